What follows belongs to an exercise in optimizing a design on an open flow for small area and a short achievable clock period; a production flow would make more cautious choices.
Function was checked by simulation only, so behaviour that the tests miss may differ from the original.
Runs are listed by start time; runs that overlapped did not see each other's results, and the first one shown may already differ from the original design.
Not every run is shown, and edits may drop behaviour that the tests do not exercise.
No activity file was given, so power comes from the tool's default toggle rates.

**design/flow/design.v**
```verilog
package buff_writer_pkg;
  localparam int          DEF_N_BYTES   = 100;
  localparam int          DEF_ADDR_W    = 13;
  localparam logic [12:0] DEF_START_LOC = 13'h800;
  localparam int          CNT_W         = 7;
  typedef enum logic [1:0] {
    IDLE  = 2'd0,
    WRITE = 2'd1,
    DONE  = 2'd2
  } state_t;
endpackage
module D_FF_Reg #(
  parameter int N_BIT = 8
) (
  input  logic             clk,
  input  logic             rst,
  input  logic             en,
  input  logic [N_BIT-1:0] d,
  output logic [N_BIT-1:0] q
);
  always_ff @(posedge clk) begin
    if (rst)     q <= '0;
    else if (en) q <= d;
  end
endmodule
module UDL_CNT #(
  parameter int N_BIT = 7
) (
  input  logic             clk,
  input  logic             rst,
  input  logic             en,
  input  logic             up,
  input  logic             load,
  input  logic [N_BIT-1:0] din,
  output logic [N_BIT-1:0] q
);
  always_ff @(posedge clk) begin
    if (rst)       q <= '0;
    else if (load) q <= din;
    else if (en)   q <= up ? q + N_BIT'(1) : q - N_BIT'(1);
  end
endmodule
module buff_writer #(
  parameter int                N_BYTES   = buff_writer_pkg::DEF_N_BYTES,
  parameter int                ADDR_W    = buff_writer_pkg::DEF_ADDR_W,
  parameter logic [ADDR_W-1:0] START_LOC = ADDR_W'(buff_writer_pkg::DEF_START_LOC)
) (
  input  logic                 clk,
  input  logic                 rst,
  input  logic                 en,
  input  logic                 trg,
  input  logic [N_BYTES*8-1:0] data_in,
  output logic [ADDR_W-1:0]    mem_addr,
  output logic [7:0]           mem_data,
  output logic                 mem_we,
  output logic                 busy,
  output logic                 done
);
  buff_writer_pkg::state_t               state, state_nxt;
  logic [N_BYTES*8-1:0] shadow;
  logic [buff_writer_pkg::CNT_W-1:0]     cnt;
  logic [7:0]           cur_byte;
  logic                 accept;
  logic                 cnt_en;
  logic                 last;
  assign accept = (state == buff_writer_pkg::IDLE) && trg && en;
  assign cnt_en = (state == buff_writer_pkg::WRITE) && en;
  assign last   = (cnt == buff_writer_pkg::CNT_W'(N_BYTES - 1));
  D_FF_Reg #(.N_BIT(N_BYTES*8)) u_shadow (
    .clk (clk),
    .rst (rst),
    .en  (accept),
    .d   (data_in),
    .q   (shadow)
  );
  UDL_CNT #(.N_BIT(buff_writer_pkg::CNT_W)) u_cnt (
    .clk  (clk),
    .rst  (rst),
    .en   (cnt_en),
    .up   (1'b1),
    .load (accept),
    .din  ('0),
    .q    (cnt)
  );
  always_ff @(posedge clk) begin
    if (rst) state <= buff_writer_pkg::IDLE;
    else     state <= state_nxt;
  end
  always_comb begin
    state_nxt = state;
    case (state)
      buff_writer_pkg::IDLE:    if (accept) state_nxt = buff_writer_pkg::WRITE;
      buff_writer_pkg::WRITE:   if (en && last) state_nxt = buff_writer_pkg::DONE;
      buff_writer_pkg::DONE:    state_nxt = buff_writer_pkg::IDLE;
      default: state_nxt = buff_writer_pkg::IDLE;
    endcase
  end
  always_comb begin
    cur_byte = '0;
    for (int i = 0; i < N_BYTES; i++) begin
      if (cnt == buff_writer_pkg::CNT_W'(i)) cur_byte = shadow[8*i +: 8];
    end
  end
  always_comb begin
    mem_we   = cnt_en;
    mem_addr = '0;
    mem_data = '0;
    busy         = (state != buff_writer_pkg::IDLE);
    done         = (state == buff_writer_pkg::DONE);
    if (cnt_en) begin
      mem_addr = START_LOC + ADDR_W'(cnt);
      mem_data = cur_byte;
    end
  end
endmodule
```
**design/flow/run.sh**
```bash
#!/bin/bash
# synth_recipe.tcl (not shown) runs the flow's synth.tcl, then flattens the netlist and writes it again
# the make line also repeats each setting of config.mk as NAME=value (left out here)
make -C /OpenROAD-flow-scripts/flow DESIGN_CONFIG=/design/flow/config.mk WORK_HOME=/design/flow/orfs CLKGATE_MAP_FILE= SYNTH_SCRIPT=/design/flow/synth_recipe.tcl finish
```
**design/flow/config.mk**
```make
export PLATFORM = sky130hd
export DESIGN_NAME = buff_writer
export DESIGN_NICKNAME = buff_writer
export VERILOG_FILES = /design/flow/design.v
export SDC_FILE = /design/flow/constraint.sdc
export NUM_CORES = 4
export LEC_CHECK = 0
export CAP_MARGIN = 20
export CORE_MARGIN = 2
export CORE_UTILIZATION = 40
export SETUP_SLACK_MARGIN = 0.4
export SLEW_MARGIN = 20
```
**design/flow/constraint.sdc**
```tcl
create_clock -name core_clock -period 8.0 [get_ports {clk}]
set_input_delay 1.6000 -clock core_clock [delete_from_list [all_inputs] [get_ports {clk}]]
set_output_delay 1.6000 -clock core_clock [all_outputs]
set_load 0.01 [all_outputs]
```
==> out/qor.yml, run 1 <==
status:
  run_status: "no timing/DRC/antenna violations"
logic_synthesis:
  synth_cell_types: 102
  synth-seq-area-share: 0.4222
  synth_area_sq_mm: 0.03836
  syn_avg_cell_area_sq_um: 7.232
  ys.flop_type: "dfxtp_1"
  synth-edff-count: 0
  async_flop_share: 0
  ys_warn_count: 3
  synth_cells: 5304
  ys_ff_latch: 809
floorplanning:
  num_rows: 113
  start_util: 0.4037
  die_height_um: 313.7
  core_sq_mm: 0.09501
  pin_count: 828
  die_w_um: 313.7
  die_area_sq_mm: 0.09839
routing:
  drt_first_pass_iters: 6
  wire_per_inst_um: 27.51
  drc: 0
  ant_nets: 0
  drt_iter0_markers: 5349
  viasPerCell: 5.944
  routed_wl_mm: 198.2
  vias: 42820
clock_tree:
  clock_path_buffers: 3
  cts-root-buf: "clkbuf_16"
  insertion_delay_ns: 0.68
  htree_levels: 3
  cts_made_buffers: 87
  cts_setup_buffers: 0
  cts_sinks: 809
  cts_tree: "done"
  cts.clk_slew.worst_paths_ns: 0.06
worst_setup_path:
  critPathTopFamily: "simple AND/OR/NAND/NOR gates"
  r2r-start: "state[1]$_SDFFE_PP0P_"
  arrival_ns: 6.08
  cp-start-kind: "flop"
  endpoint_kind: "output pin"
  crit_slowest_cell: "nor4_1"
  cp_max_fo: 66
  cp_cell_sequence: "inv_1 -> ha_4 -> and4bb_1 -> nand2_1 -> nand2_1 -> nor4_1 -> nor4_1 -> o311ai_0 -> or3_1 -> a21oi_1 -> clkdlybuf4s50_1"
  slowest_delay_ns: 0.92
  rr_worst_depth: 6
  regToRegSetupSlack_ns: 4.87
  worstSetupPathType: "reg2out"
  r2r-end: "u_shadow.q[118]$_SDFFE_PP0P_"
  worstPathRequired_ns: 6.40
  critPathBufInv: 2
timing:
  max_freq_mhz: 130.2
  period_needed_ns: 7.682
  timing.final.hold_violations: 0
  report.final.setup_viol: 0
  rsz0062_at_grt: "true"
  period_share: 0.9602
  slew_headroom: 0.2091
  clock-skew-final_ns: 0.01601
  maxSlewViolCount: 0
  worst_slew_pin_slew_ns: 1.156
  fin_setup_tns_ns: 0
placed_design:
  portBuffers: 822
  place.gp.congestion: 1.024
  dp.cells: 7052
  dpl.hpwl_mm: 155.7
power_and_ir_drop:
  total_leakage_power_nw: 17.70
  power.density_mw_per_mm2: 192.9
  peakVddDrop_v: 0.0001402
finish:
  nets: 6684
  mostFrequentLayoutCells: "1,823 x nand2_1, 946 x a21oi_1, 821 x clkdlybuf4s50_1"
  area_growth_pct: 30.72
  drive_above_1_share: 0.05237
  fin_cells: 7204
  layout_commonest_cell: "nand2_1"
grt:
  grt_max_degree: 211
  antenna_found_initial: 9
  grt_pass1_vias: 40070
  grt_pass1_wl_mm: 278.7
  overflow: 0
  grt_use_total: 0.3850
hold_path:
  hp-class: "reg2reg"
  min_delay_path_depth: 2
  min_from: "u_shadow.q[292]$_SDFFE_PP0P_"
  hold_end: "u_shadow.q[292]$_SDFFE_PP0P_"
job:
  maxCapViolCount: 0
==> per-layer routing <==
layer / GRT usage / routed length (um) / up-vias
li1: - / - / 19630
met1: 0.4785 / 78810 / 20580
met2: 0.6410 / 92920 / 2148
met3: 0.07963 / 16080 / 441
met4: 0.1741 / 10310 / 12
met5: 0 / 89 / -
==> report_power, final <==
part / leakage, nW / internal [W] / switching [W] / total (W)
Combinational: 9.62 / 0.000501 / 0.000470 / 0.000971
Clock: 1.48 / 0.00253 / 0.00173 / 0.00426
Sequential: 6.60 / 0.00422 / 0.000222 / 0.00444
==> how the worst max path moves through the flow <==
stage / endpoint / depth (start not counted) / startpoint / slack [ns]
4_1_cts: mem_data[6] / 12 / u_cnt.q[1]$_SDFFE_PP0P_ / 0.46
6_report: mem_data[6] / 11 / u_cnt.q[0]$_SDFFE_PP0P_ / 0.32
3_3_place_gp: mem_data[3] / 12 / u_cnt.q[1]$_SDFFE_PP0P_ / 0.15
3_5_place_dp: mem_data[0] / 11 / u_cnt.q[0]$_SDFFE_PP0P_ / 0.89
5_1_grt: mem_data[6] / 11 / u_cnt.q[0]$_SDFFE_PP0P_ / 0.29
2_1_floorplan: mem_data[7] / 8 / en / 2.97
==> timing repair <==
item,in CTS,in global routing
hold buffers,0,0
setup endpoints to repair,4,7
gates resized for setup,5,8
endpoints found under the hold margin,0,0
==> registers in the layout, indices dropped and copies added, names as in the netlist <==
name and count:
state 2, u_cnt.q 7, u_shadow.q 800
==> through the flow <==
stage | setup slack, ns | hold slack [ns] | instance area, sq um | util | power, W
5_1_grt | 0.2890 | 0.4625 | 50140 | 0.5277 | 0.009943
3_3_place_gp | 0.1502 | 0.4391 | 47070 | 0.4954 | 0.005475
6_report | 0.3185 | 0.4528 | 50140 | 0.5278 | 0.009671
2_1_floorplan | 2.975 | 0.4311 | 38370 | - | 0.004804
4_1_cts | 0.4590 | 0.4493 | 50120 | 0.5275 | 0.009689
3_5_place_dp | 0.8889 | 0.4416 | 47100 | 0.4958 | 0.005479
==> layout make-up <==
cell class,count,area (sq um)
inverter,13,48.80
antenna,1,2.502
multi-input combinational,4069,20390
clock inverter,28,420.4
clock buffer,123,2575
sequential,809,16200
fill,9409,44870
tap,1265,1583
timing repair buffer,896,8924
==> Yosys cell counts, drive strengths merged (15+ instances only) <==
cell        n  area share
a31oi      30      0.0049
a221oi     54       0.012
nand2b     18      0.0029
nor2      225       0.023
o211ai     43      0.0084
clkbuf    294       0.029
nand2    1830        0.18
o22ai      54      0.0088
nor3       94       0.013
a22oi      29      0.0057
nor4       41      0.0068
a211oi     28      0.0055
dfxtp     809        0.42
nand3      95       0.013
o2111ai    28      0.0064
a2111oi    33      0.0084
o221ai     39      0.0089
o21ai     133       0.017
and3       19      0.0031
nand3b     15      0.0029
a221o      21      0.0055
nand4      29      0.0047
a21oi     946        0.12
or3        15      0.0024
nor2b      15      0.0025
buf       123       0.020
==> worst register-to-register path, stage by stage (launching register included) <==
cell and delay, ns:
dfxtp_1 0.32, nor2_1 0.54, and3_4 0.82, buf_12 0.35, buf_4 0.64, nand2_1 0.22, a21oi_1 0.16
==> cell families (layout without fill, tap and decap cells) <==
family                   count (synthesis)  count (layout)  synth area share
multiplexers                             5               5          0.001305
flip-flops                             809             809            0.4222
AND/OR/NAND/NOR                       2478            2478            0.2774
other                                    1               6        0.00009776
adder cells (fa/ha/maj)                  4               4          0.001305
AO/OA/AOI/OAI                         1573            1573            0.2472
buffers and inverters                  430            1060           0.04958
XOR/XNOR                                 4               4         0.0009135
==> run 2: changes to the inputs <==
==> design/flow/design.v (replaced) <==
package buff_writer_pkg;
  localparam int          DEF_N_BYTES   = 100;
  localparam int          DEF_ADDR_W    = 13;
  localparam logic [12:0] DEF_START_LOC = 13'h800;
  localparam int          CNT_W         = 7;
  typedef enum logic [1:0] {
    IDLE  = 2'd0,
    WRITE = 2'd1,
    DONE  = 2'd2
  } state_t;
endpackage
module D_FF_Reg #(
  parameter int N_BIT = 8
) (
  input  logic             clk,
  input  logic             rst,
  input  logic             en,
  input  logic [N_BIT-1:0] d,
  output logic [N_BIT-1:0] q
);
  always_ff @(posedge clk) begin
    if (rst)     q <= '0;
    else if (en) q <= d;
  end
endmodule
module UDL_CNT #(
  parameter int N_BIT = 7
) (
  input  logic             clk,
  input  logic             rst,
  input  logic             en,
  input  logic             up,
  input  logic             load,
  input  logic [N_BIT-1:0] din,
  output logic [N_BIT-1:0] q
);
  always_ff @(posedge clk) begin
    if (rst)       q <= '0;
    else if (load) q <= din;
    else if (en)   q <= up ? q + N_BIT'(1) : q - N_BIT'(1);
  end
endmodule
module buff_writer #(
  parameter int                N_BYTES   = buff_writer_pkg::DEF_N_BYTES,
  parameter int                ADDR_W    = buff_writer_pkg::DEF_ADDR_W,
  parameter logic [ADDR_W-1:0] START_LOC = ADDR_W'(buff_writer_pkg::DEF_START_LOC)
) (
  input  logic                 clk,
  input  logic                 rst,
  input  logic                 en,
  input  logic                 trg,
  input  logic [N_BYTES*8-1:0] data_in,
  output logic [ADDR_W-1:0]    mem_addr,
  output logic [7:0]           mem_data,
  output logic                 mem_we,
  output logic                 busy,
  output logic                 done
);
  localparam int CW = buff_writer_pkg::CNT_W;
  logic                   busy_q;    
  logic                   wr_q;      
  logic                   done_q;    
  logic [CW-1:0]          cnt;       
  logic [N_BYTES*8-1:8]   shadow;    
  logic [7:0]             cur;       
  logic [7:0]             nxt_byte;  
  logic                   idle;
  logic                   accept;
  logic                   step;
  logic                   last;
  assign idle   = ~busy_q;
  assign accept = idle && trg && en;
  assign step   = wr_q && en;
  assign last   = (cnt == CW'(N_BYTES - 1));
  always_ff @(posedge clk) begin
    if (rst) begin
      busy_q <= 1'b0;
      wr_q   <= 1'b0;
      done_q <= 1'b0;
    end else begin
      busy_q <= accept || wr_q;
      wr_q   <= accept || (wr_q && !(en && last));
      done_q <= step && last;
    end
  end
  always_ff @(posedge clk) begin
    if (rst || !wr_q || (en && last)) cnt <= '0;
    else if (en)                      cnt <= cnt + CW'(1);
  end
  always_ff @(posedge clk) begin
    if (idle) shadow <= data_in[N_BYTES*8-1:8];
  end
  localparam int NG = (N_BYTES + 1) / 3;   
  logic [3*NG-1:0]        sel;
  logic [7:0]             dec_lo;
  logic [15:0]            dec_hi;
  logic [7:0][NG-1:0]     grp_n;
  always_comb begin
    for (int j = 0; j < 8; j++)  dec_lo[j] = (cnt[2:0] == 3'(j));
    for (int k = 0; k < 16; k++) dec_hi[k] = (cnt[CW-1:3] == (CW-3)'(k));
    sel = '0;
    for (int i = 0; i < N_BYTES - 1; i++) sel[i] = dec_hi[i/8] & dec_lo[i%8];
  end
  for (genvar b = 0; b < 8; b++) begin : g_bit
    for (genvar g = 0; g < NG; g++) begin : g_grp
      logic [2:0] d;
      for (genvar t = 0; t < 3; t++) begin : g_term
        if (3*g + t < N_BYTES - 1) begin : g_on
          assign d[t] = shadow[8*(3*g+t+1) + b];
        end else begin : g_off
          assign d[t] = 1'b0;
        end
      end
      buff_writer_aoi3 u_aoi (.s(sel[3*g +: 3]), .d(d), .y(grp_n[b][g]));
    end
    assign nxt_byte[b] = ~&grp_n[b];
  end
  always_ff @(posedge clk) begin
    if (rst || !wr_q) cur <= (accept && !rst) ? data_in[7:0] : 8'h00;
    else if (en)      cur <= nxt_byte;
  end
  always_comb begin
    mem_we   = step;
    mem_addr = (step ? START_LOC : '0) + (ADDR_W'(cnt) & {ADDR_W{en}});
    mem_data = cur & {8{en}};
    busy     = busy_q;
    done     = done_q;
  end
endmodule
module buff_writer_aoi3 (
  input  logic [2:0] s,
  input  logic [2:0] d,
  output logic       y
);
  assign y = ~|(s & d);
endmodule
--- a/design/flow/config.mk
+++ b/design/flow/config.mk
@@ -8,5 +8,6 @@
 export CAP_MARGIN = 20
 export CORE_MARGIN = 2
-export CORE_UTILIZATION = 40
-export SETUP_SLACK_MARGIN = 0.4
+export CORE_UTILIZATION = 55
+export SETUP_SLACK_MARGIN = 4.6
 export SLEW_MARGIN = 20
+export SYNTH_HIERARCHICAL = 1
==> out/qor.yml, run 2 <==
placed_design:
  dpl.hpwl_mm: 82.51  # was 155.7 mm
  dp.cells: 2884  # was 7,052
  portBuffers: 822  # unchanged
  place.gp.congestion: 0.9333  # was 1.024
timing:
  fin_setup_tns_ns: 0  # unchanged
  report.final.setup_viol: 0  # unchanged
  hold_ws_ns: 0.6204  # was 0.4528 ns
  period_share: 0.4794  # was 0.9602
  worst_slew_pin_slew_ns: 1.150  # was 1.156 ns
  slew_headroom: 0.2331  # was 0.2091
  clock-skew-final_ns: 0.01136  # was 0.01601 ns
  max_freq_mhz: 260.7  # was 130.2 MHz
  maxSlewViolCount: 0  # unchanged
  rsz0062_at_grt: "true"  # unchanged
  period_needed_ns: 3.835  # was 7.682 ns
  timing.final.hold_violations: 0  # unchanged
clock_tree:
  insertion_delay_ns: 0.62  # was 0.68 ns
  hold_buffers: 0  # unchanged
  htree_levels: 3  # unchanged
  cts_sinks: 810  # was 809
  cts.clk_slew.worst_paths_ns: 0.06  # about the same
  cts-root-buf: "clkbuf_16"  # unchanged
  clock_path_buffers: 3  # unchanged
  cts_tree: "done"  # unchanged
  cts_made_buffers: 79  # was 87
finish:
  fin_cells: 3099  # was 7,204
  layout_commonest_cell: "clkdlybuf4s50_1"  # was nand2_1
  largest_reg_flops: 792  # was 800
  top_regs: "shadow: 792 flops, cur: 8 flops, cnt: 7 flops"  # was u_shadow.q: 800 flops, u_cnt.q: 7 flops, state: 2 flops
  drive_above_1_share: 0.08351  # was 0.05237
  top_register: "shadow"  # was u_shadow.q
  mostFrequentLayoutCells: "804 x clkdlybuf4s50_1, 800 x edfxtp_1, 264 x a222oi_1"  # was 1,823 x nand2_1, 946 x a21oi_1, 821 x clkdlybuf4s50_1
  nets: 3104  # was 6,684
  area_growth_pct: 42.30  # was 30.72%
  postLayoutCoreUtil: 0.7926  # was 0.5278
  fillerInstances: 2871  # was 9,409
logic_synthesis:
  synth_area_sq_mm: 0.02858  # was 0.03836 sq mm
  synthXorXnorAreaFrac: 0.0009195  # was 0.0009133
  synth_cells: 1393  # was 5,304
  synthMuxAreaShare: 0.0007443  # was 0.001305
  async_flop_share: 0  # unchanged
  syn_avg_cell_area_sq_um: 20.51  # was 7.232 sq um
  synth-compound-area-share: 0.09707  # was 0.2472
  yosys.area.top_type_share: 0.8407  # was 0.4222
  yosysTopAreaCell: "edfxtp_1"  # was dfxtp_1
  yosys.area_share.simple: 0.04453  # was 0.2774
  yosysMostFrequentCell: "edfxtp_1"  # was nand2_1
  synth_comb_area_leader: "compound AO/OA/AOI/OAI gates"  # was simple AND/OR/NAND/NOR gates
  ys_ff_latch: 810  # was 809
  synth_area_leaders: "edfxtp_1 84%, a222oi_1 9.2%, nor2_1 1.4%, nand4_1 1.3%, dfxtp_1 0.70%"  # was dfxtp_1 42%, nand2_1 18%, a21oi_1 12%, clkbuf_1 2.9%, nor2_1 2.1%
  synth_adder_area_share: 0.002627  # was 0.001305
  synth-seq-area-share: 0.8477  # was 0.4222
  synth_cell_types: 35  # was 102
  ys.flop_type: "edfxtp_1"  # was dfxtp_1
  synth-edff-count: 800  # was 0
  ys_top_cells_by_count: "800 x edfxtp_1, 264 x a222oi_1, 106 x nor2_1"  # was 1,823 x nand2_1, 946 x a21oi_1, 809 x dfxtp_1
  ys_warn_count: 7  # was 3
routing:
  routed_wl_mm: 108.5  # was 198.2 mm
  ant_nets: 0  # unchanged
  drt_first_pass_iters: 10  # was 6
  viasPerCell: 6.513  # was 5.944
  vias: 20190  # was 42,820
  wire_per_inst_um: 35.01  # was 27.51 um
  drc: 0  # unchanged
  drt_iter0_markers: 4253  # was 5,349
worst_setup_path:
  cp-start-kind: "input pin"  # was flop
  cp_max_fo: 5  # was 66
  cp_cell_sequence: "buf_12 -> buf_12 -> buf_8 -> and2_4 -> buf_6"  # was inv_1 -> ha_4 -> and4bb_1 -> nand2_1 -> nand2_1 -> nor4_1 -> nor4_1 -> o311ai_0 -> or3_1 -> a21oi_1 -> clkdlybuf4s50_1
  crit_slowest_cell: "and2_4"  # was nor4_1
  endpoint_kind: "output pin"  # unchanged
  worstPathRequired_ns: 6.40  # about the same
  arrival_ns: 2.24  # was 6.08 ns
  critPathTopFamily: "buffers and inverters"  # was simple AND/OR/NAND/NOR gates
  worstSetupStartpoint: "en"  # was u_cnt.q[0]$_SDFFE_PP0P_
  critPathBufInv: 4  # was 2
  regToRegSetupSlack_ns: 4.58  # was 4.87 ns
  path_common_cell: "buf_12"
  slowest_delay_ns: 0.14  # was 0.92 ns
  r2r-start: "cnt[1]$_SDFFE_PP0P_"  # was state[1]$_SDFFE_PP0P_
  worstSetupPathType: "in2out"  # was reg2out
floorplanning:
  pin_count: 828  # unchanged
  num_rows: 83  # was 113
  die_height_um: 231.9  # was 313.7 um
  die_w_um: 231.9  # was 313.7 um
  die_area_sq_mm: 0.05380  # was 0.09839 sq mm
  start_util: 0.5570  # was 0.4037
  core_sq_mm: 0.05130  # was 0.09501 sq mm
hold_path:
  hp-class: "reg2reg"  # unchanged
  min_from: "cnt[0]$_SDFFE_PP0P_"  # was u_shadow.q[292]$_SDFFE_PP0P_
status:
  run_status: "no timing/DRC/antenna violations"  # unchanged
grt:
  grt_max_degree: 203  # was 211
  grt_use_total: 0.3952  # was 0.3850
  overflow: 0  # unchanged
  grt_pass1_wl_mm: 144.8  # was 278.7 mm
  grt_pass1_vias: 19420  # was 40,070
  antenna_found_initial: 65  # was 9
power_and_ir_drop:
  power.density_mw_per_mm2: 235.0  # was 192.9 mW/mm^2
  total_leakage_power_nw: 14.15  # was 17.70 nW
  finalPower_w: 0.009558  # was 0.009671 W
  peakVddDrop_v: 0.0001665  # was 0.0001402 V
job:
  maxCapViolCount: 0  # unchanged
run 2: path summary, 6_finish.rpt:
| path | end | cells after the start |
|---|---|---|
| max | mem_addr[0] | 5 |
| max reg2reg | cur[6]$_DFFE_PP_ | 8 |
| min | cnt[0]$_SDFFE_PP0P_ | 2 |
| min reg2reg | cnt[0]$_SDFFE_PP0P_ | 2 |
run 2: final cells by class:
cell class              count  area, sq um  share of cell area
diodes                     60        150.1            0.003692
clock buffers              96         2126             0.05228
clock inverters            50        426.7             0.01049
inverters                   6        33.78           0.0008308
multi-input cells         557         4350              0.1070
flip-flops and latches    810        24230              0.5958
well taps                 680        850.8             0.02092
repair buffers            840         8499              0.2090
run 2: through the flow:
step           setup WS, ns  instance area [sq um]
2_1_floorplan        -4.653                  28600
3_3_place_gp          2.988                  37610
3_5_place_dp          2.980                  37610
4_1_cts               4.169                  40470
5_1_grt               4.163                  40630
6_report              4.165                  40660
run 2: cell families after synthesis:
kind of cell / Yosys count
adders and majority gates: 6
DFF: 810
and+or+nand+nor: 256
other: 1
AOI/OAI and AO/OA: 285
muxes: 2
buffers and inverters: 30
xor gates and xnor gates: 3
run 2: where the power goes:
group / switching [W] / internal [W] / leakage [nW]
logic: 0.000237 / 0.000382 / 4.56
registers: 0.000126 / 0.00510 / 8.33
clock network: 0.00159 / 0.00212 / 1.27
total: 0.00195 / 0.00760 / 14.2
run 2: repair_timing:
item	CTS	global route
setup buffers	7	0
endpoints found under the setup margin	25	25
cloned	2	0
pin swaps	2	2
resized for setup	133	10
run 2: worst register-to-register path, stage by stage, from the launching register on:
cell        delay [ns]
dfxtp_1           0.42
ha_1              0.30
ha_1              0.23
clkinvlp_4        0.35
nor2_1            0.32
a222oi_1          0.69
nand4_1           0.27
nor4_2            0.41
a31oi_1           0.16
run 2: per-module statistics from Yosys (local to each module, per instance):
module            cell area, sq um  flops+latches
buff_writer                  25930            810
buff_writer_aoi3             10.01              0
run 2: per-layer routing:
metal | global-route usage | up-vias | part of all wire
li1 | - | 8190 | -
met1 | 0.4682 | 9796 | 0.31
met2 | 0.6348 | 1884 | 0.49
met3 | 0.1413 | 291 | 0.14
met4 | 0.2135 | 24 | 0.049
met5 | 0 | - | 0.0013
==> run 3: changes to the inputs <==
==> design/flow/flow/run.sh (new file) <==
#!/bin/bash
# Standard ORFS layout (standard.sh, standard synthesis unchanged),
# with the port buffers made from the smallest plain buffer instead of the
# default delay cell; every input and output port still gets its buffer.
set -euo pipefail
export BUFFER_PORTS_ARGS="-buffer_cell sky130_fd_sc_hd__buf_1"
bash standard.sh finish > standard.log 2>&1
==> design/flow/standard.sh (new file) <==
#!/bin/bash
# synth_recipe.tcl (not shown) runs the flow's synth.tcl, then flattens the netlist and writes it again
# the make line also repeats each setting of config.mk as NAME=value (left out here)
make -C /OpenROAD-flow-scripts/flow DESIGN_CONFIG=/design/flow/config.mk WORK_HOME=/design/flow/orfs CLKGATE_MAP_FILE= SYNTH_SCRIPT=/design/flow/synth_recipe.tcl "${@:-finish}"
removed: design/flow/run.sh
==> out/qor.yml, run 3 <==
placed_design:
  dp.cells: 2883  # was 2,884
  place.gp.congestion: 0.9750  # was 0.9333
  dpl.hpwl_mm: 80.81  # was 82.51 mm
  dpl_worst_slack_ns: 3.756  # was 2.980 ns
  portBuffers: 822  # unchanged
floorplanning:
  num_rows: 83  # unchanged
  die_height_um: 231.9  # unchanged
  start_util: 0.5570  # unchanged
  die_area_sq_mm: 0.05380  # unchanged
  die_w_um: 231.9  # unchanged
  pin_count: 828  # unchanged
  core_sq_mm: 0.05130  # unchanged
timing:
  slew_headroom: 0.2715  # was 0.2331
  worst_slew_pin_slew_ns: 1.093  # was 1.150 ns
  max_freq_mhz: 262.9  # was 260.7 MHz
  rsz0062_at_grt: "true"  # unchanged
  period_share: 0.4755  # was 0.4794
  setup_ws_ns: 4.196  # was 4.165 ns
  clock-skew-final_ns: 0.01287  # was 0.01136 ns
  report.final.setup_viol: 0  # unchanged
  maxSlewViolCount: 0  # unchanged
  timing.final.hold_violations: 0  # unchanged
  hold_ws_ns: 0.6268  # was 0.6204 ns
  period_needed_ns: 3.804  # was 3.835 ns
logic_synthesis:
  syn_avg_cell_area_sq_um: 20.51  # unchanged
  ys_top_cells_by_count: "800 x edfxtp_1, 264 x a222oi_1, 106 x nor2_1"  # unchanged
  synth-edff-count: 800  # unchanged
  yosysMostFrequentCell: "edfxtp_1"  # unchanged
  ys.flop_type: "edfxtp_1"  # unchanged
  synth_comb_area_leader: "compound AO/OA/AOI/OAI gates"  # unchanged
  ys_ff_latch: 810  # unchanged
  synth_area_sq_mm: 0.02858  # unchanged
  yosys.area.top_type_share: 0.8407  # unchanged
  synth_cell_types: 35  # unchanged
  synth_cells: 1393  # unchanged
  yosys.area_share.simple: 0.04453  # unchanged
  synthMuxAreaShare: 0.0007443  # unchanged
  async_flop_share: 0  # unchanged
  yosysTopAreaCell: "edfxtp_1"  # unchanged
  synth-seq-area-share: 0.8477  # unchanged
  synth_adder_area_share: 0.002627  # unchanged
  synthXorXnorAreaFrac: 0.0009195  # unchanged
  synth-compound-area-share: 0.09707  # unchanged
  ys_warn_count: 7  # unchanged
  synth_area_leaders: "edfxtp_1 84%, a222oi_1 9.2%, nor2_1 1.4%, nand4_1 1.3%, dfxtp_1 0.70%"  # unchanged
finish:
  drive_above_1_share: 0.07571  # was 0.08351
  top_register: "shadow"  # unchanged
  top_regs: "shadow: 792 flops, cur: 8 flops, cnt: 7 flops"  # unchanged
  mostFrequentLayoutCells: "804 x buf_1, 800 x edfxtp_1, 264 x a222oi_1"  # was 804 x clkdlybuf4s50_1, 800 x edfxtp_1, 264 x a222oi_1
  postLayoutCoreUtil: 0.6952  # was 0.7926
  area_growth_pct: 24.80  # was 42.30%
  fillerInstances: 3591  # was 2,871
  largest_reg_flops: 792  # unchanged
  layout_commonest_cell: "buf_1"  # was clkdlybuf4s50_1
  nets: 3100  # was 3,104
  fin_cells: 3084  # was 3,099
hold_path:
  min_delay_path_depth: 1  # was 2
  min_from: "cnt[2]$_SDFFE_PP0P_"  # was cnt[0]$_SDFFE_PP0P_
  hp-class: "reg2reg"  # unchanged
  hold_end: "done_q$_SDFF_PP0_"  # was cnt[0]$_SDFFE_PP0P_
routing:
  viasPerCell: 6.545  # was 6.513
  routed_wl_mm: 105.8  # was 108.5 mm
  drc: 0  # unchanged
  ant_nets: 0  # unchanged
  vias: 20180  # was 20,190
  wire_per_inst_um: 34.30  # was 35.01 um
  drt_iter0_markers: 4163  # was 4,253
  drt_first_pass_iters: 10  # unchanged
grt:
  grt_pass1_vias: 19100  # was 19,420
  grt_max_degree: 200  # was 203
  overflow: 0  # unchanged
  antenna_found_initial: 68  # was 65
  grt_use_total: 0.3853  # was 0.3952
  grt_pass1_wl_mm: 141.1  # was 144.8 mm
worst_setup_path:
  cp_cell_sequence: "buf_12 -> buf_12 -> and2_4 -> buf_6"  # was buf_12 -> buf_12 -> buf_8 -> and2_4 -> buf_6
  cp_max_fo: 7  # was 5
  slowest_delay_ns: 0.20  # was 0.14 ns
  r2r-end: "cur[7]$_DFFE_PP_"  # was cur[6]$_DFFE_PP_
  rr_worst_depth: 9  # was 8
  arrival_ns: 2.20  # was 2.24 ns
  regToRegSetupSlack_ns: 4.60  # was 4.58 ns
  endpoint_kind: "output pin"  # unchanged
  path_common_cell: "buf_12"  # unchanged
  r2r-start: "cnt[0]$_SDFFE_PP0P_"  # was cnt[1]$_SDFFE_PP0P_
  worstSetupPathType: "in2out"  # unchanged
  cp-start-kind: "input pin"  # unchanged
  crit_slowest_cell: "and2_4"  # unchanged
  worstPathRequired_ns: 6.40  # about the same
power_and_ir_drop:
  power.density_mw_per_mm2: 264.6  # was 235.0 mW/mm^2
  pwr-share-seq: 0.554  # was 0.547
  clock_power_share: 0.406  # was 0.389
  power.internal_w: 0.007490  # was 0.007604 W
  peakVddDrop_v: 0.0002828  # was 0.0001665 V
  switchingPower_w: 0.001947  # was 0.001954 W
  switching_share: 0.2063  # was 0.2045
  pwr-share-comb: 0.039  # was 0.065
  finalPower_w: 0.009438  # was 0.009558 W
  total_leakage_power_nw: 11.96  # was 14.15 nW
clock_tree:
  cts-root-buf: "clkbuf_16"  # unchanged
  cts_made_buffers: 81  # was 79
  cts.clk_slew.worst_paths_ns: 0.06  # about the same
  hold_buffers: 0  # unchanged
  cts_sinks: 810  # unchanged
  htree_levels: 3  # unchanged
  cts_tree: "done"  # unchanged
  insertion_delay_ns: 0.61  # was 0.62 ns
  clock_path_buffers: 3  # unchanged
job:
  maxCapViolCount: 0  # unchanged
status:
  run_status: "no timing/DRC/antenna violations"  # unchanged
## run 3: cell counts after synthesis
Identical to the previous run, type by type.
## run 3: power by group through the flow
| stage | Clock [W] | Combinational (W) | Sequential, W |
|---|---|---|---|
| after global routing | 0.00401 | 0.000395 | 0.00525 |
| after floorplan | 0 | 0.000122 | 0.00539 |
| after CTS | 0.00385 | 0.000361 | 0.00522 |
| after global placement | 0 | 0.000333 | 0.00531 |
| final | 0.00384 | 0.000372 | 0.00523 |
| after detailed placement | 0 | 0.000344 | 0.00531 |
## run 3: kinds of logic after synthesis
| family | after synthesis |
|---|---|
| flip-flops | 810 |
| AND/OR/NAND/NOR | 256 |
| other | 1 |
| AO/OA/AOI/OAI | 285 |
| buffers and inverters | 30 |
| XOR/XNOR | 3 |
| multiplexers | 2 |
| adder cells (fa/ha/maj) | 6 |
## run 3: area by class of cell
class / count / area (sq um) / area share
Inverter: 6 / 33.78 / 0.0009473
Antenna cell: 53 / 132.6 / 0.003719
Sequential cell: 810 / 24230 / 0.6794
Clock inverter: 38 / 400.4 / 0.01123
Multi-Input combinational cell: 557 / 4380 / 0.1228
Tap cell: 680 / 850.8 / 0.02386
Clock buffer: 106 / 2248 / 0.06305
Timing Repair Buffer: 834 / 3388 / 0.09501
## run 3: per-layer routing
metal  vias to the layer above  GRT usage  part of all wire  wire [um]
li1                       8169          -                 -          -
met1                      9917     0.4791              0.33      34980
met2                      1809     0.6187              0.49      51940
met3                       255     0.1250              0.13      14150
met4                        34     0.1781             0.042       4491
met5                         -          0            0.0020        215
## run 3: per-module statistics from Yosys (local to each module, per instance)
module            cell area [sq um]  cells
buff_writer                   25930   1129
buff_writer_aoi3              10.01      1
## run 3: worst max-delay path by stage
stage                      startpoint               endpoint  slack [ns]  cells after the start
finish                             en           mem_addr[11]        4.20                      4
global placement                   en           mem_addr[11]        3.77                      4
CTS                                en                 mem_we        4.20                      4
global route                       en           mem_addr[11]        4.22                      4
floorplan           busy_q$_SDFF_PP0_  shadow[100]$_DFFE_PN_       -4.65                      1
detailed placement                 en           mem_addr[11]        3.76                      4
## run 3: repair_timing
item                                    in CTS  in global routing
cloned                                       2                  0
setup buffers                                1                  0
resized for setup                           72                 15
endpoints found under the setup margin      25                 25
pin swaps                                    2                  5
endpoints found under the hold margin        0                  0
## run 3: critical path: cells and delay by family
| kind | cells | cell delay, ns |
|---|---|---|
| buffers and inverters | 3 | 0.40 |
| and+or+nand+nor | 1 | 0.20 |
## run 3: per-stage QoR
stage | setup TNS, ns | cell area (sq um)
after floorplan | -3685.20 | 28600
after global placement | 0 | 32470
after detailed placement | 0 | 32470
after CTS | 0 | 35440
after global routing | 0 | 35630
final | 0 | 35660
==> run 4: changes to the inputs <==
--- a/design/flow/config.mk
+++ b/design/flow/config.mk
@@ -9,4 +9,5 @@
 export CORE_MARGIN = 2
 export CORE_UTILIZATION = 55
+export CTS_BUF_LIST = sky130_fd_sc_hd__clkbuf_4
 export SETUP_SLACK_MARGIN = 4.6
 export SLEW_MARGIN = 20
==> out/qor.yml, run 4 <==
logic_synthesis:
  yosysMostFrequentCell: "edfxtp_1"  # unchanged
  synth-seq-area-share: 0.8477  # unchanged
  synth_area_sq_mm: 0.02858  # unchanged
  synth_area_leaders: "edfxtp_1 84%, a222oi_1 9.2%, nor2_1 1.4%, nand4_1 1.3%, dfxtp_1 0.70%"  # unchanged
  synth_cells: 1393  # unchanged
  async_flop_share: 0  # unchanged
  yosys.area.top_type_share: 0.8407  # unchanged
  ys.flop_type: "edfxtp_1"  # unchanged
  ys_ff_latch: 810  # unchanged
  ys_warn_count: 7  # unchanged
  syn_avg_cell_area_sq_um: 20.51  # unchanged
  ys_top_cells_by_count: "800 x edfxtp_1, 264 x a222oi_1, 106 x nor2_1"  # unchanged
  synth-edff-count: 800  # unchanged
  yosysTopAreaCell: "edfxtp_1"  # unchanged
  synth_cell_types: 35  # unchanged
routing:
  viasPerCell: 6.331  # was 6.545
  ant_nets: 0  # unchanged
  drt_first_pass_iters: 10  # unchanged
  drt_iter0_markers: 4151  # was 4,163
  vias: 20760  # was 20,180
  wire_per_inst_um: 32.47  # was 34.30 um
  drc: 0  # unchanged
  routed_wl_mm: 106.5  # was 105.8 mm
timing:
  period_share: 0.4742  # was 0.4755
  maxSlewViolCount: 0  # unchanged
  worst_slew_pin_slew_ns: 1.189  # was 1.093 ns
  max_freq_mhz: 263.6  # was 262.9 MHz
  setup_ws_ns: 4.207  # was 4.196 ns
  timing.final.hold_violations: 0  # unchanged
  rsz0062_at_grt: "true"  # unchanged
  fin_setup_tns_ns: 0  # unchanged
  slew_headroom: 0.2074  # was 0.2715
  report.final.setup_viol: 0  # unchanged
  clock-skew-final_ns: 0.05721  # was 0.01287 ns
  period_needed_ns: 3.793  # was 3.804 ns
clock_tree:
  insertion_delay_ns: 1.09  # was 0.61 ns
  htree_levels: 4  # was 3
  hold_buffers: 0  # unchanged
  cts_sinks: 810  # unchanged
  cts_tree: "done"  # unchanged
  cts.clk_slew.worst_paths_ns: 0.06  # about the same
  cts_made_buffers: 201  # was 81
  clock_path_buffers: 3  # unchanged
  cts-root-buf: "clkbuf_4"  # was clkbuf_16
grt:
  grt_pass1_vias: 20060  # was 19,100
  grt_max_degree: 200  # unchanged
  grt_pass1_wl_mm: 143.0  # was 141.1 mm
  antenna_found_initial: 56  # was 68
  grt_use_total: 0.3916  # was 0.3853
  overflow: 0  # unchanged
worst_setup_path:
  cp-start-kind: "input pin"  # unchanged
  worstSetupPathType: "in2out"  # unchanged
  crit_slowest_cell: "and2_4"  # unchanged
  critPathTopFamily: "buffers and inverters"  # unchanged
  critPathBufInv: 3  # unchanged
  slowest_delay_ns: 0.20  # about the same
  arrival_ns: 2.19  # was 2.20 ns
  cp_cell_sequence: "buf_12 -> buf_12 -> and2_4 -> buf_6"  # unchanged
  cp_max_fo: 7  # unchanged
  endpoint_kind: "output pin"  # unchanged
  worstPathRequired_ns: 6.40  # about the same
  path_common_cell: "buf_12"  # unchanged
power_and_ir_drop:
  switchingPower_w: 0.002023  # was 0.001947 W
  pwr-share-comb: 0.041  # was 0.039
  peakVddDrop_v: 0.0001458  # was 0.0002828 V
  power.internal_w: 0.006951  # was 0.007490 W
  power.density_mw_per_mm2: 253.1  # was 264.6 mW/mm^2
  clock_power_share: 0.376  # was 0.406
  pwr-share-seq: 0.583  # was 0.554
  switching_share: 0.2255  # was 0.2063
  total_leakage_power_nw: 12.15  # was 11.96 nW
placed_design:
  dp.cells: 2883  # unchanged
  dpl_worst_slack_ns: 3.756  # unchanged
  place.gp.congestion: 0.9750  # unchanged
  dpl.hpwl_mm: 80.81  # unchanged
  portBuffers: 822  # unchanged
floorplanning:
  die_area_sq_mm: 0.05380  # unchanged
  die_height_um: 231.9  # unchanged
  die_w_um: 231.9  # unchanged
  num_rows: 83  # unchanged
  core_sq_mm: 0.05130  # unchanged
  pin_count: 828  # unchanged
  start_util: 0.5570  # unchanged
job:
  maxCapViolCount: 0  # unchanged
finish:
  mostFrequentLayoutCells: "803 x buf_1, 800 x edfxtp_1, 285 x clkbuf_4"  # was 804 x buf_1, 800 x edfxtp_1, 264 x a222oi_1
  fin_cells: 3279  # was 3,084
  area_growth_pct: 24.10  # was 24.80%
  postLayoutCoreUtil: 0.6913  # was 0.6952
  nets: 3220  # was 3,100
  layout_commonest_cell: "buf_1"  # unchanged
  drive_above_1_share: 0.1490  # was 0.07571
  top_regs: "shadow: 792 flops, cur: 8 flops, cnt: 7 flops"  # unchanged
  largest_reg_flops: 792  # unchanged
  top_register: "shadow"  # unchanged
status:
  run_status: "no timing/DRC/antenna violations"  # unchanged
hold_path:
  hp-class: "reg2reg"  # unchanged
## run 4: what timing repair did
item / CTS / global route
setup buffers: 1 / 0
setup endpoints to repair: 26 / 25
resized for setup: 74 / 15
pin swaps: 2 / 5
gates cloned: 2 / 0
## run 4: cell type report
cell class	instances	area [sq um]
antenna	49	122.6
clock buffer	285	2140
clock inverter	58	320.3
fill	3722	15840
inverter	6	33.78
multi-input combinational	557	4377
sequential	810	24230
tap	680	850.8
timing repair buffer	834	3390
## run 4: per-module statistics from Yosys (local to each module, per instance)
module | flops+latches | times used | cells | area (sq um)
buff_writer | 810 | 1 | 1129 | 25930
buff_writer_aoi3 | 0 | 264 | 1 | 10.01
## run 4: kinds of logic after synthesis
logic type,share of synthesized area
AOI/OAI and AO/OA,0.09707
xor gates and xnor gates,0.0009196
adders and majority gates,0.002627
buffers and inverters,0.006305
DFF,0.8477
muxes,0.0007443
other,0.0001312
and+or+nand+nor,0.04453
## run 4: metrics by stage
stage	hold WS, ns	total power [W]	instance area, sq um
4_1_cts	0.6110	0.008984	35250
2_1_floorplan	0.5521	0.005508	28600
5_1_grt	0.6240	0.009264	35410
3_3_place_gp	0.6576	0.005641	32470
6_report	0.6249	0.008975	35460
3_5_place_dp	0.6689	0.005650	32470
## run 4: worst paths after layout
check / from / endpoint / slack, ns / depth (start not counted)
setup / recovery: en / mem_addr[11] / 4.21 / 4
hold reg to reg: cnt[2]$_SDFFE_PP0P_ / done_q$_SDFF_PP0_ / 0.62 / 1
setup reg to reg: cnt[0]$_SDFFE_PP0P_ / cur[7]$_DFFE_PP_ / 4.59 / 9
hold / removal: cnt[2]$_SDFFE_PP0P_ / done_q$_SDFF_PP0_ / 0.62 / 1
## run 4: per-layer routing
| metal | share of wire | wire length, um | track usage | up-vias |
|---|---|---|---|---|
| met3 | 0.14 | 14600 | 0.1332 | 282 |
| met4 | 0.041 | 4343 | 0.1985 | 38 |
| met5 | 0.0023 | 241 | 0 | - |
| met1 | 0.33 | 34910 | 0.4784 | 10070 |
| met2 | 0.49 | 52370 | 0.6252 | 1853 |
| li1 | - | - | - | 8515 |
## run 4: power groups by stage
stage          clock [W]  sequential, W  combinational, W
2_1_floorplan          0        0.00539          0.000122
3_3_place_gp           0        0.00531          0.000333
3_5_place_dp           0        0.00531          0.000344
4_1_cts          0.00340        0.00522          0.000360
5_1_grt          0.00362        0.00525          0.000394
6_report         0.00338        0.00523          0.000369
==> run 5: changes to the inputs <==
==> design/flow/flow/run.sh (replaced) <==
#!/bin/bash
# Standard ORFS layout (standard.sh, standard synthesis unchanged),
# with the port buffers made from the smallest plain buffer instead of the
# default delay cell (every input and output port still gets its buffer),
# and the control and write-port pins kept together (flow/io.tcl).
set -euo pipefail
export BUFFER_PORTS_ARGS="-buffer_cell sky130_fd_sc_hd__buf_1"
export IO_CONSTRAINTS="$PWD/flow/io.tcl"
bash standard.sh finish > standard.log 2>&1
==> design/flow/flow/io.tcl (new file) <==
# Keep the write port, en and the status pins together on one edge, with en
# in the middle of the outputs it gates, so the en -> output paths are short.
set_io_pin_constraint -group -order -region bottom:* -pin_names {
  mem_data[0] mem_data[1] mem_data[2] mem_data[3]
  mem_data[4] mem_data[5] mem_data[6] mem_data[7]
  en mem_we
  mem_addr[11] mem_addr[0] mem_addr[1] mem_addr[2] mem_addr[3]
  mem_addr[4] mem_addr[5] mem_addr[6]
}
set_io_pin_constraint -group -order -region bottom:* -pin_names {
  busy done trg rst
  mem_addr[7] mem_addr[8] mem_addr[9] mem_addr[10] mem_addr[12]
}
==> out/qor.yml, run 5 <==
status:
  run_status: "no timing/DRC/antenna violations"  # unchanged
logic_synthesis:
  ys.flop_type: "edfxtp_1"  # unchanged
  syn_avg_cell_area_sq_um: 20.51  # unchanged
  synth_cell_types: 35  # unchanged
  synth_cells: 1393  # unchanged
  synth_area_sq_mm: 0.02858  # unchanged
  ys_warn_count: 7  # unchanged
  synth_area_leaders: "edfxtp_1 84%, a222oi_1 9.2%, nor2_1 1.4%, nand4_1 1.3%, dfxtp_1 0.70%"  # unchanged
  async_flop_share: 0  # unchanged
  synth-seq-area-share: 0.8477  # unchanged
  yosysTopAreaCell: "edfxtp_1"  # unchanged
  yosysMostFrequentCell: "edfxtp_1"  # unchanged
  ys_top_cells_by_count: "800 x edfxtp_1, 264 x a222oi_1, 106 x nor2_1"  # unchanged
  ys_ff_latch: 810  # unchanged
  yosys.area.top_type_share: 0.8407  # unchanged
  synth-edff-count: 800  # unchanged
power_and_ir_drop:
  peakVddDrop_v: 0.0001608  # was 0.0001458 V
  switchingPower_w: 0.002027  # was 0.002023 W
  total_leakage_power_nw: 12.23  # was 12.15 nW
  pwr-share-seq: 0.574  # was 0.583
  pwr-share-comb: 0.041  # about the same
  clock_power_share: 0.385  # was 0.376
  power.internal_w: 0.007075  # was 0.006951 W
  power.density_mw_per_mm2: 255.8  # was 253.1 mW/mm^2
  switching_share: 0.2227  # was 0.2255
finish:
  largest_reg_flops: 792  # unchanged
  drive_above_1_share: 0.1543  # was 0.1490
  mostFrequentLayoutCells: "803 x buf_1, 800 x edfxtp_1, 304 x clkbuf_4"  # was 803 x buf_1, 800 x edfxtp_1, 285 x clkbuf_4
  area_growth_pct: 24.51  # was 24.10%
  fillerInstances: 3653  # was 3,722
  fin_cells: 3288  # was 3,279
  top_register: "shadow"  # unchanged
  top_regs: "shadow: 792 flops, cur: 8 flops, cnt: 7 flops"  # unchanged
  nets: 3223  # was 3,220
  layout_commonest_cell: "buf_1"  # unchanged
worst_setup_path:
  endpoint_kind: "output pin"  # unchanged
  arrival_ns: 1.97  # was 2.19 ns
  worstPathRequired_ns: 6.40  # about the same
  regToRegSetupSlack_ns: 4.59  # about the same
  cp-start-kind: "input pin"  # unchanged
  r2r-end: "cur[0]$_DFFE_PP_"  # was cur[7]$_DFFE_PP_
  rr_worst_depth: 8  # was 9
  cp_max_fo: 7  # unchanged
  r2r-start: "cnt[0]$_SDFFE_PP0P_"  # unchanged
  worstSetupPathType: "in2out"  # unchanged
floorplanning:
  die_height_um: 231.9  # unchanged
  die_area_sq_mm: 0.05380  # unchanged
  start_util: 0.5570  # unchanged
  core_sq_mm: 0.05130  # unchanged
  pin_count: 828  # unchanged
  die_w_um: 231.9  # unchanged
  num_rows: 83  # unchanged
hold_path:
  hold_end: "cnt[5]$_SDFFE_PP0P_"  # was done_q$_SDFF_PP0_
  min_delay_path_depth: 2  # was 1
  min_from: "cnt[5]$_SDFFE_PP0P_"  # was cnt[2]$_SDFFE_PP0P_
  hp-class: "reg2reg"  # unchanged
grt:
  grt_pass1_vias: 20120  # was 20,060
  grt_pass1_wl_mm: 142.0  # was 143.0 mm
  overflow: 0  # unchanged
  grt_max_degree: 203  # was 200
  antenna_found_initial: 53  # was 56
  grt_use_total: 0.3891  # was 0.3916
timing:
  hold_ws_ns: 0.6180  # was 0.6249 ns
  rsz0062_at_grt: "true"  # unchanged
  period_share: 0.4468  # was 0.4742
  slew_headroom: 0.2418  # was 0.2074
  report.final.setup_viol: 0  # unchanged
  max_freq_mhz: 279.8  # was 263.6 MHz
  clock-skew-final_ns: 0.03336  # was 0.05721 ns
  maxSlewViolCount: 0  # unchanged
  timing.final.hold_violations: 0  # unchanged
  worst_slew_pin_slew_ns: 1.137  # was 1.189 ns
  period_needed_ns: 3.574  # was 3.793 ns
placed_design:
  dp.cells: 2885  # was 2,883
  dpl.hpwl_mm: 80.99  # was 80.81 mm
  place.gp.congestion: 0.9986  # was 0.9750
  portBuffers: 822  # unchanged
routing:
  wire_per_inst_um: 32.53  # was 32.47 um
  routed_wl_mm: 106.9  # was 106.5 mm
  ant_nets: 0  # unchanged
  drt_first_pass_iters: 10  # unchanged
  drt_iter0_markers: 4175  # was 4,151
  drc: 0  # unchanged
  vias: 20750  # was 20,760
  viasPerCell: 6.310  # was 6.331
clock_tree:
  cts_made_buffers: 200  # was 201
  clock_path_buffers: 3  # unchanged
  cts.clk_slew.worst_paths_ns: 0.06  # about the same
  insertion_delay_ns: 1.05  # was 1.09 ns
  cts_sinks: 810  # unchanged
  htree_levels: 4  # unchanged
  cts-root-buf: "clkbuf_4"  # unchanged
  hold_buffers: 0  # unchanged
  cts_tree: "done"  # unchanged
job:
  maxCapViolCount: 0  # unchanged
[run 5: logic make-up (layout without fill, tap and decap cells)]
logic type	Yosys count	in the layout	synth area share
buffers and inverters	30	1200	0.006305
AOI/OAI and AO/OA	285	285	0.09707
and+or+nand+nor	256	256	0.04453
xor gates and xnor gates	3	3	0.0009196
DFF	810	810	0.8477
muxes	2	2	0.0007443
adders and majority gates	6	6	0.002627
other	1	46	0.0001312
[run 5: how the worst max path moves through the flow]
stage / start / to / slack (ns) / cells after the start
after floorplan: busy_q$_SDFF_PP0_ / shadow[100]$_DFFE_PN_ / -4.65 / 1
after global placement: en / mem_addr[3] / 3.81 / 3
after detailed placement: en / mem_addr[3] / 3.73 / 3
after CTS: en / mem_addr[2] / 4.43 / 3
after global routing: en / mem_addr[11] / 4.42 / 3
final: en / mem_addr[11] / 4.43 / 3
[run 5: final cells by class]
class / count / area (sq um) / share of cell area
diodes: 41 / 102.6 / 0.002884
clock inverters: 52 / 304.0 / 0.008545
well taps: 680 / 850.8 / 0.02391
inverters: 6 / 33.78 / 0.0009495
repair buffers: 838 / 3430 / 0.09639
flip-flops and latches: 810 / 24230 / 0.6810
multi-input cells: 557 / 4347 / 0.1222
clock buffers: 304 / 2282 / 0.06414
[run 5: power by group through the flow]
| stage | sequential (W) | clock (W) | combinational, W |
|---|---|---|---|
| after detailed placement | 0.00531 | 0 | 0.000347 |
| after CTS | 0.00522 | 0.00353 | 0.000363 |
| final | 0.00523 | 0.00350 | 0.000374 |
| after global placement | 0.00530 | 0 | 0.000340 |
| after floorplan | 0.00539 | 0 | 0.000122 |
| after global routing | 0.00525 | 0.00375 | 0.000397 |
[run 5: through the flow]
stage	instance area, sq um	total power, W	worst slack [ns]	setup TNS [ns]	utilization
3_3_place_gp	32470	0.005643	3.808	0	0.6330
4_1_cts	35370	0.009112	4.434	0	0.6895
6_report	35580	0.009101	4.426	0	0.6936
3_5_place_dp	32470	0.005654	3.734	0	0.6330
5_1_grt	35560	0.009397	4.420	0	0.6932
2_1_floorplan	28600	0.005508	-4.653	-3685.20	-
[run 5: modules after synthesis (local to each module, per instance)]
module,area (sq um),times used
buff_writer,25930,1
buff_writer_aoi3,10.01,264
[run 5: critical path, stage by stage]
cell and delay, ns:
buf_12 0.11, and2_4 0.14, buf_6 0.12
[run 5: per-layer routing]
layer,part of all wire,vias up,GRT usage
li1,-,8514,-
met1,0.33,10050,0.4748
met2,0.49,1869,0.6181
met3,0.13,285,0.1286
met4,0.049,32,0.2113
met5,0.0019,-,0
[run 5: repair_timing]
item / 4_1_cts / 5_1_grt
pin swaps: 3 / 3
setup buffers: 1 / 3
gates cloned: 2 / 0
endpoints found under the setup margin: 26 / 25
gates resized for setup: 78 / 11
==> run 6: changes to the inputs <==
==> design/flow/flow/run.sh (replaced) <==
#!/bin/bash
# Standard ORFS layout (standard.sh, standard synthesis unchanged),
# with:
#  - the port buffers made from the smallest plain buffer instead of the
#    default delay cell (every input and output port still gets its buffer);
#  - the control and write-port pins kept together (flow/io.tcl);
#  - a clock tree of small buffers in clusters of up to 8 flip-flops,
#    without dummy balancing loads.
set -euo pipefail
export BUFFER_PORTS_ARGS="-buffer_cell sky130_fd_sc_hd__buf_1"
export IO_CONSTRAINTS="$PWD/flow/io.tcl"
export CTS_ARGS="-sink_clustering_enable -repair_clock_nets -sink_clustering_size 8 -sink_clustering_max_diameter 30 -buf_list sky130_fd_sc_hd__clkbuf_4 -dont_use_dummy_load"
bash standard.sh finish > standard.log 2>&1
--- a/design/flow/config.mk
+++ b/design/flow/config.mk
@@ -9,5 +9,4 @@
 export CORE_MARGIN = 2
 export CORE_UTILIZATION = 55
-export CTS_BUF_LIST = sky130_fd_sc_hd__clkbuf_4
 export SETUP_SLACK_MARGIN = 4.6
 export SLEW_MARGIN = 20
==> out/qor.yml, run 6 <==
finish:
  layout_commonest_cell: "buf_1"  # unchanged
  fillerInstances: 3751  # was 3,653
  mostFrequentLayoutCells: "804 x buf_1, 800 x edfxtp_1, 264 x a222oi_1"  # was 803 x buf_1, 800 x edfxtp_1, 304 x clkbuf_4
  nets: 3173  # was 3,223
  top_register: "shadow"  # unchanged
  top_regs: "shadow: 792 flops, cur: 8 flops, cnt: 7 flops"  # unchanged
  seqCellArea_sq_mm: 0.02423  # unchanged
  area_growth_pct: 19.36  # was 24.51%
  largest_reg_flops: 792  # unchanged
  drive_above_1_share: 0.09784  # was 0.1543
  multi_input_area_sq_mm: 0.004349  # was 0.004347 sq mm
worst_setup_path:
  crit_slowest_cell: "and2_4"  # unchanged
  cp_cell_sequence: "buf_12 -> and2_4 -> buf_6"  # unchanged
  worstSetupStartpoint: "en"  # unchanged
  arrival_ns: 1.97  # about the same
  endpoint_kind: "output pin"  # unchanged
  worstPathRequired_ns: 6.40  # about the same
  critPathTopFamily: "buffers and inverters"  # unchanged
  cp_max_fo: 7  # unchanged
  critPathBufInv: 2  # unchanged
  rr_worst_depth: 8  # unchanged
  cp-endpoint: "mem_addr[2]"  # was mem_addr[11]
  r2r-start: "cnt[0]$_SDFFE_PP0P_"  # unchanged
  worstSetupPathType: "in2out"  # unchanged
  slowest_delay_ns: 0.15  # was 0.14 ns
  r2r-end: "cur[0]$_DFFE_PP_"  # unchanged
  cp_num_cells: 3  # unchanged
  cp-start-kind: "input pin"  # unchanged
  regToRegSetupSlack_ns: 4.57  # was 4.59 ns
logic_synthesis:
  synth_area_leaders: "edfxtp_1 84%, a222oi_1 9.2%, nor2_1 1.4%, nand4_1 1.3%, dfxtp_1 0.70%"  # unchanged
  ys.flop_type: "edfxtp_1"  # unchanged
  synth_cells: 1393  # unchanged
  yosysMostFrequentCell: "edfxtp_1"  # unchanged
  ys_ff_latch: 810  # unchanged
  ys_top_cells_by_count: "800 x edfxtp_1, 264 x a222oi_1, 106 x nor2_1"  # unchanged
  synth_cell_types: 35  # unchanged
  yosysTopAreaCell: "edfxtp_1"  # unchanged
  ys_warn_count: 7  # unchanged
  synth-seq-area-share: 0.8477  # unchanged
  synth_area_sq_mm: 0.02858  # unchanged
  syn_avg_cell_area_sq_um: 20.51  # unchanged
  synth-edff-count: 800  # unchanged
  async_flop_share: 0  # unchanged
  yosys.area.top_type_share: 0.8407  # unchanged
timing:
  period_needed_ns: 3.573  # was 3.574 ns
  maxSlewViolCount: 0  # unchanged
  clock-skew-final_ns: 0.05741  # was 0.03336 ns
  fin_setup_tns_ns: 0  # unchanged
  slew_headroom: 0.1896  # was 0.2418
  max_freq_mhz: 279.9  # was 279.8 MHz
  rsz0062_at_grt: "true"  # unchanged
  report.final.setup_viol: 0  # unchanged
  timing.final.hold_violations: 0  # unchanged
  worst_slew_pin_slew_ns: 1.216  # was 1.137 ns
  period_share: 0.4466  # was 0.4468
floorplanning:
  die_area_sq_mm: 0.05380  # unchanged
  num_rows: 83  # unchanged
  pin_count: 828  # unchanged
  start_util: 0.5570  # unchanged
  core_sq_mm: 0.05130  # unchanged
  die_w_um: 231.9  # unchanged
  die_height_um: 231.9  # unchanged
grt:
  overflow: 0  # unchanged
  antenna_found_initial: 47  # was 53
  grt_pass1_wl_mm: 139.8  # was 142.0 mm
  grt_use_total: 0.3841  # was 0.3891
  grt_pass1_vias: 19430  # was 20,120
  grt_max_degree: 203  # unchanged
clock_tree:
  cts-root-buf: "clkbuf_4"  # unchanged
  insertion_delay_ns: 1.01  # was 1.05 ns
  clock_path_buffers: 3  # unchanged
  cts_sinks: 810  # unchanged
  hold_buffers: 0  # unchanged
  cts_made_buffers: 150  # was 200
  htree_levels: 4  # unchanged
  cts_tree: "done"  # unchanged
  cts.clk_slew.worst_paths_ns: 0.07  # was 0.06 ns
placed_design:
  dpl.hpwl_mm: 80.99  # unchanged
  portBuffers: 822  # unchanged
  place.gp.congestion: 0.9986  # unchanged
routing:
  drt_iter0_markers: 4071  # was 4,175
  ant_nets: 0  # unchanged
  drc: 0  # unchanged
  wire_per_inst_um: 34.24  # was 32.53 um
  routed-wl-met3_mm: 13.58  # was 14.13 mm
  wl_met1_mm: 34.93  # was 35.36 mm
  vias: 20130  # was 20,750
  drt_first_pass_iters: 10  # unchanged
  highest_layer: "met5"  # unchanged
  dr_wl_met2_mm: 51.50  # was 52.00 mm
  routed_wl_mm: 105.4  # was 106.9 mm
  viasPerCell: 6.542  # was 6.310
status:
  run_status: "no timing/DRC/antenna violations"  # unchanged
power_and_ir_drop:
  finalPower_w: 0.007805  # was 0.009101 W
  peakVddDrop_v: 0.0001506  # was 0.0001608 V
  power.density_mw_per_mm2: 228.8  # was 255.8 mW/mm^2
  total_leakage_power_nw: 11.37  # was 12.23 nW
hold_path:
  hp-class: "reg2reg"  # unchanged
  min_delay_path_depth: 2  # unchanged
job:
  maxCapViolCount: 0  # unchanged
[run 6: cell types whose count changed in the layout (fill, tap and decap cells not counted), sizes merged]
cell,before,now
bufinv,4,0
clkbuf,304,150
clkinv,44,0
diode,41,36
inv,7,3
[run 6: worst reg2reg max path, cell delays in order (launching register included)]
cell and delay, ns:
dfxtp_1 0.50, inv_1 0.11, ha_1 0.26, nand2_2 0.34
nor2_1 0.30, a222oi_1 0.74, nand4_1 0.31, nor3_1 0.46
a31oi_1 0.14
[run 6: modules after synthesis (local to each module, per instance)]
module	flip-flops and latches	copies in the design	cells	area (sq um)
buff_writer	810	1	1129	25930
buff_writer_aoi3	0	264	1	10.01
[run 6: logic make-up (layout without fill, tap and decap cells)]
group,count (synthesis),in the layout,share of synthesized area
AO/OA/AOI/OAI,285,285,0.09707
adder cells (fa/ha/maj),6,6,0.002627
AND/OR/NAND/NOR,256,256,0.04453
flip-flops,810,810,0.8477
XOR/XNOR,3,3,0.0009196
buffers and inverters,30,994,0.006305
multiplexers,2,2,0.0007443
other,1,41,0.0001312
[run 6: timing repair]
item | in CTS | in global routing
setup endpoints to repair | 25 | 23
setup buffers | 1 | 3
pin swaps | 3 | 4
cloned | 2 | 0
gates resized for setup | 77 | 12
[run 6: worst min-delay path by stage]
stage	from	end	slack [ns]
after floorplan	cnt[1]$_SDFFE_PP0P_	cnt[1]$_SDFFE_PP0P_	0.55
after global placement	cnt[1]$_SDFFE_PP0P_	cnt[1]$_SDFFE_PP0P_	0.61
after detailed placement	cnt[0]$_SDFFE_PP0P_	cnt[0]$_SDFFE_PP0P_	0.64
after CTS	cnt[5]$_SDFFE_PP0P_	cnt[5]$_SDFFE_PP0P_	0.62
after global routing	cnt[6]$_SDFFE_PP0P_	cnt[6]$_SDFFE_PP0P_	0.66
final	cnt[5]$_SDFFE_PP0P_	cnt[5]$_SDFFE_PP0P_	0.61
[run 6: report_power, final]
| part | total [W] | internal [W] | switching [W] | leakage (nW) |
|---|---|---|---|---|
| combinational | 0.000373 | 0.000127 | 0.000246 | 2.35 |
| sequential | 0.00522 | 0.00509 | 0.000128 | 8.33 |
| clock | 0.00221 | 0.000857 | 0.00135 | 0.690 |
| total | 0.00780 | 0.00608 | 0.00173 | 11.4 |
[run 6: cell type report]
class,instances,area share
flip-flops and latches,810,0.7104
inverters,6,0.0009904
well taps,680,0.02494
diodes,36,0.002641
multi-input cells,557,0.1275
clock buffers,150,0.03301
repair buffers,838,0.1005
[run 6: metal layers]
metal / vias up / global-route usage
met2: 1768 / 0.6138
met1: 9757 / 0.4712
met4: 36 / 0.2015
li1: 8271 / -
met3: 297 / 0.1228
met5: - / 0
[run 6: per-stage QoR]
stage               hold WS, ns  setup slack, ns  instances  instance area [sq um]  utilization
global route             0.6612            4.423       3069                  34090       0.6645
detailed placement       0.6393            3.734       2885                  32470       0.6330
CTS                      0.6184            4.434       3038                  33910       0.6610
finish                   0.6144            4.427       3077                  34110       0.6649
global placement         0.6144            3.808       2885                  32470       0.6330
floorplan                0.5521           -4.653       1397                  28600            -
==> run 7: changes to the inputs <==
--- a/design/flow/config.mk
+++ b/design/flow/config.mk
@@ -9,5 +9,5 @@
 export CORE_MARGIN = 2
 export CORE_UTILIZATION = 55
-export SETUP_SLACK_MARGIN = 4.6
+export SETUP_SLACK_MARGIN = 5
 export SLEW_MARGIN = 20
 export SYNTH_HIERARCHICAL = 1
==> out/qor.yml, run 7 <==
status:
  run_status: "no timing/DRC/antenna violations"  # unchanged
routing:
  drt_first_pass_iters: 11  # was 10
  routed_wl_mm: 105.8  # was 105.4 mm
  ant_nets: 0  # unchanged
  drc: 0  # unchanged
  viasPerCell: 6.541  # was 6.542
  vias: 20280  # was 20,130
  drt_iter0_markers: 4016  # was 4,071
  wire_per_inst_um: 34.13  # was 34.24 um
timing:
  period_share: 0.4467  # was 0.4466
  clock-skew-final_ns: 0.05626  # was 0.05741 ns
  maxSlewViolCount: 0  # unchanged
  report.final.setup_viol: 0  # unchanged
  rsz0062_at_grt: "true"  # unchanged
  max_freq_mhz: 279.8  # was 279.9 MHz
  timing.final.hold_violations: 0  # unchanged
  period_needed_ns: 3.574  # was 3.573 ns
  slew_headroom: 0.2454  # was 0.1896
  worst_slew_pin_slew_ns: 1.132  # was 1.216 ns
floorplanning:
  start_util: 0.5570  # unchanged
  pin_count: 828  # unchanged
  die_height_um: 231.9  # unchanged
  die_w_um: 231.9  # unchanged
  num_rows: 83  # unchanged
  core_sq_mm: 0.05130  # unchanged
  die_area_sq_mm: 0.05380  # unchanged
logic_synthesis:
  synth-compound-area-share: 0.09707  # unchanged
  synth-seq-area-share: 0.8477  # unchanged
  synth_area_sq_mm: 0.02858  # unchanged
  yosysTopAreaCell: "edfxtp_1"  # unchanged
  async_flop_share: 0  # unchanged
  yosys.area.top_type_share: 0.8407  # unchanged
  yosysMostFrequentCell: "edfxtp_1"  # unchanged
  synth_cell_types: 35  # unchanged
  ys_warn_count: 7  # unchanged
  yosys.area_share.simple: 0.04453  # unchanged
  synthXorXnorAreaFrac: 0.0009195  # unchanged
  synthMuxAreaShare: 0.0007443  # unchanged
  ys_top_cells_by_count: "800 x edfxtp_1, 264 x a222oi_1, 106 x nor2_1"  # unchanged
  ys.flop_type: "edfxtp_1"  # unchanged
  synth_adder_area_share: 0.002627  # unchanged
  synth_cells: 1393  # unchanged
  synth-edff-count: 800  # unchanged
  synth_comb_area_leader: "compound AO/OA/AOI/OAI gates"  # unchanged
  synth_area_leaders: "edfxtp_1 84%, a222oi_1 9.2%, nor2_1 1.4%, nand4_1 1.3%, dfxtp_1 0.70%"  # unchanged
  syn_avg_cell_area_sq_um: 20.51  # unchanged
  ys_ff_latch: 810  # unchanged
clock_tree:
  cts-root-buf: "clkbuf_4"  # unchanged
  insertion_delay_ns: 1.03  # was 1.01 ns
  cts_tree: "done"  # unchanged
  cts_sinks: 810  # unchanged
  cts_made_buffers: 150  # unchanged
  hold_buffers: 0  # unchanged
  htree_levels: 4  # unchanged
  cts.clk_slew.worst_paths_ns: 0.06  # was 0.07 ns
  clock_path_buffers: 3  # unchanged
power_and_ir_drop:
  power.density_mw_per_mm2: 226.7  # was 228.8 mW/mm^2
  finalPower_w: 0.007817  # was 0.007805 W
  clock_power_share: 0.284  # was 0.283
  switchingPower_w: 0.001736  # was 0.001726 W
  power.internal_w: 0.006081  # was 0.006079 W
  pwr-share-seq: 0.668  # was 0.669
  pwr-share-comb: 0.049  # was 0.048
  total_leakage_power_nw: 11.51  # was 11.37 nW
  switching_share: 0.2220  # was 0.2212
  peakVddDrop_v: 0.0001499  # was 0.0001506 V
worst_setup_path:
  slowest_delay_ns: 0.15  # about the same
  crit_slowest_cell: "and2_4"  # unchanged
  worstPathRequired_ns: 6.40  # about the same
  cp_cell_sequence: "buf_12 -> and2_4 -> buf_6"  # unchanged
  endpoint_kind: "output pin"  # unchanged
  r2r-end: "cur[3]$_DFFE_PP_"  # was cur[0]$_DFFE_PP_
  r2r-start: "cnt[2]$_SDFFE_PP0P_"  # was cnt[0]$_SDFFE_PP0P_
  worstSetupPathType: "in2out"  # unchanged
  arrival_ns: 1.97  # about the same
  cp-start-kind: "input pin"  # unchanged
  cp_max_fo: 7  # unchanged
  regToRegSetupSlack_ns: 4.93  # was 4.57 ns
  worstSetupStartpoint: "en"  # unchanged
  rr_worst_depth: 10  # was 8
placed_design:
  place.gp.congestion: 0.9986  # unchanged
  dpl.hpwl_mm: 80.99  # unchanged
  portBuffers: 822  # unchanged
  dpl-instance-area_sq_mm: 0.03247  # unchanged
  dp.cells: 2885  # unchanged
finish:
  largest_reg_flops: 792  # unchanged
  mostFrequentLayoutCells: "802 x buf_1, 800 x edfxtp_1, 264 x a222oi_1"  # was 804 x buf_1, 800 x edfxtp_1, 264 x a222oi_1
  top_register: "shadow"  # unchanged
  final_area_sq_mm: 0.03448  # was 0.03411 sq mm
  nets: 3189  # was 3,173
  top_regs: "shadow: 792 flops, cur: 8 flops, cnt: 7 flops"  # unchanged
  layout_commonest_cell: "buf_1"  # unchanged
  fin_cells: 3100  # was 3,077
  area_growth_pct: 20.64  # was 19.36%
  drive_above_1_share: 0.1199  # was 0.09784
hold_path:
  hold_end: "cnt[0]$_SDFFE_PP0P_"  # was cnt[5]$_SDFFE_PP0P_
  min_from: "cnt[0]$_SDFFE_PP0P_"  # was cnt[5]$_SDFFE_PP0P_
  hp-class: "reg2reg"  # unchanged
  min_delay_path_depth: 2  # unchanged
grt:
  grt_pass1_wl_mm: 140.1  # was 139.8 mm
  grt_use_total: 0.3850  # was 0.3841
  grt_max_degree: 203  # unchanged
  overflow: 0  # unchanged
  antenna_found_initial: 48  # was 47
  grt_pass1_vias: 19500  # was 19,430
job:
  maxCapViolCount: 0  # unchanged
-- run 7: cell counts after synthesis --
No cell type changed its count.
-- run 7: cell families after synthesis --
logic type	after synthesis
AND/OR/NAND/NOR	256
buffers and inverters	30
AO/OA/AOI/OAI	285
flip-flops	810
adder cells (fa/ha/maj)	6
multiplexers	2
XOR/XNOR	3
other	1
-- run 7: final cells by class --
| class | count | area (sq um) |
|---|---|---|
| timing repair buffer | 854 | 3601 |
| clock buffer | 150 | 1126 |
| tap | 680 | 850.8 |
| multi-input combinational | 557 | 4513 |
| inverter | 6 | 37.54 |
| fill | 3724 | 16830 |
| antenna | 43 | 107.6 |
| sequential | 810 | 24240 |
-- run 7: worst max-delay path: cells and delay by family --
| kind | cells | cell delay (ns) |
|---|---|---|
| AND/OR/NAND/NOR | 1 | 0.15 |
| buffers and inverters | 2 | 0.22 |
-- run 7: power groups by stage --
stage | logic (W) | clock network (W) | registers, W
3_5_place_dp | 0.000347 | 0 | 0.00531
5_1_grt | 0.000402 | 0.00241 | 0.00524
2_1_floorplan | 0.000122 | 0 | 0.00539
4_1_cts | 0.000368 | 0.00223 | 0.00522
6_report | 0.000379 | 0.00222 | 0.00522
3_3_place_gp | 0.000340 | 0 | 0.00530
-- run 7: timing repair --
action                                  in CTS  in global routing
gates cloned                                 2                  0
setup buffers                                7                 13
endpoints found under the setup margin      56                 27
endpoints found under the hold margin        0                  0
pin swaps                                   25                 34
gates resized for setup                    115                 27
-- run 7: how the worst max path moves through the flow --
stage | depth (start not counted) | end | slack, ns
floorplan | 1 | shadow[100]$_DFFE_PN_ | -4.65
global placement | 3 | mem_addr[3] | 3.81
detailed placement | 3 | mem_addr[3] | 3.73
CTS | 3 | mem_addr[2] | 4.43
global route | 3 | mem_addr[2] | 4.42
finish | 3 | mem_addr[2] | 4.43
-- run 7: stage by stage --
| stage | TNS [ns] | util | hold WS, ns | setup slack (ns) |
|---|---|---|---|---|
| floorplan | -3685.20 | - | 0.5521 | -4.653 |
| global placement | 0 | 0.6330 | 0.6144 | 3.808 |
| detailed placement | 0 | 0.6330 | 0.6393 | 3.734 |
| CTS | 0 | 0.6655 | 0.5872 | 4.434 |
| global route | 0 | 0.6714 | 0.6348 | 4.423 |
| finish | 0 | 0.6720 | 0.5836 | 4.426 |
-- run 7: Yosys stat by module, one instance, submodules excluded --
module,copies in the design,cells inside
buff_writer,1,1129
buff_writer_aoi3,264,1
-- run 7: metal layers --
layer	share of wire	vias to the layer above	GRT usage
met3	0.13	281	0.1229
met1	0.33	9882	0.4704
li1	-	8300	-
met5	0.0019	-	0
met4	0.046	32	0.2025
met2	0.49	1781	0.6172
==> run 8: changes to the inputs <==
==> design/flow/flow/run.sh (replaced) <==
#!/bin/bash
# Standard ORFS layout (standard.sh, standard synthesis unchanged),
# with:
#  - the port buffers made from the smallest plain buffer instead of the
#    default delay cell (every input and output port still gets its buffer);
#  - the control and write-port pins kept together (flow/io.tcl), with pins
#    allowed one routing track apart;
#  - a clock tree of small buffers in clusters of up to 8 flip-flops,
#    without dummy balancing loads.
set -euo pipefail
export BUFFER_PORTS_ARGS="-buffer_cell sky130_fd_sc_hd__buf_1"
export IO_CONSTRAINTS="$PWD/flow/io.tcl"
export PLACE_PINS_ARGS="-min_distance 1 -min_distance_in_tracks"
export CTS_ARGS="-sink_clustering_enable -repair_clock_nets -sink_clustering_size 8 -sink_clustering_max_diameter 30 -buf_list sky130_fd_sc_hd__clkbuf_4 -dont_use_dummy_load"
bash standard.sh finish > standard.log 2>&1
--- a/design/flow/config.mk
+++ b/design/flow/config.mk
@@ -8,6 +8,6 @@
 export CAP_MARGIN = 20
 export CORE_MARGIN = 2
-export CORE_UTILIZATION = 55
-export SETUP_SLACK_MARGIN = 5
+export CORE_UTILIZATION = 62
+export SETUP_SLACK_MARGIN = 4.6
 export SLEW_MARGIN = 20
 export SYNTH_HIERARCHICAL = 1
==> out/qor.yml, run 8 <==
worst_setup_path:
  rr_worst_depth: 8  # was 10
  cp_max_fo: 6  # was 7
  r2r-end: "cur[7]$_DFFE_PP_"  # was cur[3]$_DFFE_PP_
  arrival_ns: 1.98  # was 1.97 ns
  crit_slowest_cell: "and2_4"  # unchanged
  cp_cell_sequence: "buf_16 -> and2_4 -> buf_6"  # was buf_12 -> and2_4 -> buf_6
  endpoint_kind: "output pin"  # unchanged
  r2r-start: "cnt[2]$_SDFFE_PP0P_"  # unchanged
  slowest_delay_ns: 0.14  # was 0.15 ns
  worstPathRequired_ns: 6.40  # about the same
  cp-start-kind: "input pin"  # unchanged
  worstSetupPathType: "in2out"  # unchanged
  regToRegSetupSlack_ns: 4.55  # was 4.93 ns
logic_synthesis:
  synth_cells: 1393  # unchanged
  synth_cell_types: 35  # unchanged
  yosysTopAreaCell: "edfxtp_1"  # unchanged
  yosys.area.top_type_share: 0.8407  # unchanged
  async_flop_share: 0  # unchanged
  synth_area_sq_mm: 0.02858  # unchanged
  synth-seq-area-share: 0.8477  # unchanged
  ys_top_cells_by_count: "800 x edfxtp_1, 264 x a222oi_1, 106 x nor2_1"  # unchanged
  yosysMostFrequentCell: "edfxtp_1"  # unchanged
  synth_area_leaders: "edfxtp_1 84%, a222oi_1 9.2%, nor2_1 1.4%, nand4_1 1.3%, dfxtp_1 0.70%"  # unchanged
  ys_ff_latch: 810  # unchanged
  synth-edff-count: 800  # unchanged
  ys.flop_type: "edfxtp_1"  # unchanged
  ys_warn_count: 7  # unchanged
  syn_avg_cell_area_sq_um: 20.51  # unchanged
finish:
  layout_commonest_cell: "buf_1"  # unchanged
  area_growth_pct: 19.54  # was 20.64%
  mostFrequentLayoutCells: "803 x buf_1, 800 x edfxtp_1, 264 x a222oi_1"  # was 802 x buf_1, 800 x edfxtp_1, 264 x a222oi_1
  top_regs: "shadow: 792 flops, cur: 8 flops, cnt: 7 flops"  # unchanged
  nets: 3165  # was 3,189
  fillerInstances: 2948  # was 3,724
  largest_reg_flops: 792  # unchanged
  final_area_sq_mm: 0.03416  # was 0.03448 sq mm
  top_register: "shadow"  # unchanged
  drive_above_1_share: 0.09520  # was 0.1199
floorplanning:
  pin_count: 828  # unchanged
  start_util: 0.6283  # was 0.5570
  num_rows: 78  # was 83
  die_w_um: 218.7  # was 231.9 um
  die_height_um: 218.7  # was 231.9 um
  core_sq_mm: 0.04548  # was 0.05130 sq mm
  die_area_sq_mm: 0.04782  # was 0.05380 sq mm
routing:
  drc: 0  # unchanged
  vias: 20170  # was 20,280
  ant_nets: 0  # unchanged
  drt_first_pass_iters: 9  # was 11
  viasPerCell: 6.584  # was 6.541
  wire_per_inst_um: 30.50  # was 34.13 um
  routed_wl_mm: 93.45  # was 105.8 mm
  drt_iter0_markers: 3906  # was 4,016
timing:
  period_needed_ns: 3.579  # was 3.574 ns
  worst_slew_pin_slew_ns: 1.141  # was 1.132 ns
  report.final.setup_viol: 0  # unchanged
  timing.final.hold_violations: 0  # unchanged
  max_freq_mhz: 279.4  # was 279.8 MHz
  slew_headroom: 0.2393  # was 0.2454
  period_share: 0.4474  # was 0.4467
  rsz0062_at_grt: "true"  # unchanged
  maxSlewViolCount: 0  # unchanged
  clock-skew-final_ns: 0.07034  # was 0.05626 ns
  setup_ws_ns: 4.421  # was 4.426 ns
clock_tree:
  clock_path_buffers: 3  # unchanged
  cts-root-buf: "clkbuf_4"  # unchanged
  cts.clk_slew.worst_paths_ns: 0.09  # was 0.06 ns
  htree_levels: 4  # unchanged
  cts_tree: "done"  # unchanged
  cts_made_buffers: 143  # was 150
  hold_buffers: 0  # unchanged
  insertion_delay_ns: 1.03  # about the same
  cts_sinks: 810  # unchanged
placed_design:
  dpl-instance-area_sq_mm: 0.03234  # was 0.03247 sq mm
  place.gp.congestion: 1.001  # was 0.9986
  portBuffers: 822  # unchanged
  dpl_worst_slack_ns: 3.735  # was 3.734 ns
  dpl.hpwl_mm: 66.24  # was 80.99 mm
grt:
  overflow: 0  # unchanged
  antenna_found_initial: 111  # was 48
  grt_max_degree: 208  # was 203
  grt_pass1_wl_mm: 123.9  # was 140.1 mm
  grt_pass1_vias: 19360  # was 19,500
  grt_use_total: 0.3823  # was 0.3850
hold_path:
  hp-class: "reg2reg"  # unchanged
  min_delay_path_depth: 2  # unchanged
  hold_end: "cnt[5]$_SDFFE_PP0P_"  # was cnt[0]$_SDFFE_PP0P_
  min_from: "cnt[5]$_SDFFE_PP0P_"  # was cnt[0]$_SDFFE_PP0P_
power_and_ir_drop:
  peakVddDrop_v: 0.0001574  # was 0.0001499 V
  power.density_mw_per_mm2: 225.5  # was 226.7 mW/mm^2
  total_leakage_power_nw: 11.35  # was 11.51 nW
job:
  maxCapViolCount: 0  # unchanged
status:
  run_status: "no timing/DRC/antenna violations"  # unchanged
==> run 8: cell counts after synthesis <==
No cell type changed its count.
==> run 8: cells by family after synthesis <==
kind of cell,share of synthesized area
simple gates,0.04453
fa+ha+maj,0.002627
mux,0.0007443
compound gates,0.09707
flops,0.8477
xor+xnor,0.0009196
buf+inv,0.006305
other cells,0.0001312
==> run 8: report_power, final <==
part,switching [W],total (W),internal [W]
sequential,0.000120,0.00521,0.00509
clock,0.00132,0.00214,0.000819
combinational,0.000222,0.000351,0.000130
total,0.00166,0.00770,0.00604
==> run 8: repair_timing <==
| item | in CTS | in global routing |
|---|---|---|
| pin swaps | 0 | 3 |
| gates resized for setup | 65 | 26 |
| cloned | 2 | 0 |
| setup endpoints to repair | 26 | 188 |
| endpoints found under the hold margin | 0 | 0 |
| setup buffers | 1 | 5 |
==> run 8: through the flow <==
| step | utilization | hold WS, ns | TNS [ns] | std cells | power (W) |
|---|---|---|---|---|---|
| 2_1_floorplan | - | 0.5521 | -3685.20 | 1397 | 0.005508 |
| 3_3_place_gp | 0.7112 | 0.6176 | 0 | 2801 | 0.005595 |
| 3_5_place_dp | 0.7112 | 0.6149 | 0 | 2801 | 0.005618 |
| 4_1_cts | 0.7406 | 0.5960 | 0 | 2947 | 0.007689 |
| 5_1_grt | 0.7504 | 0.6206 | 0 | 3052 | 0.007954 |
| 6_report | 0.7511 | 0.6066 | 0 | 3064 | 0.007702 |
==> run 8: final cells by class <==
| type | instances | area [sq um] | area share |
|---|---|---|---|
| antenna | 111 | 277.8 | 0.008132 |
| clock buffer | 143 | 1074 | 0.03143 |
| inverter | 6 | 33.78 | 0.0009890 |
| multi-input combinational | 557 | 4353 | 0.1274 |
| sequential | 810 | 24230 | 0.7094 |
| tap | 600 | 750.7 | 0.02198 |
| timing repair buffer | 837 | 3440 | 0.1007 |
==> run 8: how the worst max path moves through the flow <==
stage / from / end / slack (ns) / cells after the start
global placement: en / mem_addr[3] / 3.80 / 3
floorplan: busy_q$_SDFF_PP0_ / shadow[100]$_DFFE_PN_ / -4.65 / 1
CTS: en / mem_addr[2] / 4.43 / 3
global route: cnt[2]$_SDFFE_PP0P_ / mem_addr[2] / 4.41 / 2
detailed placement: en / mem_addr[3] / 3.73 / 3
finish: en / mem_addr[11] / 4.42 / 3
==> run 8: Yosys stat by module, one instance, submodules excluded <==
module,cell area [sq um],times used,cells inside
buff_writer,25930,1,1129
buff_writer_aoi3,10.01,264,1
==> run 8: routing by layer <==
layer,track usage,routed length [um]
met3,0.1566,12670
met4,0.3500,8547
met5,0.001042,179
met2,0.5502,43050
met1,0.4369,29000
==> run 8: worst max-delay path, delay by kind of cell <==
family	cells	cell delay [ns]
and+or+nand+nor	1	0.14
buffers and inverters	2	0.23
==> run 9: changes to the inputs <==
==> design/flow/flow/run.sh (replaced) <==
#!/bin/bash
# Standard ORFS layout (standard.sh, standard synthesis unchanged),
# with:
#  - the port buffers made from the smallest plain buffer instead of the
#    default delay cell (every input and output port still gets its buffer);
#  - the control and write-port pins kept together (flow/io.tcl);
#  - a clock tree of small buffers in clusters of up to 8 flip-flops,
#    without dummy balancing loads.
set -euo pipefail
export BUFFER_PORTS_ARGS="-buffer_cell sky130_fd_sc_hd__buf_1"
export IO_CONSTRAINTS="$PWD/flow/io.tcl"
export CTS_ARGS="-sink_clustering_enable -repair_clock_nets -sink_clustering_size 8 -sink_clustering_max_diameter 30 -buf_list sky130_fd_sc_hd__clkbuf_4 -dont_use_dummy_load"
bash standard.sh finish > standard.log 2>&1
--- a/design/flow/config.mk
+++ b/design/flow/config.mk
@@ -8,6 +8,6 @@
 export CAP_MARGIN = 20
 export CORE_MARGIN = 2
-export CORE_UTILIZATION = 62
-export SETUP_SLACK_MARGIN = 4.6
+export CORE_UTILIZATION = 55
+export SETUP_SLACK_MARGIN = 4.45
 export SLEW_MARGIN = 20
 export SYNTH_HIERARCHICAL = 1
==> out/qor.yml, run 9 <==
status:
  run_status: "no timing/DRC/antenna violations"  # unchanged
hold_path:
  min_from: "cnt[6]$_SDFFE_PP0P_"  # was cnt[5]$_SDFFE_PP0P_
  hp-class: "reg2reg"  # unchanged
finish:
  fillerInstances: 3764  # was 2,948
  top_register: "shadow"  # unchanged
  largest_reg_flops: 792  # unchanged
  nets: 3170  # was 3,165
  final_area_sq_mm: 0.03404  # was 0.03416 sq mm
  mostFrequentLayoutCells: "804 x buf_1, 800 x edfxtp_1, 264 x a222oi_1"  # was 803 x buf_1, 800 x edfxtp_1, 264 x a222oi_1
  layout_commonest_cell: "buf_1"  # unchanged
  top_regs: "shadow: 792 flops, cur: 8 flops, cnt: 7 flops"  # unchanged
  drive_above_1_share: 0.09584  # was 0.09520
  area_growth_pct: 19.12  # was 19.54%
timing:
  setup_ws_ns: 4.405  # was 4.421 ns
  maxSlewViolCount: 0  # unchanged
  period_needed_ns: 3.595  # was 3.579 ns
  max_freq_mhz: 278.2  # was 279.4 MHz
  period_share: 0.4494  # was 0.4474
  worst_slew_pin_slew_ns: 1.105  # was 1.141 ns
  report.final.setup_viol: 0  # unchanged
  slew_headroom: 0.2633  # was 0.2393
  rsz0062_at_grt: "true"  # unchanged
  fin_setup_tns_ns: 0  # unchanged
  clock-skew-final_ns: 0.05765  # was 0.07034 ns
  timing.final.hold_violations: 0  # unchanged
worst_setup_path:
  worstSetupPathType: "reg2reg"  # was in2out
  arrival_ns: 4.30  # was 1.98 ns
  cp_max_fo: 13  # was 6
  worstPathRequired_ns: 8.70  # was 6.40 ns
  cp-start-kind: "flop"  # was input pin
  endpoint_kind: "flop"  # was output pin
  worstSetupStartpoint: "cnt[0]$_SDFFE_PP0P_"  # was en
  r2r-start: "cnt[0]$_SDFFE_PP0P_"  # was cnt[2]$_SDFFE_PP0P_
routing:
  drt_first_pass_iters: 10  # was 9
  viasPerCell: 6.534  # was 6.584
  routed_wl_mm: 105.4  # was 93.45 mm
  ant_nets: 0  # unchanged
  vias: 20150  # was 20,170
  drc: 0  # unchanged
  wire_per_inst_um: 34.19  # was 30.50 um
  drt_iter0_markers: 4292  # was 3,906
placed_design:
  place.gp.congestion: 0.9986  # was 1.001
  dpl_worst_slack_ns: 3.734  # was 3.735 ns
  dpl-instance-area_sq_mm: 0.03247  # was 0.03234 sq mm
  dpl.hpwl_mm: 80.99  # was 66.24 mm
  portBuffers: 822  # unchanged
clock_tree:
  cts_sinks: 810  # unchanged
  cts_tree: "done"  # unchanged
  insertion_delay_ns: 1.01  # was 1.03 ns
  cts_made_buffers: 150  # was 143
  cts.clk_slew.worst_paths_ns: 0.07  # was 0.09 ns
  cts-root-buf: "clkbuf_4"  # unchanged
  hold_buffers: 0  # unchanged
  htree_levels: 4  # unchanged
  clock_path_buffers: 3  # unchanged
power_and_ir_drop:
  power.density_mw_per_mm2: 229.1  # was 225.5 mW/mm^2
  power.internal_w: 0.006076  # was 0.006041 W
  total_leakage_power_nw: 11.32  # was 11.35 nW
  pwr-share-seq: 0.670  # was 0.677
  switchingPower_w: 0.001721  # was 0.001661 W
  clock_power_share: 0.283  # was 0.278
  pwr-share-comb: 0.048  # was 0.046
  switching_share: 0.2207  # was 0.2156
  peakVddDrop_v: 0.0001505  # was 0.0001574 V
grt:
  grt_use_total: 0.3842  # was 0.3823
  grt_pass1_vias: 19410  # was 19,360
  antenna_found_initial: 47  # was 111
  grt_pass1_wl_mm: 139.9  # was 123.9 mm
  overflow: 0  # unchanged
  grt_max_degree: 203  # was 208
logic_synthesis:
  synth_area_sq_mm: 0.02858  # unchanged
  synth-seq-area-share: 0.8477  # unchanged
  yosysTopAreaCell: "edfxtp_1"  # unchanged
  synth_area_leaders: "edfxtp_1 84%, a222oi_1 9.2%, nor2_1 1.4%, nand4_1 1.3%, dfxtp_1 0.70%"  # unchanged
  async_flop_share: 0  # unchanged
  syn_avg_cell_area_sq_um: 20.51  # unchanged
  synth_cells: 1393  # unchanged
  ys.flop_type: "edfxtp_1"  # unchanged
  synth_cell_types: 35  # unchanged
  yosys.area.top_type_share: 0.8407  # unchanged
  ys_warn_count: 7  # unchanged
  ys_ff_latch: 810  # unchanged
  ys_top_cells_by_count: "800 x edfxtp_1, 264 x a222oi_1, 106 x nor2_1"  # unchanged
  synth-edff-count: 800  # unchanged
  yosysMostFrequentCell: "edfxtp_1"  # unchanged
job:
  maxCapViolCount: 0  # unchanged
floorplanning:
  pin_count: 828  # unchanged
  die_area_sq_mm: 0.05380  # was 0.04782 sq mm
  core_sq_mm: 0.05130  # was 0.04548 sq mm
  die_height_um: 231.9  # was 218.7 um
  die_w_um: 231.9  # was 218.7 um
  start_util: 0.5570  # was 0.6283
  num_rows: 83  # was 78
==> run 9: cell types whose count changed in the layout (fill, tap and decap cells not counted), sizes merged <==
cell	change
buf	-3
clkbuf	+8
diode	-65
==> run 9: power groups by stage <==
stage / combinational, W / clock (W) / sequential [W]
finish: 0.000370 / 0.00220 / 0.00522
global route: 0.000394 / 0.00242 / 0.00524
CTS: 0.000363 / 0.00223 / 0.00522
detailed placement: 0.000347 / 0 / 0.00531
global placement: 0.000340 / 0 / 0.00530
floorplan: 0.000122 / 0 / 0.00539
==> run 9: Yosys stat by module (local to each module, per instance) <==
module / times used / flops+latches / cells inside
buff_writer: 1 / 810 / 1129
buff_writer_aoi3: 264 / 0 / 1
==> run 9: cell type report <==
type / count / area [sq um] / area share
sequential: 810 / 24230 / 0.7119
inverter: 6 / 33.78 / 0.0009925
tap: 680 / 850.8 / 0.02500
multi-input combinational: 557 / 4289 / 0.1260
antenna: 46 / 115.1 / 0.003382
timing repair buffer: 835 / 3393 / 0.09969
clock buffer: 150 / 1126 / 0.03308
==> run 9: kinds of logic after synthesis <==
logic type	share of synthesized area
buf+inv	0.006305
simple gates	0.04453
mux	0.0007443
fa+ha+maj	0.002627
other cells	0.0001312
flops	0.8477
compound gates	0.09707
xor+xnor	0.0009196
==> run 9: timing repair <==
item,in CTS,in global routing
setup endpoints to repair,25,21
gates cloned,2,0
pin swaps,0,1
setup buffers,1,0
gates resized for setup,68,13
==> run 9: path summary, 6_finish.rpt <==
path	slack, ns	depth (start not counted)	to
setup / recovery	4.41	8	cur[7]$_DFFE_PP_
hold / removal	0.62	2	cnt[6]$_SDFFE_PP0P_
setup reg to reg	4.41	8	cur[7]$_DFFE_PP_
hold reg to reg	0.62	2	cnt[6]$_SDFFE_PP0P_
==> run 9: through the flow <==
step,util,instances,total power [W],hold slack [ns]
after floorplan,-,1397,0.005508,0.5521
after global placement,0.6330,2885,0.005643,0.6144
after detailed placement,0.6330,2885,0.005654,0.6393
after CTS,0.6605,3038,0.007809,0.6184
after global routing,0.6627,3067,0.008058,0.6469
final,0.6635,3084,0.007797,0.6172
==> run 9: worst max-delay path, stage by stage (launching register included) <==
cell      delay, ns
dfxtp_1        0.49
inv_1          0.11
ha_1           0.25
nand2_2        0.40
nor2_1         0.32
a222oi_1       0.71
nand4_1        0.42
nor4_2         0.47
a31oi_1        0.13
==> run 9: routing by layer <==
metal	up-vias	routed length, um	global-route usage
met5	-	164	0
li1	8264	-	-
met1	9856	35160	0.4717
met2	1744	51820	0.6144
met3	261	13430	0.1214
met4	26	4864	0.2025

static timing again, ports no longer ideal:
No port has a modelled driver above. Below, the same layouts with a new extraction and two added sets of constraints. Step 1 (the two cells are an assumption about what drives the block):
set clk [get_ports {clk}]
set_driving_cell -lib_cell sky130_fd_sc_hd__clkbuf_16 $clk
set_driving_cell -lib_cell sky130_fd_sc_hd__buf_2 [delete_from_list [all_inputs] $clk]
Step 2, shift: input delay + t, output delay - t, t = (earliest + latest rising clock arrival at the registers) / 2. This alone moves slack from input paths to output paths. Slacks: ideal ports / drivers / drivers and shift; pairs: ideal ports / drivers.
run	shift t [ns]	setup WS [ns]	worst setup path at the end	worst data-port slew with drivers (ns)	cell pins on the clock port's net
run 1	0.746	0.318 / 0.240 / 0.960	input to output	0.17	1
run 2	0.689	4.165 / 4.116 / 4.116	input to output	0.21	1
run 3	0.678	4.196 / 4.126 / 4.126	input to output	0.18	1
run 4	1.130	4.207 / 4.131 / 4.131	input to output	0.19	1
run 5	1.092	4.426 / 4.219 / 4.219	input to output	0.24	1
run 6	1.029	4.427 / 4.232 / 4.232	input to output	0.24	1
run 7	1.059	4.426 / 4.227 / 4.227	input to output	0.24	1
run 8	1.054	4.421 / 4.215 / 4.215	input to output	0.24	1
run 9	1.032	4.405 / 4.216 / 4.216	input to output	0.24	1
After both steps setup and hold are still met in every run listed. The setup slack of run 5, which loses most, moves by -0.207 ns with the drivers and by -0.207 ns with both steps.
